This design comes from an exercise in tuning for small area, a short achievable clock period and few clock cycles per item on the open sky130 flow, not from production work.
At most, simulation tests tie the RTL to the original design; equivalence was not proved.
Runs are listed by start time; runs that overlapped did not see each other's results, and the first one shown may already differ from the original design.
Not every run is shown, and edits may drop behaviour that the tests do not exercise.
Only the layout flow was run in runs 3 to 5, 8 and 12; the RTL was not checked for function there.

## config.mk

```make
export PLATFORM = sky130hd
export DESIGN_NAME = led_scroll_engine
export DESIGN_NICKNAME = led_scroll_engine
export VERILOG_FILES = /design/flow/design.v
export SDC_FILE = /design/flow/constraint.sdc
export NUM_CORES = 4
export LEC_CHECK = 0
export CAP_MARGIN = 20
export CORE_MARGIN = 2
export CORE_UTILIZATION = 45
export PLACE_DENSITY = 0.6
export SLEW_MARGIN = 20
```

## constraint.sdc

```tcl
create_clock -name core_clock -period 8.0 [get_ports {in_clk}]
set_input_delay 1.6000 -clock core_clock [delete_from_list [all_inputs] [get_ports {in_clk}]]
set_output_delay 1.6000 -clock core_clock [all_outputs]
set_load 0.01 [all_outputs]
```

## design.v

```verilog
package led_pkg;
    localparam int FRAME_WORDS = 32;
    localparam int ROWS        = 8;
    localparam int DEVICES     = 4;
    localparam int COL_W       = 8;
    localparam int ROW_LSB  = 8;
    localparam int ROW_MSB  = 11;
    localparam int DATA_LSB = 0;
    localparam int DATA_MSB = 7;
    typedef enum logic [2:0] {
        S_IDLE,
        S_FETCH,
        S_WRITE,
        S_START,
        S_WAIT_ACK,
        S_WAIT_DONE,
        S_HOLD
    } state_t;
    function automatic logic [15:0] make_word(input logic [2:0] row, input logic [7:0] data);
        logic [15:0] word;
        word                    = '0;
        word[ROW_MSB:ROW_LSB]   = {1'b0, row} + 4'd1;
        word[DATA_MSB:DATA_LSB] = data;
        make_word = word;
    endfunction
endpackage
module led_col_ram #(
    parameter int ADDR_W = 8
) (
    input  logic              clk_i,
    input  logic              we_i,
    input  logic [ADDR_W-1:0] waddr_i,
    input  logic [led_pkg::COL_W-1:0] wdata_i,
    input  logic              re_i,
    input  logic [ADDR_W-1:0] raddr_i,
    output logic [led_pkg::COL_W-1:0] rdata_o
);
    localparam int COL_DEPTH = 2 ** ADDR_W;
    logic [led_pkg::COL_W-1:0] mem_q [COL_DEPTH];
    logic [led_pkg::COL_W-1:0] rdata_q;
    always_ff @(posedge clk_i) begin
        if (we_i) begin
            mem_q[waddr_i] <= wdata_i;
        end
        if (re_i) begin
            rdata_q <= mem_q[raddr_i];
        end
    end
    assign rdata_o = rdata_q;
endmodule
module led_scroll_engine #(
    parameter int ADDR_W = 8
) (
    input  logic              in_clk,
    input  logic              in_rst,
    input  logic [7:0]        in_col_data,
    input  logic [ADDR_W-1:0] in_col_addr,
    input  logic              in_col_we,
    input  logic [ADDR_W:0]   in_msg_len,
    input  logic              in_enable,
    input  logic [15:0]       in_hold,
    input  logic              in_drv_ready,
    output logic [15:0]       out_drv_data,
    output logic [4:0]        out_drv_addr,
    output logic              out_drv_we,
    output logic              out_drv_start,
    output logic [ADDR_W-1:0] out_offset,
    output logic              out_busy,
    output logic              out_frame_done
);
    localparam logic [ADDR_W:0] DEPTH_L   = {1'b1, {ADDR_W{1'b0}}};
    localparam logic [4:0]      LAST_WORD = 5'(led_pkg::FRAME_WORDS - 1);
    function automatic logic [ADDR_W:0] clamp_len(input logic [ADDR_W:0] len);
        clamp_len = (len > DEPTH_L) ? DEPTH_L : len;
    endfunction
    function automatic logic [ADDR_W-1:0] start_offset(input logic [ADDR_W-1:0] base,
                                                       input logic [ADDR_W:0]   len);
        start_offset = ({1'b0, base} >= len) ? '0 : base;
    endfunction
    led_pkg::state_t            state_q;
    logic [4:0]        k_q;
    logic [3:0]        b_q;
    logic [ADDR_W-1:0] ptr_q;
    logic [ADDR_W-1:0] offset_q;
    logic [ADDR_W:0]   len_q;
    logic [15:0]       hold_q;
    logic [7:0]        shift_q;
    logic [15:0]       drv_data_q;
    logic [4:0]        drv_addr_q;
    logic              drv_we_q;
    logic              drv_start_q;
    logic              frame_done_q;
    logic              col_rd_en;
    logic [ADDR_W-1:0] col_rd_addr;
    logic [7:0]        col_rd_data;
    logic [ADDR_W:0]   rd_addr_inc;
    logic [ADDR_W-1:0] ptr_d;
    logic              cap_bit;
    logic [7:0]        shift_d;
    logic [ADDR_W:0]   off_inc;
    logic [ADDR_W-1:0] offset_adv_d;
    logic [ADDR_W:0]   len_d;
    assign col_rd_addr = (b_q == 4'd0 && k_q[1:0] == 2'd0) ? offset_q : ptr_q;
    assign col_rd_en   = (state_q == led_pkg::S_FETCH) && (b_q < 4'd8) && (len_q != '0);
    assign rd_addr_inc = {1'b0, col_rd_addr} + 1'b1;
    assign ptr_d       = (rd_addr_inc >= len_q) ? '0 : rd_addr_inc[ADDR_W-1:0];
    assign cap_bit = col_rd_data[k_q[4:2]] & (len_q != '0);
    assign shift_d = {shift_q[6:0], cap_bit};
    assign off_inc      = {1'b0, offset_q} + 1'b1;
    assign offset_adv_d = (len_q == '0 || off_inc >= len_q) ? '0 : off_inc[ADDR_W-1:0];
    assign len_d        = clamp_len(in_msg_len);
    led_col_ram #(
        .ADDR_W (ADDR_W)
    ) u_col_ram (
        .clk_i   (in_clk),
        .we_i    (in_col_we),
        .waddr_i (in_col_addr),
        .wdata_i (in_col_data),
        .re_i    (col_rd_en),
        .raddr_i (col_rd_addr),
        .rdata_o (col_rd_data)
    );
    always_ff @(posedge in_clk) begin
        if (in_rst) begin
            state_q      <= led_pkg::S_IDLE;
            k_q          <= '0;
            b_q          <= '0;
            ptr_q        <= '0;
            offset_q     <= '0;
            len_q        <= '0;
            hold_q       <= '0;
            shift_q      <= '0;
            drv_data_q   <= '0;
            drv_addr_q   <= '0;
            drv_we_q     <= 1'b0;
            drv_start_q  <= 1'b0;
            frame_done_q <= 1'b0;
        end else begin
            drv_we_q     <= 1'b0;
            drv_start_q  <= 1'b0;
            frame_done_q <= 1'b0;
            case (state_q)
                led_pkg::S_IDLE: begin
                    if (in_enable && in_drv_ready) begin
                        state_q  <= led_pkg::S_FETCH;
                        k_q      <= '0;
                        b_q      <= '0;
                        len_q    <= len_d;
                        offset_q <= start_offset(offset_q, len_d);
                    end
                end
                led_pkg::S_FETCH: begin
                    if (col_rd_en) begin
                        ptr_q <= ptr_d;
                    end
                    if (b_q != 4'd0) begin
                        shift_q <= shift_d;
                    end
                    if (b_q == 4'd8) begin
                        state_q    <= led_pkg::S_WRITE;
                        drv_we_q   <= 1'b1;
                        drv_addr_q <= k_q;
                        drv_data_q <= led_pkg::make_word(k_q[4:2], shift_d);
                    end else begin
                        b_q <= b_q + 4'd1;
                    end
                end
                led_pkg::S_WRITE: begin
                    if (k_q == LAST_WORD) begin
                        state_q     <= led_pkg::S_START;
                        drv_start_q <= 1'b1;
                    end else begin
                        state_q <= led_pkg::S_FETCH;
                        k_q     <= k_q + 5'd1;
                        b_q     <= '0;
                    end
                end
                led_pkg::S_START: begin
                    state_q <= led_pkg::S_WAIT_ACK;
                end
                led_pkg::S_WAIT_ACK: begin
                    if (!in_drv_ready) begin
                        state_q <= led_pkg::S_WAIT_DONE;
                    end
                end
                led_pkg::S_WAIT_DONE: begin
                    if (in_drv_ready) begin
                        state_q      <= led_pkg::S_HOLD;
                        frame_done_q <= 1'b1;
                        hold_q       <= in_hold;
                    end
                end
                led_pkg::S_HOLD: begin
                    if (hold_q == 16'd0) begin
                        if (in_enable) begin
                            state_q  <= led_pkg::S_FETCH;
                            k_q      <= '0;
                            b_q      <= '0;
                            len_q    <= len_d;
                            offset_q <= start_offset(offset_adv_d, len_d);
                        end else begin
                            state_q  <= led_pkg::S_IDLE;
                            offset_q <= offset_adv_d;
                        end
                    end else begin
                        hold_q <= hold_q - 16'd1;
                    end
                end
                default: begin
                    state_q <= led_pkg::S_IDLE;
                end
            endcase
        end
    end
    assign out_drv_data   = drv_data_q;
    assign out_drv_addr   = drv_addr_q;
    assign out_drv_we     = drv_we_q;
    assign out_drv_start  = drv_start_q;
    assign out_offset     = offset_q;
    assign out_busy       = (state_q != led_pkg::S_IDLE);
    assign out_frame_done = frame_done_q;
endmodule
```

## run.sh

```bash
#!/bin/bash
# synth_recipe.tcl (not shown) runs the flow's synth.tcl, then flattens the netlist and writes it again
# the make line also repeats each setting of config.mk as NAME=value (left out here)
make -C /OpenROAD-flow-scripts/flow DESIGN_CONFIG=/design/flow/config.mk WORK_HOME=/design/flow/orfs CLKGATE_MAP_FILE= SYNTH_SCRIPT=/design/flow/synth_recipe.tcl finish
```

==> flow_summary_export.csv, run 1 <==
group,metric,value,unit
global_routing,grt_first_pass_wirelength,378,mm
clock_tree,cts_resized,0,
synth,syn_area_per_cell,14.5,um2
critical_path,cp-end-kind,"flip-flop",
synth,ys_ff_latch,2136,
synth,synth_edf_count,2056,
sta,tightest_slew,1.19,ns
die,die-height,440,um
finish,fillers,15774,
synth,syn_inst,5895,
die,dieArea,0.194,mm2
sta,hold_viol_final,0,
sta,final-setup-viol-count,0,
drt,drt-pass1-iter-count,6,
synth,yosysMostFrequentCell,"edfxtp_1",
clock_tree,clk_pin_slew,0.06,ns
clock_tree,cts_inserted_buffers,212,
drt,vias,53836,
critical_path,crit_path_max_fanout,54,
synth,synthTopCellsByArea,"edfxtp_1, nand2_1, mux2i_1, a21oi_1, dfxtp_1",
global_routing,grt_antenna_before_repair,9,
worst_hold_path,hold_path_class,"reg -> reg",
finish,drive_above_1_share,0.0931,
synth,ys_seq_area_frac,0.740,
synth,synthFlopType,"edfxtp_1",
finish,multi_input_area,0.0205,mm2
drt,drt-initial-drc-count,8048,
run_status,status,"finished clean",
finish,ff_latch_area,0.0633,mm2
critical_path,slowest_stage,"nor4_1",
drt,wl_per_cell,31.1,um
critical_path,criticalPathCategory,"reg -> reg",
place,place.gp.congestion,0.931,
die,core-area,0.190,mm2
drt,routed_via_density,6.23,
clock_tree,post_cts_buffers,0,
synth,synth_top_area_cell,"edfxtp_1",
die,ios,79,
critical_path,path_cells,"inv_1, ha_1, and4bb_1, mux2_8, nand2_4, buf_4, buf_4, a21oi_1, or4_1, o21ai_0, o22ai_1, nor4_1, nor4_1",
global_routing,grt-ovfl-total,0,
synth,async_flop_share,0,
synth,synth_warnings,2,
critical_path,crit_arrival,6.61,ns
die,start_util,0.452,
global_routing,first_global_vias,50783,
drt,drc,0,
global_routing,grt_max_degree,181,
place,numPortBuffers,74,
synth,synth_cell_types,80,
place,hpwl,162,mm
global_routing,grt_use_total,0.272,
sta,slew_violations,0,
clock_tree,clock-sinks,2136,
synth,synth_common_cells,"edfxtp_1, nand2_1, nor2_1",
synth,synth.cell_area,0.0856,mm2
sta,setup_tns,0,ns
sta,worst_clock_skew,0.0482,ns
sta,slew_headroom,0.208,
synth,synth_top_area_frac,0.721,
critical_path,crit_family,"simple AND/OR/NAND/NOR gates",
clock_tree,cts_tree,"built",
critical_path,cpPeakStageDelay,1.01,ns
drt,ant_nets,0,
clock_tree,cts_root_buffer,"clkbuf_16",
finish,finalNetCount,6030,
job,drv_cap,0,
sta,max_freq,165,MHz
sta,rsz0062_at_grt,"no",
sta,fin_crit,6.06,ns
sta,whs,0.456,ns
die,rows,160,
critical_path,start_kind,"flip-flop",
critical_path,crit_buf_inv,3,
die,die_w,440,um
finish,syn_to_final_growth,12.0,%
clock_tree,clock_latency,0.89,ns
critical_path,cp.required,8.55,ns
place,placed_cells,8236,
drt,drt-total-wl,269,mm
clock_tree,cts-htree-levels,4,
finish,final_cells,8638,
sta,finalCritPeriodShare,0.758,
clock_tree,cts_buffer_depth,3,
clock_tree,cts-hold-fix-buffers,0,
==> cells by family (layout without fill, tap and decap cells) <==
family          count (synthesis)  after routing  synth area share
simple gates                 1805           1805            0.0889
compound gates               1074           1074            0.0820
flops                        2136           2136             0.740
fa+ha+maj                      43             43           0.00628
mux                           408            408            0.0569
xor+xnor                       17             17           0.00174
buf+inv                       411            636            0.0245
other cells                     1              8         0.0000438
==> layer usage <==
layer,track usage,up-vias,share of wire
met5,0,-,0.00086
met1,0.374,27338,0.39
li1,-,22705,-
met2,0.420,3261,0.45
met3,0.0669,526,0.11
met4,0.101,6,0.040
==> area by class of cell <==
cell class | count | share of cell area
sequential | 2136 | 0.660
multi-input combinational | 3351 | 0.213
clock buffer | 259 | 0.0578
tap | 2511 | 0.0328
timing repair buffer | 209 | 0.0206
clock inverter | 137 | 0.0135
inverter | 31 | 0.00146
antenna | 4 | 0.000104
==> worst min-delay path, cell delays in order, from the launching register on <==
cell     delay (ns)
dfxtp_1        0.31
nand2_1        0.05
a21oi_1        0.05
==> state kept, by name, indices dropped and copies added, names as in the netlist <==
| signal | flops |
|---|---|
| u_col_ram.mem_q | 2048 |
| hold_q | 16 |
| drv_data_q | 12 |
| len_q | 9 |
| offset_q | 8 |
| ptr_q | 8 |
| u_col_ram.rdata_q | 8 |
| shift_q | 7 |
| drv_addr_q | 5 |
| k_q | 5 |
| b_q | 4 |
| state_q | 3 |
| drv_start_q | 1 |
| drv_we_q | 1 |
| frame_done_q | 1 |
==> through the flow <==
stage               worst slack (ns)  instance area (um2)   util
floorplan                       3.49                85600      -
global placement                1.73                89000  0.469
detailed placement              2.06                89000  0.470
CTS                             2.01                95800  0.506
global route                    1.75                95900  0.506
finish                          1.94                95900  0.506
==> layout by cell type (no fill, tap or decap), types with 19 or more instances in the layout <==
cell / instances
a2111oi_0: 32
a211oi_1: 40
a21oi_1: 344
a221o_1: 29
a221oi_1: 81
a22oi_1: 63
a31oi_1: 51
a32oi_1: 26
buf_4: 120
bufinv_16: 20
clkbuf_1: 44
clkbuf_16: 215
clkdlybuf4s50_1: 65
clkinv_1: 62
clkinv_2: 33
dfxtp_1: 80
edfxtp_1: 2056
ha_1: 43
inv_1: 29
mux2_2: 22
mux2i_1: 311
mux4_2: 59
nand2_1: 1001
nand2b_1: 19
nand3_1: 181
nand4_1: 42
nor2_1: 357
nor2b_1: 19
nor3_1: 62
nor4_1: 26
o21ai_0: 168
o221ai_1: 34
o22ai_1: 87
==> final timing paths <==
path | startpoint | endpoint | slack, ns | cells past startpoint
setup / recovery | b_q[0] | u_col_ram.rdata_q[3] | 1.94 | 13
hold / removal | drv_data_q[2] | drv_data_q[2] | 0.46 | 2
setup reg to reg | b_q[0] | u_col_ram.rdata_q[3] | 1.94 | 13
hold reg to reg | drv_data_q[2] | drv_data_q[2] | 0.46 | 2
Testbench counts, summed over its fixed seeds: cycles 68,617, frames 192.
Power of run 1 is not shown: the default activity estimate is doubtful for this run.
==> run 2, diff against run 1 <==
==> design.v (replaced) <==
package led_pkg;
    localparam int FRAME_WORDS = 32;
    localparam int ROWS        = 8;
    localparam int DEVICES     = 4;
    localparam int COL_W       = 8;
    typedef enum logic [2:0] {
        S_IDLE,
        S_LOAD,
        S_RENDER,
        S_FIN,
        S_START,
        S_WAIT_ACK,
        S_WAIT_DONE,
        S_HOLD
    } state_t;
endpackage
module led_col_ram (
    input  logic       clk_i,
    input  logic       we_i,
    input  logic [7:0] waddr_i,
    input  logic [7:0] wdata_i,
    input  logic       re_i,
    input  logic [7:0] raddr_i,
    output logic [7:0] rdata_o,
    output logic       wpend_o,
    output logic [7:0] wpaddr_o
);
    logic [7:0]  mem_q [256];
    logic        we_q;
    logic [7:0]  waddr_q;
    logic [7:0]  wdata_q;
    logic [15:0] sel_lo_q;
    logic [15:0] sel_hi_q;
    logic [7:0]  grp [16];
    always_ff @(posedge clk_i) begin
        we_q    <= we_i;
        waddr_q <= waddr_i;
        wdata_q <= wdata_i;
        if (we_q) begin
            mem_q[waddr_q] <= wdata_q;
        end
    end
    always_ff @(posedge clk_i) begin
        if (re_i) begin
            for (int a = 0; a < 16; a++) begin
                sel_lo_q[a] <= (raddr_i[3:0] == 4'(a));
                sel_hi_q[a] <= (raddr_i[7:4] == 4'(a));
            end
        end
    end
    assign wpend_o  = we_q;
    assign wpaddr_o = waddr_q;
    always_comb begin
        rdata_o = '0;
        for (int h = 0; h < 16; h++) begin
            grp[h] = '0;
            for (int l = 0; l < 16; l++) begin
                grp[h] = grp[h] | (mem_q[16*h+l] & {8{sel_lo_q[l]}});
            end
            rdata_o = rdata_o | (grp[h] & {8{sel_hi_q[h]}});
        end
    end
endmodule
module led_scroll_engine #(
    parameter int ADDR_W = 8
) (
    input  logic              in_clk,
    input  logic              in_rst,
    input  logic [7:0]        in_col_data,
    input  logic [ADDR_W-1:0] in_col_addr,
    input  logic              in_col_we,
    input  logic [ADDR_W:0]   in_msg_len,
    input  logic              in_enable,
    input  logic [15:0]       in_hold,
    input  logic              in_drv_ready,
    output logic [15:0]       out_drv_data,
    output logic [4:0]        out_drv_addr,
    output logic              out_drv_we,
    output logic              out_drv_start,
    output logic [ADDR_W-1:0] out_offset,
    output logic              out_busy,
    output logic              out_frame_done
);
    localparam logic [ADDR_W:0] DEPTH_L = {1'b1, {ADDR_W{1'b0}}};
    function automatic logic [ADDR_W:0] clamp_len(input logic [ADDR_W:0] len);
        clamp_len = (len > DEPTH_L) ? DEPTH_L : len;
    endfunction
    function automatic logic [ADDR_W-1:0] start_offset(input logic [ADDR_W-1:0] base,
                                                       input logic [ADDR_W:0]   len);
        start_offset = ({1'b0, base} >= len) ? '0 : base;
    endfunction
    function automatic logic [ADDR_W-1:0] step_mod(input logic [ADDR_W-1:0] a,
                                                   input logic [ADDR_W:0]   lenm1);
        step_mod = (lenm1[ADDR_W] || a == lenm1[ADDR_W-1:0]) ? '0 : a + 1'b1;
    endfunction
    led_pkg::state_t   state_q;
    logic [4:0]        cnt_q;
    logic [ADDR_W-1:0] ptr_q;
    logic [ADDR_W-1:0] offset_q;
    logic [ADDR_W:0]   len_q;
    logic [ADDR_W:0]   lenm1_q;
    logic [ADDR_W-1:0] offset_adv_q;
    logic [15:0]       hold_q;
    logic [7:0]        buf_q [8];
    logic              ori_q;
    logic [7:0]        drv_data_q;
    logic [3:0]        drv_row_q;
    logic [4:0]        drv_addr_q;
    logic              drv_we_q;
    logic              drv_start_q;
    logic              frame_done_q;
    logic [7:0]        col_rd_data;
    logic [ADDR_W-1:0] offset_adv_d;
    logic [ADDR_W:0]   len_d;
    logic [ADDR_W-1:0] begin_off;
    logic              hold_end;
    logic              go_fast;
    logic              go_load;
    logic              step;
    logic              shift;
    logic [4:0]        s_idx;
    logic [7:0]        head;
    logic              ptr_ld;
    logic [3:0]        pl_q;
    logic              wpend;
    logic [7:0]        wpaddr;
    logic [7:0]        wdist;
    logic              pl_hit;
    logic              idle;
    logic              go_idle;
    logic              go_pre;
    logic              pl_shift;
    logic              pl_restart;
    logic [ADDR_W:0]   off_end;
    logic [ADDR_W-1:0] ptr_d;
    led_col_ram u_col_ram (
        .clk_i   (in_clk),
        .we_i    (in_col_we),
        .waddr_i (in_col_addr),
        .wdata_i (in_col_data),
        .re_i    (ptr_ld),
        .raddr_i (ptr_d),
        .rdata_o (col_rd_data),
        .wpend_o (wpend),
        .wpaddr_o(wpaddr)
    );
    always_ff @(posedge in_clk) begin
        offset_adv_q <= step_mod(offset_q, lenm1_q);
    end
    assign offset_adv_d = offset_adv_q;
    assign len_d        = clamp_len(in_msg_len);
    assign hold_end  = (state_q == led_pkg::S_HOLD) && (hold_q == 16'd0);
    assign go_fast   = hold_end && in_enable && (len_d == len_q);
    assign idle      = (state_q == led_pkg::S_IDLE);
    assign go_idle   = idle && in_enable && in_drv_ready;
    assign go_pre    = go_idle && (pl_q == 4'd9) && !pl_hit && (off_end < len_d);
    assign go_load   = (go_idle && !go_pre) ||
                       (hold_end && in_enable && (len_d != len_q));
    assign wdist      = wpaddr - offset_q;
    assign pl_hit     = wpend && (wdist <= 8'd8);
    assign off_end    = {1'b0, offset_q} + 9'd9;
    assign pl_restart = idle && (pl_hit || pl_q == 4'd0);
    assign pl_shift   = idle && !go_idle && !pl_hit && (pl_q != 4'd0) && (pl_q != 4'd9);
    assign begin_off = start_offset((state_q == led_pkg::S_IDLE) ? offset_q : offset_adv_d, len_d);
    assign step  = go_fast || go_pre || (state_q == led_pkg::S_RENDER);
    assign shift = step || (state_q == led_pkg::S_LOAD) || pl_shift;
    assign s_idx = (state_q == led_pkg::S_RENDER) ? cnt_q : 5'd0;
    always_comb begin
        for (int j = 0; j < 8; j++) begin
            head[7-j] = ori_q ? buf_q[j][0] : buf_q[0][j];
        end
    end
    always_ff @(posedge in_clk) begin
        if (shift) begin
            for (int i = 0; i < 8; i++) begin
                for (int j = 0; j < 8; j++) begin
                    if (!ori_q) begin
                        buf_q[i][j] <= (i == 7) ? col_rd_data[j] : buf_q[(i+1)%8][j];
                    end else begin
                        buf_q[i][j] <= (j == 7) ? col_rd_data[i] : buf_q[i][(j+1)%8];
                    end
                end
            end
        end
    end
    assign ptr_ld = go_load || shift || (pl_restart && !go_idle);
    assign ptr_d  = go_load ? begin_off :
                    pl_restart ? offset_q :
                    (step && s_idx == 5'd23) ? offset_adv_d :
                    idle ? ptr_q + 8'd1 : step_mod(ptr_q, lenm1_q);
    always_ff @(posedge in_clk) begin
        if (ptr_ld) begin
            ptr_q <= ptr_d;
        end
    end
    always_ff @(posedge in_clk) begin
        drv_data_q <= head & {8{!lenm1_q[ADDR_W] || idle}};
        drv_row_q  <= {1'b0, s_idx[2:0]} + 4'd1;
        drv_addr_q <= {s_idx[2:0], s_idx[4:3]};
    end
    always_ff @(posedge in_clk) begin
        if (in_rst) begin
            state_q      <= led_pkg::S_IDLE;
            cnt_q        <= '0;
            offset_q     <= '0;
            len_q        <= '0;
            lenm1_q      <= '1;
            hold_q       <= '0;
            ori_q        <= 1'b0;
            pl_q         <= '0;
            drv_we_q     <= 1'b0;
            drv_start_q  <= 1'b0;
            frame_done_q <= 1'b0;
        end else begin
            drv_we_q     <= step;
            drv_start_q  <= 1'b0;
            frame_done_q <= 1'b0;
            if (shift && ((state_q == led_pkg::S_LOAD) ? (cnt_q[2:0] == 3'd7) :
                          idle ? (pl_q == 4'd8) : (s_idx[2:0] == 3'd7))) begin
                ori_q <= ~ori_q;
            end
            if (!idle) begin
                pl_q <= '0;
            end
            case (state_q)
                led_pkg::S_IDLE: begin
                    if (go_load) begin
                        state_q  <= led_pkg::S_LOAD;
                        cnt_q    <= '0;
                        len_q    <= len_d;
                        lenm1_q  <= len_d - 1'b1;
                        offset_q <= begin_off;
                    end else if (go_pre) begin
                        state_q  <= led_pkg::S_RENDER;
                        cnt_q    <= 5'd1;
                        len_q    <= len_d;
                        lenm1_q  <= len_d - 1'b1;
                    end
                    if (go_idle) begin
                        pl_q <= '0;
                    end else if (pl_restart) begin
                        pl_q <= 4'd1;
                    end else if (pl_q != 4'd9) begin
                        pl_q <= pl_q + 4'd1;
                    end
                end
                led_pkg::S_LOAD: begin
                    if (cnt_q[2:0] == 3'd7) begin
                        state_q <= led_pkg::S_RENDER;
                        cnt_q   <= '0;
                    end else begin
                        cnt_q <= cnt_q + 5'd1;
                    end
                end
                led_pkg::S_RENDER: begin
                    cnt_q <= cnt_q + 5'd1;
                    if (cnt_q == 5'd31) begin
                        state_q <= led_pkg::S_FIN;
                    end
                end
                led_pkg::S_FIN: begin
                    state_q     <= led_pkg::S_START;
                    drv_start_q <= 1'b1;
                end
                led_pkg::S_START: begin
                    state_q <= led_pkg::S_WAIT_ACK;
                end
                led_pkg::S_WAIT_ACK: begin
                    if (!in_drv_ready) begin
                        state_q <= led_pkg::S_WAIT_DONE;
                    end
                end
                led_pkg::S_WAIT_DONE: begin
                    if (in_drv_ready) begin
                        state_q      <= led_pkg::S_HOLD;
                        frame_done_q <= 1'b1;
                        hold_q       <= in_hold;
                    end
                end
                led_pkg::S_HOLD: begin
                    if (hold_q == 16'd0) begin
                        len_q   <= len_d;
                        lenm1_q <= len_d - 1'b1;
                        if (go_fast) begin
                            state_q  <= led_pkg::S_RENDER;
                            cnt_q    <= 5'd1;
                            offset_q <= offset_adv_d;
                        end else if (go_load) begin
                            state_q  <= led_pkg::S_LOAD;
                            cnt_q    <= '0;
                            offset_q <= begin_off;
                        end else begin
                            state_q  <= led_pkg::S_IDLE;
                            offset_q <= offset_adv_d;
                        end
                    end else begin
                        hold_q <= hold_q - 16'd1;
                    end
                end
                default: begin
                    state_q <= led_pkg::S_IDLE;
                end
            endcase
        end
    end
    assign out_drv_data   = {4'h0, drv_row_q, drv_data_q};
    assign out_drv_addr   = drv_addr_q;
    assign out_drv_we     = drv_we_q;
    assign out_drv_start  = drv_start_q;
    assign out_offset     = offset_q;
    assign out_busy       = (state_q != led_pkg::S_IDLE);
    assign out_frame_done = frame_done_q;
endmodule
--- a/config.mk
+++ b/config.mk
@@ -7,2 +7,3 @@
 export LEC_CHECK = 0
+export ABC_CLOCK_PERIOD_IN_PS = 3000
 export CAP_MARGIN = 20
@@ -11,2 +12,3 @@
 export PLACE_DENSITY = 0.6
+export SETUP_SLACK_MARGIN = 5
 export SLEW_MARGIN = 20
==> run 2 against run 1 <==
Worst setup slack improved by 2.6 ns. Core utilization rose by 4.4 points. Synthesized cell count fell by 15%. Die area fell by 1.7%. Critical path type is now reg -> out. Largest cell class unchanged. Highest routed layer unchanged.
==> flow_summary_export.csv, run 2 <==
group,metric,value,unit
critical_path,slowest_stage,"dfxtp_4",
sta,tightest_slew,1.24,ns
synth,yosysMostFrequentCell,"edfxtp_1",
clock_tree,cts-hold-fix-buffers,0,
synth,synth_xor_area_frac,0.00489,
clock_tree,cts_buffer_depth,3,
synth,synthAdderAreaFrac,0.00520,
critical_path,start_kind,"flip-flop",
sta,setup_tns,0,ns
synth,synth_mux_area_frac,0.00920,
die,core-area,0.186,mm2
synth,synth_compound_area_frac,0.118,
synth,synth_cell_types,73,
clock_tree,cts_tree,"built",
critical_path,path_cells,"nor3_4, clkinvlp_4, buf_6, buf_6",
synth,synth.cell_area,0.0842,mm2
global_routing,grt_use_total,0.298,
finish,drive_above_1_share,0.243,
run_status,status,"finished clean",
synth,synth_common_cells,"edfxtp_1, a22oi_1, nor2_1",
finish,num_antenna_cells,0,
drt,drc,0,
clock_tree,clock_latency,0.88,ns
job,drv_cap,0,
global_routing,grt.met1_usage,0.406,
sta,fin_crit,3.47,ns
global_routing,grt_max_degree,190,
synth,synth_warnings,4,
clock_tree,cts_root_buffer,"clkbuf_16",
die,die-height,436,um
sta,worst_clock_skew,0.0387,ns
synth,synthTopCellsByArea,"edfxtp_1, a22oi_1, dfxtp_1, a22o_1, a221oi_1",
global_routing,grt_busiest_layer,"met2",
drt,vias,53270,
finish,largest_reg_flops,2048,
drt,wl_per_cell,36.5,um
global_routing,grt_antenna_before_repair,12,
global_routing,use_met3,0.0819,
synth,async_flop_share,0,
die,ios,79,
global_routing,grt-ovfl-total,0,
synth,synth_edf_count,2152,
critical_path,cp.required,6.40,ns
synth,synth_top_area_frac,0.768,
finish,reg_top3,"u_col_ram.mem_q x2048, buf_q x64",
clock_tree,cts_inserted_buffers,222,
sta,slew_headroom,0.171,
global_routing,first_global_vias,50043,
critical_path,crit_family,"buffers and inverters",
die,start_util,0.453,
clock_tree,clk_pin_slew,0.06,ns
global_routing,grt.met2_usage,0.444,
finish,syn_to_final_growth,21.4,%
synth,syn_area_per_cell,16.9,um2
sta,slew_violations,0,
die,die_w,436,um
critical_path,criticalPathCategory,"reg -> out",
drt,routed_via_density,6.63,
sta,max_freq,289,MHz
sta,hold_viol_final,0,
sta,finalCritPeriodShare,0.433,
synth,ys_seq_area_frac,0.792,
drt,drt-initial-drc-count,8561,
synth,syn_inst,4992,
synth,synthSimpleGateAreaFrac,0.0532,
place,numPortBuffers,74,
critical_path,crit_top_cell,"buf_6",
synth,synthFlopType,"edfxtp_1",
drt,drt-pass1-iter-count,10,
critical_path,crit_buf_inv,3,
finish,final_common_cell,"edfxtp_1",
die,dieArea,0.190,mm2
global_routing,grt_first_pass_wirelength,398,mm
synth,synth_comb_area_leader,"compound AO/OA/AOI/OAI gates",
sta,rsz0062_at_grt,"yes",
finish,layout_common_cells,"edfxtp_1, a22oi_1, clkbuf_16",
critical_path,crit_arrival,1.87,ns
critical_path,cpPeakStageDelay,0.35,ns
die,rows,158,
drt,drt-total-wl,293,mm
synth,synth_top_area_cell,"edfxtp_1",
critical_path,crit_path_max_fanout,2,
finish,finalNetCount,5451,
finish,largest_register,"u_col_ram.mem_q",
critical_path,cp-end-kind,"primary output",
place,place.gp.congestion,0.872,
place,hpwl,143,mm
clock_tree,cts-htree-levels,4,
drt,ant_nets,0,
sta,final-setup-viol-count,0,
clock_tree,clock-sinks,2252,
worst_hold_path,hold_path_class,"reg -> reg",
synth,ys_ff_latch,2252,
## run 2: repair_timing
| action | CTS | global route |
|---|---|---|
| gates resized for setup | 899 | 182 |
| cloned | 56 | 10 |
| pin swaps | 118 | 80 |
| endpoints found under the hold margin | 0 | 0 |
| setup endpoints to repair | 1851 | 946 |
| setup buffers | 149 | 68 |
## run 2: per-layer routing
metal | part of all wire | vias to the layer above
met1 | 0.37 | 27288
met2 | 0.45 | 3908
met4 | 0.056 | 18
li1 | - | 21338
met3 | 0.13 | 718
met5 | 0.00039 | -
## run 2: cell type report
cell class	instances	area (um2)
Fill cell	14220	83500
Sequential cell	2252	66700
Multi-Input combinational cell	2384	18900
Timing Repair Buffer	462	6030
Clock buffer	286	5850
Tap cell	2480	3100
Clock inverter	124	1290
Inverter	48	256
## run 2: cells by family (layout without fill, tap and decap cells)
| group | count (synthesis) | in the layout |
|---|---|---|
| buffers and inverters | 370 | 920 |
| adder cells (fa/ha/maj) | 35 | 35 |
| other | 1 | 4 |
| XOR/XNOR | 47 | 47 |
| multiplexers | 72 | 72 |
| AND/OR/NAND/NOR | 884 | 885 |
| flip-flops | 2252 | 2252 |
| AO/OA/AOI/OAI | 1331 | 1341 |
## run 2: worst paths after layout
check | startpoint | end | slack, ns | cells past startpoint
max | state_q[0] | out_busy | 4.53 | 4
min reg2reg | buf_q[0][0] | drv_data_q[7] | 0.44 | 1
min | buf_q[0][0] | drv_data_q[7] | 0.44 | 1
max reg2reg | state_q[0] | u_col_ram.sel_lo_q[10] | 4.54 | 15
## run 2: stage by stage
stage / hold WS [ns] / std cells / util / area, um2 / setup slack [ns]
4_1_cts: 0.452 / 7958 / 0.542 / 101000 / 4.53
6_report: 0.445 / 8036 / 0.550 / 102000 / 4.53
2_1_floorplan: 0.429 / 4995 / - / 84300 / 2.03
3_5_place_dp: 0.439 / 7343 / 0.474 / 88000 / 2.15
5_1_grt: 0.484 / 8036 / 0.550 / 102000 / 4.44
3_3_place_gp: 0.441 / 7340 / 0.474 / 88000 / 2.24
## run 2: worst register-to-register path, cell delays in order, from the launching register on
cell and delay [ns]:
dfxtp_4 0.35, nor3_4 0.24, clkinvlp_4 0.16, buf_8 0.19, mux2i_4 0.22, ha_1 0.28, nand2b_1 0.15, a21o_1 0.17
a21o_1 0.18, a21oi_1 0.13, o21a_2 0.18, o22ai_4 0.13, buf_12 0.17, o22a_4 0.30, buf_4 0.18, nor4_2 0.24
Testbench counts for the RTL of run 2, summed over its fixed seeds: cycles 13,321, frames 192.
Power of run 2 is not shown: the default activity estimate is doubtful for this run.
==> run 3, diff against run 2 <==
==> design.v (replaced) <==
package led_pkg;
    localparam int FRAME_WORDS = 32;
    localparam int ROWS        = 8;
    localparam int DEVICES     = 4;
    localparam int COL_W       = 8;
    typedef enum logic [2:0] {
        S_IDLE,
        S_LOAD,
        S_RENDER,
        S_FIN,
        S_START,
        S_WAIT_ACK,
        S_WAIT_DONE,
        S_HOLD
    } state_t;
endpackage
module led_col_ram (
    input  logic        clk_i,
    input  logic        we_i,
    input  logic [7:0]  waddr_i,
    input  logic [7:0]  wdata_i,
    input  logic [15:0] sel_lo_i,
    input  logic [15:0] sel_hi_i,
    output logic [7:0]  rdata_o,
    output logic        wpend_o,
    output logic [7:0]  wpaddr_o
);
    logic [7:0] mem_q [256];
    logic       we_q;
    logic [7:0] waddr_q;
    logic [7:0] wdata_q;
    logic [7:0] grp [16];
    always_ff @(posedge clk_i) begin
        we_q    <= we_i;
        waddr_q <= waddr_i;
        wdata_q <= wdata_i;
        if (we_q) begin
            mem_q[waddr_q] <= wdata_q;
        end
    end
    assign wpend_o  = we_q;
    assign wpaddr_o = waddr_q;
    always_comb begin
        rdata_o = '0;
        for (int h = 0; h < 16; h++) begin
            grp[h] = '0;
            for (int l = 0; l < 16; l++) begin
                grp[h] = grp[h] | (mem_q[16*h+l] & {8{sel_lo_i[l]}});
            end
            rdata_o = rdata_o | (grp[h] & {8{sel_hi_i[h]}});
        end
    end
endmodule
module led_scroll_engine #(
    parameter int ADDR_W = 8
) (
    input  logic              in_clk,
    input  logic              in_rst,
    input  logic [7:0]        in_col_data,
    input  logic [ADDR_W-1:0] in_col_addr,
    input  logic              in_col_we,
    input  logic [ADDR_W:0]   in_msg_len,
    input  logic              in_enable,
    input  logic [15:0]       in_hold,
    input  logic              in_drv_ready,
    output logic [15:0]       out_drv_data,
    output logic [4:0]        out_drv_addr,
    output logic              out_drv_we,
    output logic              out_drv_start,
    output logic [ADDR_W-1:0] out_offset,
    output logic              out_busy,
    output logic              out_frame_done
);
    localparam logic [ADDR_W:0] DEPTH_L = {1'b1, {ADDR_W{1'b0}}};
    function automatic logic [ADDR_W:0] clamp_len(input logic [ADDR_W:0] len);
        clamp_len = (len > DEPTH_L) ? DEPTH_L : len;
    endfunction
    function automatic logic [ADDR_W-1:0] step_mod(input logic [ADDR_W-1:0] a,
                                                   input logic [ADDR_W:0]   lenm1);
        step_mod = (lenm1[ADDR_W] || a == lenm1[ADDR_W-1:0]) ? '0 : a + 1'b1;
    endfunction
    function automatic logic [15:0] dec16(input logic [3:0] a);
        dec16 = 16'd1 << a;
    endfunction
    led_pkg::state_t   state_q;
    logic              busy_q;
    logic [4:0]        cnt_q;
    logic [3:0]        pl_q;
    logic              ori_q;
    logic [ADDR_W-1:0] offset_q;
    logic [ADDR_W-1:0] offset_adv_q;
    logic [ADDR_W:0]   off10_q;
    logic [ADDR_W:0]   lraw_q;
    logic [ADDR_W:0]   lenm1_q;
    logic [15:0]       hold_q;
    logic              hz_q;
    logic [ADDR_W-1:0] ptr_q;
    logic [15:0]       sel_lo_q;
    logic [15:0]       sel_hi_q;
    logic [7:0]        rd_q;
    logic [7:0]        buf_q [8];
    logic [7:0]        drv_data_q;
    logic [3:0]        drv_row_q;
    logic [4:0]        drv_addr_q;
    logic              drv_we_q;
    logic              drv_start_q;
    logic              frame_done_q;
    logic [7:0]        col_rd_data;
    logic              wpend;
    logic [7:0]        wpaddr;
    logic [7:0]        wdist;
    logic              idle;
    logic              in_hold_st;
    logic              hold_end;
    logic              go_idle;
    logic              go_pre;
    logic              go_fast;
    logic              go_load;
    logic [ADDR_W-1:0] base;
    logic              beg_zero;
    logic [ADDR_W-1:0] begin_off;
    logic              pl_hit;
    logic              pl_restart;
    logic              pl_read;
    logic              step;
    logic              shift;
    logic              rd_en;
    logic              jump;
    logic              wrap;
    logic [4:0]        s_idx;
    logic [7:0]        head;
    led_col_ram u_col_ram (
        .clk_i    (in_clk),
        .we_i     (in_col_we),
        .waddr_i  (in_col_addr),
        .wdata_i  (in_col_data),
        .sel_lo_i (sel_lo_q),
        .sel_hi_i (sel_hi_q),
        .rdata_o  (col_rd_data),
        .wpend_o  (wpend),
        .wpaddr_o (wpaddr)
    );
    always_ff @(posedge in_clk) begin
        offset_adv_q <= step_mod(offset_q, lenm1_q);
        off10_q      <= {1'b0, offset_q} + 9'd10;
    end
    assign idle       = !busy_q;
    assign in_hold_st = (state_q == led_pkg::S_HOLD);
    assign hold_end   = in_hold_st && hz_q;
    assign go_idle = idle && in_enable && in_drv_ready;
    assign go_pre  = go_idle && (pl_q == 4'd10) && !pl_hit &&
                     !off10_q[ADDR_W] && (off10_q < in_msg_len);
    assign go_fast = hold_end && in_enable && (in_msg_len == lraw_q);
    assign go_load = (go_idle && !go_pre) ||
                     (hold_end && in_enable && (in_msg_len != lraw_q));
    assign base      = idle ? offset_q : offset_adv_q;
    assign beg_zero  = ({1'b0, base} >= in_msg_len);
    assign begin_off = beg_zero ? '0 : base;
    assign wdist      = wpaddr - offset_q;
    assign pl_hit     = wpend && (wdist <= 8'd9);
    assign pl_restart = idle && (pl_hit || pl_q == 4'd0);
    assign pl_read    = idle && !pl_restart && (pl_q != 4'd10);
    assign step  = go_fast || go_pre || (state_q == led_pkg::S_RENDER);
    assign s_idx = (state_q == led_pkg::S_RENDER) ? cnt_q : 5'd0;
    assign shift = step ||
                   ((state_q == led_pkg::S_LOAD) && (cnt_q != 5'd0)) ||
                   (pl_read && !go_idle && (pl_q != 4'd1));
    assign rd_en = step || (state_q == led_pkg::S_LOAD) || (pl_read && !go_idle);
    assign jump = step && (s_idx == 5'd22);
    assign wrap = !idle && (lenm1_q[ADDR_W] || ptr_q == lenm1_q[ADDR_W-1:0]);
    always_ff @(posedge in_clk) begin
        if (go_load) begin
            ptr_q    <= begin_off;
            sel_lo_q <= beg_zero ? 16'd1 : dec16(base[3:0]);
            sel_hi_q <= beg_zero ? 16'd1 : dec16(base[7:4]);
        end else if (pl_restart) begin
            ptr_q    <= offset_q;
            sel_lo_q <= dec16(offset_q[3:0]);
            sel_hi_q <= dec16(offset_q[7:4]);
        end else if (jump) begin
            ptr_q    <= offset_adv_q;
            sel_lo_q <= dec16(offset_adv_q[3:0]);
            sel_hi_q <= dec16(offset_adv_q[7:4]);
        end else if (rd_en) begin
            if (wrap) begin
                ptr_q    <= '0;
                sel_lo_q <= 16'd1;
                sel_hi_q <= 16'd1;
            end else begin
                ptr_q    <= ptr_q + 1'b1;
                sel_lo_q <= {sel_lo_q[14:0], sel_lo_q[15]};
                if (sel_lo_q[15]) begin
                    sel_hi_q <= {sel_hi_q[14:0], sel_hi_q[15]};
                end
            end
        end
    end
    always_ff @(posedge in_clk) begin
        if (rd_en) begin
            rd_q <= col_rd_data;
        end
    end
    always_comb begin
        for (int j = 0; j < 8; j++) begin
            head[7-j] = ori_q ? buf_q[j][0] : buf_q[0][j];
        end
    end
    always_ff @(posedge in_clk) begin
        if (shift) begin
            for (int i = 0; i < 8; i++) begin
                for (int j = 0; j < 8; j++) begin
                    if (!ori_q) begin
                        buf_q[i][j] <= (i == 7) ? rd_q[j] : buf_q[(i+1)%8][j];
                    end else begin
                        buf_q[i][j] <= (j == 7) ? rd_q[i] : buf_q[i][(j+1)%8];
                    end
                end
            end
        end
    end
    always_ff @(posedge in_clk) begin
        drv_data_q <= head & {8{!lenm1_q[ADDR_W] || idle}};
        drv_row_q  <= {1'b0, s_idx[2:0]} + 4'd1;
        drv_addr_q <= {s_idx[2:0], s_idx[4:3]};
    end
    always_ff @(posedge in_clk) begin
        if (in_rst) begin
            state_q      <= led_pkg::S_IDLE;
            busy_q       <= 1'b0;
            cnt_q        <= '0;
            pl_q         <= '0;
            ori_q        <= 1'b0;
            offset_q     <= '0;
            lraw_q       <= '0;
            lenm1_q      <= '1;
            hold_q       <= '0;
            hz_q         <= 1'b0;
            drv_we_q     <= 1'b0;
            drv_start_q  <= 1'b0;
            frame_done_q <= 1'b0;
        end else begin
            drv_we_q     <= step;
            drv_start_q  <= 1'b0;
            frame_done_q <= 1'b0;
            if (shift && ((state_q == led_pkg::S_LOAD) ? (cnt_q[3:0] == 4'd8) :
                          idle ? (pl_q == 4'd9) : (s_idx[2:0] == 3'd7))) begin
                ori_q <= ~ori_q;
            end
            if (go_load || go_pre || go_fast) begin
                lraw_q  <= in_msg_len;
                lenm1_q <= clamp_len(in_msg_len) - 1'b1;
            end
            if (!idle || go_idle) begin
                pl_q <= '0;
            end else if (pl_restart) begin
                pl_q <= 4'd1;
            end else if (pl_q != 4'd10) begin
                pl_q <= pl_q + 4'd1;
            end
            case (state_q)
                led_pkg::S_IDLE: begin
                    if (go_load) begin
                        state_q  <= led_pkg::S_LOAD;
                        busy_q   <= 1'b1;
                        cnt_q    <= '0;
                        offset_q <= begin_off;
                    end else if (go_pre) begin
                        state_q  <= led_pkg::S_RENDER;
                        busy_q   <= 1'b1;
                        cnt_q    <= 5'd1;
                    end
                end
                led_pkg::S_LOAD: begin
                    if (cnt_q[3:0] == 4'd8) begin
                        state_q <= led_pkg::S_RENDER;
                        cnt_q   <= '0;
                    end else begin
                        cnt_q <= cnt_q + 5'd1;
                    end
                end
                led_pkg::S_RENDER: begin
                    cnt_q <= cnt_q + 5'd1;
                    if (cnt_q == 5'd31) begin
                        state_q <= led_pkg::S_FIN;
                    end
                end
                led_pkg::S_FIN: begin
                    state_q     <= led_pkg::S_START;
                    drv_start_q <= 1'b1;
                end
                led_pkg::S_START: begin
                    state_q <= led_pkg::S_WAIT_ACK;
                end
                led_pkg::S_WAIT_ACK: begin
                    if (!in_drv_ready) begin
                        state_q <= led_pkg::S_WAIT_DONE;
                    end
                end
                led_pkg::S_WAIT_DONE: begin
                    if (in_drv_ready) begin
                        state_q      <= led_pkg::S_HOLD;
                        frame_done_q <= 1'b1;
                        hold_q       <= in_hold;
                        hz_q         <= (in_hold == 16'd0);
                    end
                end
                led_pkg::S_HOLD: begin
                    if (hz_q) begin
                        if (go_fast) begin
                            state_q  <= led_pkg::S_RENDER;
                            cnt_q    <= 5'd1;
                            offset_q <= offset_adv_q;
                        end else if (go_load) begin
                            state_q  <= led_pkg::S_LOAD;
                            cnt_q    <= '0;
                            offset_q <= begin_off;
                        end else begin
                            state_q  <= led_pkg::S_IDLE;
                            busy_q   <= 1'b0;
                            offset_q <= offset_adv_q;
                        end
                    end else begin
                        hold_q <= hold_q - 16'd1;
                        hz_q   <= (hold_q == 16'd1);
                    end
                end
                default: begin
                    state_q <= led_pkg::S_IDLE;
                    busy_q  <= 1'b0;
                end
            endcase
        end
    end
    assign out_drv_data   = {4'h0, drv_row_q, drv_data_q};
    assign out_drv_addr   = drv_addr_q;
    assign out_drv_we     = drv_we_q;
    assign out_drv_start  = drv_start_q;
    assign out_offset     = offset_q;
    assign out_busy       = busy_q;
    assign out_frame_done = frame_done_q;
endmodule
==> run 3 against run 2 <==
Still clean on timing, DRC and antenna. Critical path depth fell by 1. Global-route usage fell by 0.51 points. First-iteration DRC count up 4.9%. Synthesized cell count grew 4.2%. Sequential share of layout area fell by 1.2 points. Clock skew increased by 0.0087 ns. Largest cell class unchanged. Highest routed layer unchanged.
==> flow_summary_export.csv, run 3 <==
group,metric,value,unit
clock_tree,cts_inserted_buffers,221,
synth,ys_ff_latch,2271,
sta,slew_violations,0,
finish,drive_above_1_share,0.244,
drt,vias,55429,
sta,max_freq,294,MHz
critical_path,crit_arrival,3.90,ns
clock_tree,cts-htree-levels,4,
place,numPortBuffers,74,
global_routing,grt_max_degree,201,
sta,setup_tns,0,ns
die,die_w,441,um
sta,hold_viol_final,0,
synth,yosysMostFrequentCell,"edfxtp_1",
drt,drt-initial-drc-count,8981,
run_status,status,"finished clean",
critical_path,criticalPathCategory,"reg -> reg",
drt,drt-pass1-iter-count,13,
critical_path,r2r_end,"u_col_ram.mem_q[91][5]",
synth,synth_top_area_frac,0.754,
synth,synth_edf_count,2160,
clock_tree,clk_pin_slew,0.06,ns
critical_path,crit_path_max_fanout,16,
place,hpwl,149,mm
global_routing,grt_use_total,0.293,
finish,layout_common_cells,"edfxtp_1, a22oi_1, a22o_1",
sta,tightest_slew,1.18,ns
sta,rsz0062_at_grt,"yes",
finish,reg_top3,"u_col_ram.mem_q x2048, buf_q x64",
drt,drt-total-wl,298,mm
clock_tree,cts-hold-fix-buffers,0,
drt,drc,0,
drt,wl_met1,112,mm
critical_path,cp.required,8.49,ns
die,dieArea,0.195,mm2
drt,routed_via_density,6.71,
place,placed_area,0.0900,mm2
finish,largest_register,"u_col_ram.mem_q",
sta,slew_headroom,0.208,
synth,async_flop_share,0,
place,place.gp.congestion,0.853,
worst_hold_path,min_path_cells,0,
worst_hold_path,min_to,"buf_q[7][7]",
finish,finalNetCount,5651,
finish,final_common_cell,"edfxtp_1",
clock_tree,cts_buffer_depth,3,
die,die-height,441,um
drt,wl_met2,134,mm
clock_tree,cts_tree,"built",
sta,setup_slack,4.59,ns
drt,routed-wl-met3,37.4,mm
job,drv_cap,0,
clock_tree,cts_root_buffer,"clkbuf_16",
synth,synthTopCellsByArea,"edfxtp_1, a22oi_1, a221oi_1, a22o_1, dfxtp_1",
sta,fin_crit,3.41,ns
critical_path,start_kind,"flip-flop",
drt,ant_nets,0,
finish,fillers,14476,
synth,syn_inst,5203,
drt,wl_per_cell,36.0,um
critical_path,reg2reg_slack,4.59,ns
global_routing,first_global_vias,51923,
synth,synth.cell_area,0.0860,mm2
worst_hold_path,hold_path_class,"reg -> reg",
synth,synth_cell_types,71,
die,rows,160,
synth,synth_top_area_cell,"edfxtp_1",
finish,ff_latch_area,0.0672,mm2
die,core-area,0.190,mm2
die,start_util,0.453,
sta,finalCritPeriodShare,0.426,
global_routing,grt_first_pass_wirelength,402,mm
sta,final-setup-viol-count,0,
drt,top_layer_used,"met5",
critical_path,worstRegToRegCells,3,
finish,syn_to_final_growth,21.7,%
synth,ys_seq_area_frac,0.780,
finish,largest_reg_flops,2048,
synth,syn_area_per_cell,16.5,um2
critical_path,r2r-start,"u_col_ram.waddr_q[6]",
place,dp_slack,2.76,ns
synth,synthFlopType,"edfxtp_1",
finish,multi_input_area,0.0206,mm2
global_routing,grt_antenna_before_repair,9,
clock_tree,clock_latency,0.89,ns
worst_hold_path,hold_start,"rd_q[7]",
die,ios,79,
clock_tree,clock-sinks,2271,
synth,synth_warnings,4,
finish,design_area,0.105,mm2
global_routing,grt-ovfl-total,0,
synth,synth_common_cells,"edfxtp_1, a22oi_1, nor2_1",
critical_path,cp-end-kind,"flip-flop",
sta,worst_clock_skew,0.0474,ns
==> run 3: cell count changes in the layout (fill, tap and decap cells not counted), sizes merged, moves of 37 or more <==
cell and change:
a22oi -274, a221oi +162, a22o +136, nand2 +48
o21ai -45, nor2 +37
==> run 3: area by class of cell <==
cell class              count  share of cell area
inverters                  44             0.00226
clock inverters           123              0.0119
multi-input cells        2547               0.197
flip-flops and latches   2271               0.641
clock buffers             286              0.0555
well taps                2511              0.0300
diodes                      5            0.000119
repair buffers            475              0.0616
==> run 3: worst max-delay path by stage <==
stage                              start                      to
floorplan                  in_msg_len[3]             buf_q[0][0]
global placement           in_msg_len[2]            sel_lo_q[10]
detailed placement         in_msg_len[2]             sel_lo_q[5]
CTS                 u_col_ram.waddr_q[6]  u_col_ram.mem_q[90][2]
global route                 offset_q[1]             buf_q[6][3]
finish              u_col_ram.waddr_q[6]  u_col_ram.mem_q[91][5]
==> run 3: metal layers <==
metal | track usage | up-vias
met5 | 0 | -
met4 | 0.122 | 10
met3 | 0.0736 | 767
met2 | 0.447 | 4157
met1 | 0.401 | 28291
li1 | - | 22204
==> run 3: kinds of logic (layout without fill, tap and decap cells) <==
logic type,count (synthesis),in the layout,share of synthesized area
buf+inv,397,928,0.0180
flops,2271,2271,0.780
other cells,1,9,0.0000436
mux,87,87,0.0112
xor+xnor,51,51,0.00519
simple gates,949,954,0.0523
fa+ha+maj,45,45,0.00663
compound gates,1402,1406,0.127
==> run 3: worst max-delay path: stages (launching register included) <==
cell	delay, ns
dfxtp_2	0.66
nor2b_1	0.73
nand2_1	0.84
nor2_2	0.78
==> run 3: metrics by stage <==
stage	cells	hold WS [ns]	utilization
after floorplan	5206	0.400	-
after detailed placement	7551	0.407	0.473
after CTS	8170	0.421	0.539
after global placement	7547	0.411	0.473
final	8262	0.424	0.551
after global routing	8258	0.429	0.551
==> run 3: what timing repair did <==
item	CTS	global route
endpoints found under the setup margin	2048	1626
gates resized for setup	858	279
setup buffers	152	67
cloned	58	20
pin swaps	99	116
Power of run 3 is not shown: the default activity estimate is doubtful for this run.
==> run 4, diff against run 3 <==
--- a/design.v
+++ b/design.v
@@ -23,21 +23,11 @@
     input  logic [15:0] sel_hi_i,
-    output logic [7:0]  rdata_o,
-    output logic        wpend_o,
-    output logic [7:0]  wpaddr_o
+    output logic [7:0]  rdata_o
 );
     logic [7:0] mem_q [256];
-    logic       we_q;
-    logic [7:0] waddr_q;
-    logic [7:0] wdata_q;
     logic [7:0] grp [16];
     always_ff @(posedge clk_i) begin
-        we_q    <= we_i;
-        waddr_q <= waddr_i;
-        wdata_q <= wdata_i;
-        if (we_q) begin
-            mem_q[waddr_q] <= wdata_q;
+        if (we_i) begin
+            mem_q[waddr_i] <= wdata_i;
         end
     end
-    assign wpend_o  = we_q;
-    assign wpaddr_o = waddr_q;
     always_comb begin
@@ -108,4 +98,2 @@
     logic [7:0]        col_rd_data;
-    logic              wpend;
-    logic [7:0]        wpaddr;
     logic [7:0]        wdist;
@@ -138,5 +126,3 @@
         .sel_hi_i (sel_hi_q),
-        .rdata_o  (col_rd_data),
-        .wpend_o  (wpend),
-        .wpaddr_o (wpaddr)
+        .rdata_o  (col_rd_data)
     );
@@ -150,3 +136,3 @@
     assign go_idle = idle && in_enable && in_drv_ready;
-    assign go_pre  = go_idle && (pl_q == 4'd10) && !pl_hit &&
+    assign go_pre  = go_idle && (pl_q == 4'd10) && !pl_hit && !in_col_we &&
                      !off10_q[ADDR_W] && (off10_q < in_msg_len);
@@ -158,4 +144,6 @@
     assign begin_off = beg_zero ? '0 : base;
-    assign wdist      = wpaddr - offset_q;
-    assign pl_hit     = wpend && (wdist <= 8'd9);
+    assign wdist = in_col_addr - offset_q;
+    always_ff @(posedge in_clk) begin
+        pl_hit <= in_col_we && (wdist <= 8'd9);
+    end
     assign pl_restart = idle && (pl_hit || pl_q == 4'd0);
==> run 4 against run 3 <==
Still clean on timing, DRC and antenna. Non-clock buffer count is 22 higher. Cell area is 0.37% higher. Area after synthesis is 0.53% lower. First-iteration DRC count is 7.9% higher. Core utilization is 0.32 points higher. Count of clock-buffer cells in the layout is 13 lower. Via count is 0.64% higher. Critical path type unchanged. Critical endpoint is now rd_q[1]. Highest routed layer unchanged.
==> flow_summary_export.csv, run 4 <==
group,metric,value,unit
run_status,status,"finished clean",
sta,slew_headroom,0.174,
clock_tree,cts_inserted_buffers,220,
global_routing,grt_first_pass_wirelength,417,mm
die,die_w,440,um
clock_tree,clock-sinks,2255,
synth,syn_inst,5221,
global_routing,grt_use_total,0.307,
die,ios,79,
place,hpwl,153,mm
drt,drt-pass1-iter-count,8,
die,die-height,440,um
sta,finalCritPeriodShare,0.423,
critical_path,reg2reg_slack,4.62,ns
critical_path,crit_start,"sel_lo_q[0]",
finish,syn_to_final_growth,22.8,%
drt,vias,55781,
clock_tree,clock_latency,0.86,ns
sta,rsz0062_at_grt,"yes",
sta,hold_viol_final,0,
finish,ff_latch_area,0.0668,mm2
critical_path,start_kind,"flip-flop",
sta,max_freq,296,MHz
synth,synth_top_area_frac,0.758,
die,start_util,0.451,
synth,synth_top_area_cell,"edfxtp_1",
critical_path,cp.required,8.58,ns
synth,synth_common_cells,"edfxtp_1, a22oi_1, nor2_1",
critical_path,r2r-start,"sel_lo_q[0]",
finish,final_common_cell,"edfxtp_1",
synth,ys_seq_area_frac,0.780,
critical_path,crit_end,"rd_q[1]",
sta,whs,0.424,ns
synth,synthTopCellsByArea,"edfxtp_1, a22oi_1, dfxtp_1, a221oi_1, a22o_1",
synth,synth_cell_types,79,
drt,drc,0,
sta,setup_tns,0,ns
critical_path,crit_arrival,3.96,ns
synth,ys_ff_latch,2255,
global_routing,grt_max_degree,210,
clock_tree,cts_tree,"built",
die,core-area,0.190,mm2
place,place.gp.congestion,0.896,
drt,drt-initial-drc-count,9690,
global_routing,grt-ovfl-total,0,
critical_path,r2r_end,"rd_q[1]",
synth,yosysMostFrequentCell,"edfxtp_1",
finish,fillers,14473,
finish,drive_above_1_share,0.242,
clock_tree,cts-htree-levels,4,
place,placed_cells,7585,
synth,async_flop_share,0,
finish,multi_input_area,0.0211,mm2
synth,synth_edf_count,2160,
synth,synth.cell_area,0.0856,mm2
clock_tree,cts_root_buffer,"clkbuf_16",
die,dieArea,0.194,mm2
synth,synth_warnings,4,
synth,synthFlopType,"edfxtp_1",
clock_tree,clk_pin_slew,0.06,ns
die,rows,160,
sta,tightest_slew,1.24,ns
finish,largest_register,"u_col_ram.mem_q",
drt,routed_via_density,6.70,
synth,syn_area_per_cell,16.4,um2
critical_path,crit_path_max_fanout,5,
finish,layout_common_cells,"edfxtp_1, a22oi_1, nor2_4",
global_routing,first_global_vias,52634,
sta,final-setup-viol-count,0,
global_routing,grt_antenna_before_repair,20,
drt,drt-total-wl,303,mm
finish,reg_top3,"u_col_ram.mem_q x2048, buf_q x64",
sta,fin_crit,3.38,ns
critical_path,worstRegToRegCells,11,
finish,finalNetCount,5705,
sta,worst_clock_skew,0.0468,ns
sta,slew_violations,0,
drt,wl_per_cell,36.5,um
job,drv_cap,0,
place,numPortBuffers,74,
critical_path,cp-end-kind,"flip-flop",
finish,largest_reg_flops,2048,
clock_tree,cts_buffer_depth,3,
finish,final_cells,8323,
critical_path,criticalPathCategory,"reg -> reg",
worst_hold_path,hold_path_class,"reg -> reg",
drt,ant_nets,0,
-- run 4: cell types whose count changed after synthesis, sizes merged, moves of 30 or more --
cell    delta
o21ai     +56
clkbuf    -31
nand4     -30
a22o     -127
nor2      -51
nand3     +74
a22oi    +238
a221oi   -131
-- run 4: final cells by class --
class / instances / area share
Sequential cell: 2255 / 0.636
Multi-Input combinational cell: 2591 / 0.201
Timing Repair Buffer: 497 / 0.0655
Clock buffer: 273 / 0.0551
Tap cell: 2511 / 0.0299
Clock inverter: 135 / 0.0108
Inverter: 49 / 0.00179
Antenna cell: 12 / 0.000286
-- run 4: metal layers --
layer  vias up  global-route usage  routed length, um
met5         -                   0                 94
met4        14               0.145              16400
met3       767              0.0817              39300
met2      4134               0.460             135000
met1     28583               0.419             112000
li1      22283                   -                  -
-- run 4: logic make-up after synthesis --
logic type,after synthesis,share of synthesized area
AO/OA/AOI/OAI,1433,0.125
XOR/XNOR,53,0.00542
adder cells (fa/ha/maj),45,0.00667
buffers and inverters,385,0.0179
flip-flops,2255,0.780
multiplexers,83,0.0106
other,1,0.0000438
AND/OR/NAND/NOR,966,0.0546
-- run 4: stage by stage --
step / area (um2) / utilization / worst slack (ns)
6_report: 105000 / 0.554 / 4.62
5_1_grt: 105000 / 0.554 / 4.68
4_1_cts: 104000 / 0.547 / 4.72
3_5_place_dp: 91000 / 0.480 / 2.58
3_3_place_gp: 91000 / 0.480 / 2.54
2_1_floorplan: 87500 / - / 4.05
-- run 4: repair_timing --
action                                  4_1_cts  5_1_grt
hold buffers                                  0        0
cloned                                       55        5
endpoints found under the setup margin     2244     1426
setup buffers                               202       56
resized for setup                           725      163
pin swaps                                   186       87
-- run 4: how the worst min path moves through the flow --
stage / from / endpoint / slack (ns) / cells after the start
4_1_cts: rd_q[7] / buf_q[7][7] / 0.43 / 0
5_1_grt: rd_q[7] / buf_q[7][7] / 0.44 / 0
3_5_place_dp: rd_q[7] / buf_q[7][7] / 0.41 / 0
3_3_place_gp: rd_q[7] / buf_q[7][7] / 0.40 / 0
6_report: rd_q[7] / buf_q[7][7] / 0.42 / 0
2_1_floorplan: rd_q[7] / buf_q[7][7] / 0.40 / 0
-- run 4: critical path, cell delays in order, from the launching register on --
cell and delay (ns):
edfxtp_1 0.41, buf_12 0.17, buf_12 0.14, buf_12 0.15, buf_16 0.17, a22o_1 0.23
a221oi_2 0.19, nand3_1 0.13, o21ai_1 0.16, buf_4 0.23, nand4_1 0.46, or4_4 0.64
Power of run 4 is not shown: the default activity estimate is doubtful for this run.
==> run 5, diff against run 4 <==
--- a/design.v
+++ b/design.v
@@ -26,6 +26,18 @@
     logic [7:0] mem_q [256];
-    logic [7:0] grp [16];
+    logic [7:0]  grp [16];
+    logic [15:0] wsel_lo_q;
+    logic [15:0] wsel_hi_q;
+    logic [7:0]  wdata_q;
     always_ff @(posedge clk_i) begin
-        if (we_i) begin
-            mem_q[waddr_i] <= wdata_i;
+        for (int a = 0; a < 16; a++) begin
+            wsel_lo_q[a] <= we_i && (waddr_i[3:0] == 4'(a));
+            wsel_hi_q[a] <= (waddr_i[7:4] == 4'(a));
+        end
+        wdata_q <= wdata_i;
+        for (int h = 0; h < 16; h++) begin
+            for (int l = 0; l < 16; l++) begin
+                if (wsel_hi_q[h] && wsel_lo_q[l]) begin
+                    mem_q[16*h+l] <= wdata_q;
+                end
+            end
         end
--- a/config.mk
+++ b/config.mk
@@ -11,2 +11,4 @@
 export CORE_UTILIZATION = 45
+export CTS_CLUSTER_DIAMETER = 60
+export CTS_CLUSTER_SIZE = 20
 export PLACE_DENSITY = 0.6
==> run 5 against run 4 <==
Synthesized cell count decreased by 1.2%. Critical endpoint is now sel_hi_q[11]. The layout now fails its checks (antenna rules). Clock skew up 0.0071 ns. Highest routed layer unchanged. Largest cell class unchanged. Non-clock buffer count is 161 lower.
==> flow_summary_export.csv, run 5 <==
group,metric,value,unit
synth,syn_inst,5156,
sta,setup_slack,4.85,ns
die,die_w,443,um
finish,syn_to_final_growth,15.2,%
synth,synthFlopType,"edfxtp_1",
drt,wl_per_cell,35.2,um
die,dieArea,0.196,mm2
critical_path,cp-end-kind,"flip-flop",
critical_path,start_kind,"primary input",
critical_path,reg2reg_slack,4.92,ns
global_routing,grt_busiest_layer,"met2",
job,drv_cap,0,
clock_tree,clk_pin_slew,0.07,ns
sta,slew_headroom,0.145,
drt,ant_nets,1,
global_routing,first_global_vias,49558,
sta,whs,0.461,ns
clock_tree,cts_root_buffer,"clkbuf_16",
sta,tightest_slew,1.28,ns
synth,synth_xor_area_frac,0.00545,
place,dp_slack,2.58,ns
global_routing,grt.met2_usage,0.432,
drt,drt-pass1-iter-count,6,
finish,largest_register,"u_col_ram.mem_q",
critical_path,crit_arrival,3.71,ns
sta,rsz0062_at_grt,"yes",
sta,worst_clock_skew,0.0540,ns
synth,synthSimpleGateAreaFrac,0.0562,
place,hpwl,146,mm
finish,reg_top3,"u_col_ram.mem_q x2048, buf_q x64",
run_status,status,"complete, but fails checks",
synth,ys_ff_latch,2295,
sta,finalCritPeriodShare,0.394,
global_routing,grt_antenna_before_repair,24,
worst_hold_path,min_to,"drv_data_q[7]",
critical_path,slowest_stage,"or4_4",
place,place.gp.congestion,0.865,
sta,final-setup-viol-count,0,
synth,synth_top_area_cell,"edfxtp_1",
worst_hold_path,min_path_cells,1,
critical_path,worstRegToRegCells,9,
sta,hold_viol_final,0,
clock_tree,cts_buffer_depth,3,
run_status,checkFailReasons,"antenna rules",
critical_path,crit_buf_inv,3,
synth,synth.cell_area,0.0868,mm2
clock_tree,cts-hold-fix-buffers,0,
finish,layout_common_cells,"edfxtp_1, a22oi_1, a22o_1",
synth,ys_seq_area_frac,0.779,
synth,synth_common_cells,"edfxtp_1, a22oi_1, a22o_1",
die,ios,79,
critical_path,r2r-start,"sel_lo_q[7]",
drt,routed_via_density,6.67,
synth,async_flop_share,0,
die,start_util,0.452,
global_routing,grt-ovfl-total,0,
drt,drc,0,
global_routing,grt_first_pass_wirelength,388,mm
finish,final_cells,8041,
critical_path,path_cells,"buf_12, inv_12, ha_4, or4_4, a211oi_4, a21bo_4, o211ai_4, nor3_4, o211ai_1, buf_4",
synth,synth_warnings,5,
sta,setup_tns,0,ns
critical_path,crit_family,"compound AO/OA/AOI/OAI gates",
global_routing,grt.met1_usage,0.388,
synth,synthAdderAreaFrac,0.00657,
clock_tree,clock_latency,0.88,ns
clock_tree,cts-htree-levels,4,
clock_tree,clock-sinks,2295,
clock_tree,cts_tree,"built",
synth,synth_compound_area_frac,0.126,
critical_path,crit_path_max_fanout,8,
synth,synth_edf_count,2160,
drt,vias,53623,
sta,slew_violations,0,
critical_path,cp.required,8.56,ns
synth,synth_comb_area_leader,"compound AO/OA/AOI/OAI gates",
clock_tree,cts_inserted_buffers,163,
synth,synth_cell_types,79,
synth,syn_area_per_cell,16.8,um2
die,die-height,443,um
finish,drive_above_1_share,0.160,
worst_hold_path,hold_path_class,"reg -> reg",
die,core-area,0.192,mm2
sta,max_freq,317,MHz
synth,synth_top_area_frac,0.747,
finish,finalNetCount,5417,
finish,largest_reg_flops,2048,
global_routing,grt_max_degree,185,
finish,final_common_cell,"edfxtp_1",
drt,drt-initial-drc-count,8602,
critical_path,cpPeakStageDelay,0.42,ns
global_routing,grt_use_total,0.279,
worst_hold_path,hold_start,"buf_q[0][0]",
sta,fin_crit,3.15,ns
global_routing,use_met3,0.0554,
place,numPortBuffers,74,
drt,drt-total-wl,283,mm
synth,synth_mux_area_frac,0.00959,
place,placed_cells,7520,
die,rows,161,
critical_path,criticalPathCategory,"in -> reg",
synth,synthTopCellsByArea,"edfxtp_1, a22oi_1, a22o_1, dfxtp_1, a221oi_1",
critical_path,r2r_end,"rd_q[1]",
synth,yosysMostFrequentCell,"edfxtp_1",
[run 5: changes by cell type after synthesis, sizes merged, moves of 78 or more]
cell	previous run	this run
a22oi	673	461
and2	8	265
a22o	184	309
a221oi	200	307
nor2	335	132
nand3	202	124
[run 5: layer usage]
metal  vias up  wire, um  share of wire
met3       595     33200           0.12
met4        10     11100          0.039
li1      21635         -              -
met5         -        46        0.00016
met2      3800    131000           0.46
met1     27583    109000           0.38
[run 5: cell type report]
cell class	instances	area (um2)
diodes	67	168
clock buffers	185	4210
clock inverters	102	1380
fillers	15240	92000
inverters	38	200
multi-input cells	2492	19000
flip-flops and latches	2295	67600
well taps	2526	3160
repair buffers	336	4250
[run 5: cells by family after synthesis]
family                     after synthesis
AOI/OAI and AO/OA                     1417
xor gates and xnor gates                54
adders and majority gates               45
buffers and inverters                  381
DFF                                   2295
muxes                                   75
other                                    1
and+or+nand+nor                        888
[run 5: worst max-delay path by stage]
| stage | depth (start not counted) | to | slack (ns) | start |
|---|---|---|---|---|
| after global placement | 9 | sel_lo_q[15] | 2.13 | in_msg_len[4] |
| after global routing | 11 | sel_hi_q[11] | 4.79 | in_msg_len[4] |
| after detailed placement | 10 | buf_q[5][7] | 2.58 | in_msg_len[6] |
| after CTS | 10 | sel_hi_q[0] | 4.85 | in_msg_len[8] |
| final | 10 | sel_hi_q[11] | 4.85 | in_msg_len[8] |
| after floorplan | 10 | sel_hi_q[0] | 3.51 | in_msg_len[8] |
[run 5: metrics by stage]
stage,instance area [um2],util
global route,99800,0.520
detailed placement,90500,0.471
global placement,90500,0.471
finish,100000,0.521
CTS,98700,0.514
floorplan,87000,-
[run 5: what timing repair did]
item / 4_1_cts / 5_1_grt
cloned: 32 / 14
pin swaps: 56 / 73
setup buffers: 76 / 45
setup endpoints to repair: 203 / 171
resized for setup: 475 / 130
Power of run 5 is not shown: the default activity estimate is doubtful for this run.
==> run 6, diff against run 5 <==
--- a/design.v
+++ b/design.v
@@ -23,3 +23,4 @@
     input  logic [15:0] sel_hi_i,
-    output logic [7:0]  rdata_o
+    output logic [7:0]  rdata_a_o,
+    output logic [7:0]  rdata_b_o
 );
@@ -45,3 +46,4 @@
     always_comb begin
-        rdata_o = '0;
+        rdata_a_o = '0;
+        rdata_b_o = '0;
         for (int h = 0; h < 16; h++) begin
@@ -51,3 +53,7 @@
             end
-            rdata_o = rdata_o | (grp[h] & {8{sel_hi_i[h]}});
+            if (h < 8) begin
+                rdata_a_o = rdata_a_o | (grp[h] & {8{sel_hi_i[h]}});
+            end else begin
+                rdata_b_o = rdata_b_o | (grp[h] & {8{sel_hi_i[h]}});
+            end
         end
@@ -109,3 +115,6 @@
     logic              frame_done_q;
-    logic [7:0]        col_rd_data;
+    logic [7:0]        col_rd_a;
+    logic [7:0]        col_rd_b;
+    logic [7:0]        rd_a_q;
+    logic [7:0]        rd_b_q;
     logic [7:0]        wdist;
@@ -138,3 +147,4 @@
         .sel_hi_i (sel_hi_q),
-        .rdata_o  (col_rd_data)
+        .rdata_a_o(col_rd_a),
+        .rdata_b_o(col_rd_b)
     );
@@ -199,5 +209,7 @@
         if (rd_en) begin
-            rd_q <= col_rd_data;
+            rd_a_q <= col_rd_a;
+            rd_b_q <= col_rd_b;
         end
     end
+    assign rd_q = rd_a_q | rd_b_q;
     always_comb begin
==> run 6 against run 5 <==
Now clean on timing, DRC and antenna. Hold slack gained 0.0082 ns. Worst setup slack lost 0.014 ns. Global-route usage shrank 2.0 points. Flip-flop and latch count grew 8.
==> flow_summary_export.csv, run 6 <==
group,metric,value,unit
global_routing,grt_first_pass_wirelength,367,mm
critical_path,slowest_stage,"or4_4",
die,core-area,0.192,mm2
drt,drt-pass1-iter-count,9,
clock_tree,clk_pin_slew,0.07,ns
die,die_w,444,um
drt,drt-total-wl,267,mm
global_routing,grt_use_total,0.258,
worst_hold_path,hold_path_class,"reg -> reg",
critical_path,crit_arrival,3.68,ns
finish,layout_common_cells,"edfxtp_1, a22o_1, a221oi_1",
clock_tree,cts_buffer_depth,3,
finish,reg_top3,"u_col_ram.mem_q x2048, buf_q x64",
synth,synth_common_cells,"edfxtp_1, a221oi_1, a22o_1",
sta,slew_violations,0,
die,dieArea,0.197,mm2
critical_path,path_cells,"buf_12, clkinv_8, ha_4, or4_4, nor3_4, nand3_4, o211ai_1, a211oi_4, buf_12, o211ai_1, buf_4",
die,die-height,444,um
clock_tree,cts_root_buffer,"clkbuf_16",
clock_tree,cts_inserted_buffers,155,
place,place.gp.congestion,0.848,
drt,drt-initial-drc-count,7967,
sta,max_freq,316,MHz
sta,tightest_slew,1.29,ns
synth,syn_inst,5089,
die,ios,79,
synth,async_flop_share,0,
critical_path,start_kind,"primary input",
synth,ys_seq_area_frac,0.780,
critical_path,cpPeakStageDelay,0.42,ns
finish,finalNetCount,5238,
synth,synth.cell_area,0.0870,mm2
drt,vias,51710,
drt,routed_via_density,6.61,
critical_path,cp-end-kind,"flip-flop",
place,numPortBuffers,74,
global_routing,grt-ovfl-total,0,
clock_tree,cts-htree-levels,4,
global_routing,grt_max_degree,201,
sta,hold_viol_final,0,
sta,worst_clock_skew,0.0412,ns
sta,finalCritPeriodShare,0.396,
drt,drc,0,
finish,final_common_cell,"edfxtp_1",
critical_path,criticalPathCategory,"in -> reg",
sta,whs,0.469,ns
sta,final-setup-viol-count,0,
synth,synth_warnings,5,
synth,synthFlopType,"edfxtp_1",
clock_tree,clock-sinks,2303,
sta,rsz0062_at_grt,"yes",
synth,yosysMostFrequentCell,"edfxtp_1",
finish,largest_register,"u_col_ram.mem_q",
job,drv_cap,0,
sta,fin_crit,3.17,ns
synth,synth_top_area_frac,0.749,
synth,syn_area_per_cell,17.1,um2
clock_tree,clock_latency,0.82,ns
synth,ys_ff_latch,2303,
sta,setup_tns,0,ns
die,rows,161,
critical_path,crit_path_max_fanout,8,
clock_tree,cts-hold-fix-buffers,0,
drt,ant_nets,0,
finish,fin_util,0.509,
synth,synth_top_area_cell,"edfxtp_1",
finish,largest_reg_flops,2048,
finish,syn_to_final_growth,12.6,%
die,start_util,0.452,
synth,synth_cell_types,67,
finish,drive_above_1_share,0.134,
run_status,status,"finished clean",
clock_tree,cts_tree,"built",
sta,slew_headroom,0.141,
drt,wl_per_cell,34.2,um
place,hpwl,141,mm
global_routing,first_global_vias,48438,
synth,synth_edf_count,2168,
synth,synthTopCellsByArea,"edfxtp_1, a221oi_1, a22o_1, dfxtp_1, and2_1",
global_routing,grt_antenna_before_repair,22,
critical_path,cp.required,8.51,ns
-- run 6: cell count changes after synthesis, sizes merged, moves of 22 or more --
cell | previous run | this run
a22o | 309 | 513
buf | 101 | 41
nand2 | 86 | 108
a21oi | 73 | 106
nand3 | 124 | 33
a22oi | 461 | 68
o21ai | 153 | 84
a221oi | 307 | 518
clkbuf | 242 | 308
-- run 6: path summary, 6_finish.rpt --
path	from	to	slack [ns]	cells past startpoint
worst max-delay path	in_msg_len[8]	sel_hi_q[8]	4.83	11
worst min-delay path	lraw_q[4]	lraw_q[4]	0.47	2
worst max register to register	sel_lo_q[10]	rd_a_q[7]	4.90	6
worst min register to register	lraw_q[4]	lraw_q[4]	0.47	2
-- run 6: cells by family (layout without fill, tap and decap cells) --
kind of cell | count (synthesis) | in the layout | synth area share
AND/OR/NAND/NOR | 820 | 823 | 0.0518
adder cells (fa/ha/maj) | 45 | 45 | 0.00656
buffers and inverters | 396 | 562 | 0.0174
AO/OA/AOI/OAI | 1408 | 1409 | 0.131
multiplexers | 65 | 65 | 0.00813
XOR/XNOR | 51 | 51 | 0.00514
flip-flops | 2303 | 2303 | 0.780
other | 1 | 38 | 0.0000431
-- run 6: metrics by stage --
stage          worst slack, ns  cell area (um2)  std cells
5_1_grt                   4.79            97800       7790
6_report                  4.83            97900       7822
3_3_place_gp              2.67            90600       7419
3_5_place_dp              2.64            90600       7419
4_1_cts                   4.82            96900       7737
2_1_floorplan             3.45            87200       5092
-- run 6: layout make-up --
| class | count | area (um2) |
|---|---|---|
| antenna | 34 | 85.1 |
| sequential | 2303 | 67900 |
| fill | 15538 | 94500 |
| multi-input combinational | 2397 | 18800 |
| clock buffer | 199 | 4280 |
| timing repair buffer | 243 | 2720 |
| inverter | 47 | 209 |
| clock inverter | 73 | 769 |
| tap | 2526 | 3160 |
-- run 6: worst max-delay path: cells and delay by family --
kind	cells	cell delay, ns
compound gates	3	0.66
buf+inv	4	0.52
simple gates	3	0.75
fa+ha+maj	1	0.14
-- run 6: per-layer routing --
layer | routed length (um) | up-vias | global-route usage
li1 | - | 21263 | -
met1 | 106000 | 26766 | 0.368
met2 | 124000 | 3202 | 0.403
met3 | 28400 | 475 | 0.0471
met4 | 9010 | 4 | 0.0843
met5 | 27 | - | 0
-- run 6: what timing repair did --
action	CTS	global route
resized for setup	314	113
gates cloned	10	15
setup buffers	36	36
endpoints found under the setup margin	218	177
endpoints found under the hold margin	0	0
pin swaps	39	33
Testbench counts for the RTL of run 6, summed over its fixed seeds: cycles 13,321, frames 192.
Power of run 6 is not shown: the default activity estimate is doubtful for this run.
==> run 7, diff against run 6 <==
--- a/config.mk
+++ b/config.mk
@@ -11,4 +11,4 @@
 export CORE_UTILIZATION = 45
-export CTS_CLUSTER_DIAMETER = 60
-export CTS_CLUSTER_SIZE = 20
+export CTS_CLUSTER_DIAMETER = 90
+export CTS_CLUSTER_SIZE = 30
 export PLACE_DENSITY = 0.6
==> run 7 against run 6 <==
Count of clock-buffer cells in the layout decreased by 79. Synthesized cell count did not move. Area after synthesis unchanged. Register-to-register slack got worse by 0.03 ns. Critical path depth shrank 5. Clock skew is 0.0065 ns higher. Via count decreased by 1.5%. Worst setup slack better by 0.037 ns. Flip-flop and latch count is the same. Critical path type is now reg -> reg. Highest routed layer is now met4.
==> flow_summary_export.csv, run 7 <==
group,metric,value,unit
synth,synth_common_cells,"edfxtp_1, a221oi_1, a22o_1",
synth,synth_cell_types,67,
critical_path,crit_path_max_fanout,74,
finish,layout_common_cells,"edfxtp_1, a22o_1, a221oi_1",
run_status,status,"finished clean",
synth,synth_warnings,5,
synth,ys_seq_area_frac,0.780,
finish,fin_util,0.498,
global_routing,grt_use_total,0.256,
drt,ant_nets,0,
critical_path,worstRegToRegCells,6,
sta,fin_crit,3.13,ns
global_routing,grt_first_pass_wirelength,364,mm
place,numPortBuffers,74,
worst_hold_path,hold_path_class,"reg -> reg",
sta,worst_clock_skew,0.0476,ns
clock_tree,cts_buffer_depth,3,
critical_path,r2r-start,"sel_lo_q[15]",
synth,yosysMostFrequentCell,"edfxtp_1",
synth,ys_ff_latch,2303,
sta,rsz0062_at_grt,"yes",
finish,largest_register,"u_col_ram.mem_q",
synth,synth.cell_area,0.0870,mm2
synth,async_flop_share,0,
worst_hold_path,min_to,"drv_data_q[7]",
die,die_w,444,um
critical_path,cp-end-kind,"flip-flop",
critical_path,slowest_stage,"a221oi_1",
clock_tree,clock_latency,0.78,ns
sta,hold_viol_final,0,
finish,finalNetCount,5172,
critical_path,crit_buf_inv,1,
finish,final_common_cell,"edfxtp_1",
die,rows,161,
sta,setup_tns,0,ns
drt,drc,0,
finish,largest_reg_flops,2048,
global_routing,grt_max_degree,201,
critical_path,cpPeakStageDelay,0.55,ns
synth,syn_inst,5089,
synth,synth_top_area_frac,0.749,
finish,fillers,15745,
clock_tree,clk_pin_slew,0.12,ns
drt,drt-pass1-iter-count,6,
finish,syn_to_final_growth,10.1,%
critical_path,crit_top_cell,"nand4_1",
drt,drt-initial-drc-count,7583,
drt,drt-total-wl,265,mm
synth,synth_top_area_cell,"edfxtp_1",
critical_path,cp.required,8.40,ns
sta,slew_headroom,0.159,
drt,routed_via_density,6.62,
clock_tree,cts-htree-levels,3,
job,drv_cap,0,
drt,wl_per_cell,34.4,um
clock_tree,clock-sinks,2303,
die,dieArea,0.197,mm2
clock_tree,cts_root_buffer,"clkbuf_16",
critical_path,reg2reg_slack,4.87,ns
critical_path,criticalPathCategory,"reg -> reg",
synth,synthFlopType,"edfxtp_1",
sta,finalCritPeriodShare,0.391,
die,core-area,0.192,mm2
critical_path,crit_family,"compound AO/OA/AOI/OAI gates",
place,hpwl,141,mm
clock_tree,cts_inserted_buffers,93,
clock_tree,cts-hold-fix-buffers,0,
die,start_util,0.452,
clock_tree,cts_tree,"built",
place,place.gp.congestion,0.848,
finish,reg_top3,"u_col_ram.mem_q x2048, buf_q x64",
synth,syn_area_per_cell,17.1,um2
die,ios,79,
worst_hold_path,min_path_cells,1,
sta,final-setup-viol-count,0,
critical_path,start_kind,"flip-flop",
global_routing,grt-ovfl-total,0,
worst_hold_path,hold_start,"buf_q[0][0]",
synth,synth_edf_count,2168,
critical_path,r2r_end,"rd_a_q[4]",
finish,drive_above_1_share,0.113,
sta,tightest_slew,1.26,ns
drt,vias,50920,
global_routing,grt_antenna_before_repair,19,
global_routing,first_global_vias,47793,
synth,synthTopCellsByArea,"edfxtp_1, a221oi_1, a22o_1, dfxtp_1, and2_1",
sta,slew_violations,0,
die,die-height,444,um
sta,max_freq,319,MHz
critical_path,crit_arrival,3.53,ns
critical_path,path_cells,"buf_12, a22o_1, a221oi_1, nand4_1, a22oi_2, nand4_1",
run 7: cells by family after synthesis:
group | Yosys count | share of synthesized area
compound gates | 1408 | 0.131
xor+xnor | 51 | 0.00514
fa+ha+maj | 45 | 0.00656
buf+inv | 396 | 0.0174
flops | 2303 | 0.780
mux | 65 | 0.00813
other cells | 1 | 0.0000431
simple gates | 820 | 0.0518
run 7: metal layers:
metal / wire length, um / global-route usage / share of wire
met1: 106000 / 0.371 / 0.40
met4: 7990 / 0.0727 / 0.030
met5: 0 / 0 / 0
met3: 26500 / 0.0392 / 0.10
met2: 124000 / 0.403 / 0.47
run 7: through the flow:
step           setup slack, ns  cells  hold WS, ns  cell area [um2]
3_3_place_gp              2.67   7419        0.453            90600
6_report                  4.87   7695        0.466            95700
2_1_floorplan             3.45   5092        0.429            87200
4_1_cts                   4.74   7618        0.477            94800
5_1_grt                   4.81   7663        0.499            95600
3_5_place_dp              2.64   7419        0.454            90600
run 7: final cells by class:
type | count | area [um2] | share of cell area
Clock buffer | 120 | 2480 | 0.0259
Clock inverter | 29 | 389 | 0.00406
Inverter | 47 | 208 | 0.00217
Timing Repair Buffer | 239 | 2750 | 0.0288
Tap cell | 2526 | 3160 | 0.0330
Antenna cell | 34 | 85.1 | 0.000889
Sequential cell | 2303 | 67900 | 0.709
Multi-Input combinational cell | 2397 | 18800 | 0.196
run 7: how the worst max path moves through the flow:
stage,slack [ns],from,cells past startpoint,endpoint
detailed placement,2.64,in_msg_len[8],8,buf_q[5][1]
finish,4.87,sel_lo_q[15],6,rd_a_q[4]
global route,4.81,in_msg_len[8],12,sel_hi_q[11]
global placement,2.67,in_msg_len[8],8,buf_q[5][1]
CTS,4.74,busy_q,11,sel_hi_q[10]
floorplan,3.45,in_msg_len[8],9,ori_q
run 7: repair_timing:
item	in CTS	in global routing
gates cloned	10	11
endpoints found under the setup margin	218	198
setup buffers	40	32
resized for setup	308	110
pin swaps	43	27
Power of run 7 is not shown: the default activity estimate is doubtful for this run.
==> run 8, diff against run 7 <==
--- a/design.v
+++ b/design.v
@@ -28,17 +28,5 @@
     logic [7:0]  grp [16];
-    logic [15:0] wsel_lo_q;
-    logic [15:0] wsel_hi_q;
-    logic [7:0]  wdata_q;
     always_ff @(posedge clk_i) begin
-        for (int a = 0; a < 16; a++) begin
-            wsel_lo_q[a] <= we_i && (waddr_i[3:0] == 4'(a));
-            wsel_hi_q[a] <= (waddr_i[7:4] == 4'(a));
-        end
-        wdata_q <= wdata_i;
-        for (int h = 0; h < 16; h++) begin
-            for (int l = 0; l < 16; l++) begin
-                if (wsel_hi_q[h] && wsel_lo_q[l]) begin
-                    mem_q[16*h+l] <= wdata_q;
-                end
-            end
+        if (we_i) begin
+            mem_q[waddr_i] <= wdata_i;
         end
==> run 8 against run 7 <==
Still clean on timing, DRC and antenna. Sequential share of layout area decreased by 5.1 points. Register-to-register slack about the same. Die area decreased by 1.4%. Global-route usage increased by 3.2 points.
==> flow_summary_export.csv, run 8 <==
group,metric,value,unit
synth,synth_warnings,4,
sta,whs,0.468,ns
global_routing,grt-ovfl-total,0,
synth,ys_seq_area_frac,0.781,
critical_path,cp-end-kind,"flip-flop",
sta,rsz0062_at_grt,"yes",
sta,hold_viol_final,0,
die,core-area,0.190,mm2
finish,drive_above_1_share,0.226,
drt,drt-initial-drc-count,8253,
critical_path,worstRegToRegCells,8,
sta,slew_headroom,0.227,
critical_path,path_cells,"buf_8, inv_4, ha_4, and3_4, a221o_1, a211o_4, and3_4, and3b_2, o2111ai_4, buf_6",
global_routing,grt_first_pass_wirelength,396,mm
global_routing,grt_antenna_before_repair,10,
place,numPortBuffers,74,
synth,synth_top_area_cell,"edfxtp_1",
finish,finalNetCount,5476,
finish,final_common_cell,"edfxtp_1",
sta,slew_violations,0,
critical_path,start_kind,"primary input",
global_routing,first_global_vias,50233,
synth,synth_common_cells,"edfxtp_1, a221oi_1, a22o_1",
critical_path,cp.required,8.49,ns
die,die-height,441,um
drt,wl_per_cell,36.6,um
worst_hold_path,hold_path_class,"reg -> reg",
finish,syn_to_final_growth,18.7,%
finish,largest_register,"u_col_ram.mem_q",
clock_tree,cts_inserted_buffers,91,
synth,syn_inst,5093,
critical_path,crit_arrival,3.67,ns
die,dieArea,0.194,mm2
clock_tree,cts-htree-levels,3,
sta,max_freq,315,MHz
synth,synth_top_area_frac,0.759,
die,die_w,441,um
die,start_util,0.452,
drt,routed_via_density,6.81,
finish,design_area,0.102,mm2
worst_hold_path,min_to,"drv_data_q[7]",
clock_tree,cts_root_buffer,"clkbuf_16",
worst_hold_path,min_path_cells,1,
synth,syn_area_per_cell,16.8,um2
critical_path,r2r-start,"sel_lo_q[4]",
critical_path,slowest_stage,"a221o_1",
synth,yosysMostFrequentCell,"edfxtp_1",
clock_tree,clk_pin_slew,0.11,ns
synth,async_flop_share,0,
place,placed_cells,7426,
drt,vias,54053,
job,drv_cap,0,
critical_path,r2r_end,"rd_b_q[1]",
clock_tree,clock-sinks,2263,
worst_hold_path,hold_start,"buf_q[0][0]",
global_routing,grt_max_degree,203,
finish,layout_common_cells,"edfxtp_1, a22o_1, a221oi_1",
drt,drt-total-wl,290,mm
die,ios,79,
drt,ant_nets,0,
sta,setup_tns,0,ns
synth,ys_ff_latch,2263,
synth,synth_cell_types,81,
critical_path,reg2reg_slack,4.88,ns
synth,synthFlopType,"edfxtp_1",
critical_path,cpPeakStageDelay,0.31,ns
sta,finalCritPeriodShare,0.397,
finish,reg_top3,"u_col_ram.mem_q x2048, buf_q x64",
sta,tightest_slew,1.16,ns
critical_path,criticalPathCategory,"in -> reg",
clock_tree,cts_buffer_depth,3,
critical_path,crit_path_max_fanout,7,
clock_tree,clock_latency,0.78,ns
drt,drc,0,
place,placed_area,0.0912,mm2
clock_tree,cts_tree,"built",
drt,drt-pass1-iter-count,8,
place,place.gp.congestion,0.882,
synth,synth.cell_area,0.0858,mm2
run_status,status,"finished clean",
synth,synthTopCellsByArea,"edfxtp_1, a221oi_1, a22o_1, dfxtp_1, a22oi_1",
finish,final_cells,7936,
place,hpwl,146,mm
synth,synth_edf_count,2168,
sta,fin_crit,3.17,ns
global_routing,grt_use_total,0.289,
critical_path,crit_top_cell,"and3_4",
sta,worst_clock_skew,0.0469,ns
die,rows,160,
finish,largest_reg_flops,2048,
clock_tree,cts-hold-fix-buffers,0,
sta,final-setup-viol-count,0,
==> run 8: critical path: cells and delay by family <==
kind	cells	cell delay, ns
compound gates	3	0.90
simple gates	3	0.61
buf+inv	3	0.35
fa+ha+maj	1	0.19
==> run 8: cell families (layout without fill, tap and decap cells) <==
group	count (synthesis)	in the layout	share of synthesized area
XOR/XNOR	52	52	0.00531
multiplexers	53	53	0.00683
flip-flops	2263	2263	0.781
buffers and inverters	410	721	0.0185
AND/OR/NAND/NOR	865	871	0.0485
adder cells (fa/ha/maj)	45	45	0.00665
AO/OA/AOI/OAI	1404	1410	0.133
other	1	10	0.0000437
==> run 8: layout make-up <==
type,instances,area (um2)
flip-flops and latches,2263,67000
clock buffers,99,2350
repair buffers,540,7570
multi-input cells,2435,21100
clock inverters,28,355
well taps,2511,3140
inverters,54,272
fillers,14665,88000
diodes,6,15.0
==> run 8: timing repair <==
action                                   CTS  global route
cloned                                    49            12
pin swaps                                152           124
hold endpoints to repair                   0             0
setup buffers                            227            89
gates resized for setup                  571           197
endpoints found under the setup margin  2266          1715
==> run 8: how the worst max path moves through the flow <==
stage / start / end / slack [ns]
finish: in_msg_len[6] / sel_hi_q[11] / 4.83
detailed placement: in_msg_len[8] / sel_hi_q[11] / 2.45
global route: in_msg_len[5] / sel_hi_q[11] / 4.80
global placement: in_msg_len[8] / sel_hi_q[10] / 2.53
CTS: in_msg_len[5] / sel_hi_q[11] / 4.83
floorplan: in_msg_len[8] / ptr_q[0] / 3.58
==> run 8: stage by stage <==
step                      utilization  setup WS [ns]
after detailed placement        0.480           2.45
after CTS                       0.524           4.83
final                           0.536           4.83
after global routing            0.536           4.80
after global placement          0.480           2.53
after floorplan                     -           3.58
==> run 8: per-layer routing <==
metal  GRT usage  up-vias  part of all wire
li1            -    21729                 -
met1       0.405    28142              0.38
met2       0.447     3638              0.46
met3      0.0502      540              0.11
met4       0.120        4             0.045
met5           0        -          0.000079
Power of run 8 is not shown: the default activity estimate is doubtful for this run.
==> run 9, diff against run 8 <==
--- a/design.v
+++ b/design.v
@@ -28,5 +28,17 @@
     logic [7:0]  grp [16];
+    logic [15:0] wsel_lo_q;
+    logic [15:0] wsel_hi_q;
+    logic [7:0]  wdata_q;
     always_ff @(posedge clk_i) begin
-        if (we_i) begin
-            mem_q[waddr_i] <= wdata_i;
+        for (int a = 0; a < 16; a++) begin
+            wsel_lo_q[a] <= we_i && (waddr_i[3:0] == 4'(a));
+            wsel_hi_q[a] <= (waddr_i[7:4] == 4'(a));
+        end
+        wdata_q <= wdata_i;
+        for (int h = 0; h < 16; h++) begin
+            for (int l = 0; l < 16; l++) begin
+                if (wsel_hi_q[h] && wsel_lo_q[l]) begin
+                    mem_q[16*h+l] <= wdata_q;
+                end
+            end
         end
--- a/config.mk
+++ b/config.mk
@@ -10,6 +10,6 @@
 export CORE_MARGIN = 2
-export CORE_UTILIZATION = 45
+export CORE_UTILIZATION = 55
 export CTS_CLUSTER_DIAMETER = 90
 export CTS_CLUSTER_SIZE = 30
-export PLACE_DENSITY = 0.6
+export PLACE_DENSITY = 0.7
 export SETUP_SLACK_MARGIN = 5
==> run 9 against run 8 <==
Still clean. Via count shrank 3.2%. Count of clock-buffer cells in the layout grew 41. Fmax is 3.6% lower. Core utilization rose by 8.0 points. First-iteration DRC count rose by 9.9%. Register-to-register slack worse by 0.05 ns. Area after synthesis increased by 1.4%. Worst setup slack got worse by 0.12 ns. Global-route usage grew 1.7 points. Cell area shrank 5.2%. Largest cell class unchanged.
==> flow_summary_export.csv, run 9 <==
group,metric,value,unit
clock_tree,clock-sinks,2303,
drt,ant_nets,0,
synth,synth_common_cells,"edfxtp_1, a221oi_1, a22o_1",
clock_tree,cts_inserted_buffers,91,
drt,vias,52322,
synth,syn_inst,5089,
finish,largest_register,"u_col_ram.mem_q",
synth,synth_top_area_frac,0.749,
critical_path,crit_arrival,3.76,ns
critical_path,crit_buf_inv,6,
drt,drt-pass1-iter-count,6,
global_routing,grt_antenna_before_repair,17,
place,hpwl,136,mm
sta,slew_headroom,0.207,
place,dp_slack,2.71,ns
finish,largest_reg_flops,2048,
global_routing,grt_use_total,0.306,
die,rows,145,
sta,fin_crit,3.29,ns
synth,async_flop_share,0,
synth,synth_edf_count,2168,
drt,drt-total-wl,259,mm
die,die-height,402,um
global_routing,grt-ovfl-total,0,
die,die_w,402,um
global_routing,grt_first_pass_wirelength,355,mm
die,dieArea,0.161,mm2
synth,ys_ff_latch,2303,
clock_tree,clock_latency,0.79,ns
drt,drt-initial-drc-count,9072,
synth,yosysMostFrequentCell,"edfxtp_1",
global_routing,grt_max_degree,208,
sta,tightest_slew,1.19,ns
sta,rsz0062_at_grt,"yes",
finish,reg_top3,"u_col_ram.mem_q x2048, buf_q x64",
finish,syn_to_final_growth,11.0,%
synth,syn_area_per_cell,17.1,um2
critical_path,path_cells,"buf_12, clkinv_8, ha_4, or4_4, nor3_4, nand3_4, o211ai_1, buf_4, a211oi_4, buf_12, o211ai_1, buf_4, buf_8",
drt,routed_via_density,7.17,
synth,synthFlopType,"edfxtp_1",
place,place.gp.congestion,0.894,
die,ios,79,
finish,finalNetCount,5229,
synth,ys_seq_area_frac,0.780,
critical_path,criticalPathCategory,"in -> reg",
drt,drc,0,
clock_tree,cts_buffer_depth,3,
finish,layout_common_cells,"edfxtp_1, a22o_1, a221oi_1",
critical_path,crit_family,"simple AND/OR/NAND/NOR gates",
synth,synth_top_area_cell,"edfxtp_1",
critical_path,cpPeakStageDelay,0.43,ns
drt,wl_per_cell,35.4,um
finish,drive_above_1_share,0.129,
finish,design_area,0.0966,mm2
place,placed_area,0.0900,mm2
sta,max_freq,304,MHz
place,numPortBuffers,74,
clock_tree,cts_root_buffer,"clkbuf_16",
critical_path,cp.required,8.47,ns
sta,setup_slack,4.71,ns
sta,finalCritPeriodShare,0.411,
global_routing,first_global_vias,48707,
clock_tree,cts-htree-levels,3,
sta,hold_viol_final,0,
place,placed_cells,6959,
finish,final_cells,7299,
clock_tree,cts_tree,"built",
worst_hold_path,hold_path_class,"reg -> reg",
critical_path,slowest_stage,"or4_4",
sta,setup_tns,0,ns
job,drv_cap,0,
finish,final_common_cell,"edfxtp_1",
sta,final-setup-viol-count,0,
sta,worst_clock_skew,0.0468,ns
critical_path,cp-end-kind,"flip-flop",
synth,synthTopCellsByArea,"edfxtp_1, a221oi_1, a22o_1, dfxtp_1, and2_1",
critical_path,crit_path_max_fanout,8,
die,core-area,0.157,mm2
critical_path,start_kind,"primary input",
sta,slew_violations,0,
synth,synth_cell_types,67,
run_status,status,"finished clean",
synth,synth_warnings,5,
clock_tree,clk_pin_slew,0.11,ns
die,start_util,0.555,
synth,synth.cell_area,0.0870,mm2
[run 9: path summary, 6_finish.rpt]
path	startpoint	to	slack, ns	cells past startpoint
setup / recovery	in_msg_len[8]	sel_hi_q[1]	4.71	13
hold / removal	buf_q[0][0]	drv_data_q[7]	0.46	1
setup reg to reg	sel_lo_q[1]	rd_a_q[2]	4.83	6
hold reg to reg	buf_q[0][0]	drv_data_q[7]	0.46	1
[run 9: cell type report]
type	count	area (um2)
diodes	36	90.1
clock buffers	140	2530
clock inverters	20	244
fillers	10936	60000
inverters	47	219
multi-input cells	2397	19200
flip-flops and latches	2303	67900
well taps	2058	2570
repair buffers	297	3850
repair inverters	1	16.3
[run 9: cell families after synthesis]
kind of cell    Yosys count  share of synthesized area
compound gates         1408                      0.131
xor+xnor                 51                    0.00514
fa+ha+maj                45                    0.00656
buf+inv                 396                     0.0174
flops                  2303                      0.780
mux                      65                    0.00813
other cells               1                  0.0000431
simple gates            820                     0.0518
[run 9: worst reg2reg max path, stage by stage (launching register included)]
cell      delay, ns
edfxtp_1       0.50
buf_12         0.25
a22o_4         0.57
a221oi_4       0.24
nand4_1        0.22
a22oi_2        0.42
nand4_1        0.54
[run 9: through the flow]
step | utilization | hold WS (ns)
2_1_floorplan | - | 0.429
3_5_place_dp | 0.575 | 0.443
4_1_cts | 0.607 | 0.469
6_report | 0.617 | 0.462
3_3_place_gp | 0.575 | 0.453
5_1_grt | 0.616 | 0.501
[run 9: what timing repair did]
action / in CTS / in global routing
hold buffers: 0 / 0
setup buffers: 60 / 43
pin swaps: 49 / 79
hold endpoints to repair: 0 / 0
setup endpoints to repair: 218 / 195
resized for setup: 347 / 177
cloned: 29 / 11
[run 9: metal layers]
| metal | part of all wire | vias to the layer above | GRT usage |
|---|---|---|---|
| met5 | 0.00024 | - | 0 |
| met3 | 0.13 | 590 | 0.0595 |
| met4 | 0.047 | 8 | 0.139 |
| li1 | - | 21146 | - |
| met1 | 0.37 | 26754 | 0.421 |
| met2 | 0.46 | 3824 | 0.476 |
Testbench counts for the RTL of run 9, summed over its fixed seeds: cycles 13,321, frames 192.
Power of run 9 is not shown: the default activity estimate is doubtful for this run.
==> run 10, diff against run 9 <==
--- a/config.mk
+++ b/config.mk
@@ -10,6 +10,6 @@
 export CORE_MARGIN = 2
-export CORE_UTILIZATION = 55
-export CTS_CLUSTER_DIAMETER = 90
-export CTS_CLUSTER_SIZE = 30
-export PLACE_DENSITY = 0.7
+export CORE_UTILIZATION = 45
+export CTS_CLUSTER_DIAMETER = 75
+export CTS_CLUSTER_SIZE = 25
+export PLACE_DENSITY = 0.6
 export SETUP_SLACK_MARGIN = 5
==> run 10 against run 9 <==
Core utilization is 11 points lower. Global-route usage is 4.9 points lower. Die area is 22% higher. Area after synthesis stayed put. Wire length is 2.6% higher. Still clean. Critical endpoint is now sel_lo_q[13]. Non-clock buffer count is 51 lower. Count of clock-buffer cells in the layout is 12 higher. Flip-flop and latch count stayed put.
==> flow_summary_export.csv, run 10 <==
group,metric,value,unit
clock_tree,clock-sinks,2303,
synth,synthFlopType,"edfxtp_1",
global_routing,grt_use_total,0.257,
synth,syn_area_per_cell,17.1,um2
die,rows,161,
clock_tree,cts_root_buffer,"clkbuf_16",
finish,finalNetCount,5204,
sta,slew_violations,0,
finish,largest_register,"u_col_ram.mem_q",
die,dieArea,0.197,mm2
finish,reg_top3,"u_col_ram.mem_q x2048, buf_q x64",
drt,drc,0,
synth,synth_warnings,5,
synth,synth_edf_count,2168,
sta,max_freq,323,MHz
finish,multi_input_area,0.0188,mm2
synth,synth_common_cells,"edfxtp_1, a221oi_1, a22o_1",
sta,rsz0062_at_grt,"yes",
die,core-area,0.192,mm2
critical_path,cp-end-kind,"flip-flop",
drt,vias,51277,
drt,drt-total-wl,265,mm
synth,syn_inst,5089,
finish,final_common_cell,"edfxtp_1",
finish,largest_reg_flops,2048,
sta,hold_viol_final,0,
critical_path,cp.required,8.64,ns
drt,drt-pass1-iter-count,6,
critical_path,slowest_stage,"or4_4",
clock_tree,clk_pin_slew,0.09,ns
die,ios,79,
run_status,status,"finished clean",
synth,synth_top_area_frac,0.749,
finish,fillers,15625,
die,start_util,0.452,
synth,async_flop_share,0,
drt,wl_per_cell,34.1,um
clock_tree,cts_tree,"built",
synth,synth_cell_types,67,
synth,yosysMostFrequentCell,"edfxtp_1",
sta,tightest_slew,1.25,ns
critical_path,path_cells,"buf_12, clkinv_8, ha_4, or4_4, nor3_4, nand3_4, buf_4, buf_6, a21o_4, buf_12, buf_12, o32ai_1",
drt,drt-initial-drc-count,7764,
finish,drive_above_1_share,0.131,
global_routing,grt_antenna_before_repair,18,
critical_path,cpPeakStageDelay,0.42,ns
critical_path,crit_buf_inv,6,
clock_tree,cts_buffer_depth,3,
worst_hold_path,hold_path_class,"reg -> reg",
critical_path,crit_arrival,3.74,ns
die,die-height,444,um
finish,layout_common_cells,"edfxtp_1, a22o_1, a221oi_1",
place,numPortBuffers,74,
sta,setup_tns,0,ns
sta,final-setup-viol-count,0,
sta,slew_headroom,0.167,
place,hpwl,141,mm
place,place.gp.congestion,0.848,
die,die_w,444,um
synth,synth_top_area_cell,"edfxtp_1",
synth,ys_seq_area_frac,0.780,
global_routing,grt_first_pass_wirelength,365,mm
synth,ys_ff_latch,2303,
clock_tree,clock_latency,0.82,ns
clock_tree,cts-htree-levels,3,
drt,routed_via_density,6.58,
critical_path,crit_top_cell,"buf_12",
synth,synth.cell_area,0.0870,mm2
clock_tree,cts_inserted_buffers,120,
finish,syn_to_final_growth,11.8,%
clock_tree,cts-hold-fix-buffers,0,
global_routing,grt_max_degree,201,
sta,fin_crit,3.10,ns
critical_path,crit_family,"simple AND/OR/NAND/NOR gates",
sta,worst_clock_skew,0.0574,ns
drt,ant_nets,0,
critical_path,start_kind,"primary input",
global_routing,first_global_vias,48036,
job,drv_cap,0,
finish,ff_latch_area,0.0679,mm2
global_routing,grt-ovfl-total,0,
critical_path,crit_path_max_fanout,8,
sta,finalCritPeriodShare,0.387,
synth,synthTopCellsByArea,"edfxtp_1, a221oi_1, a22o_1, dfxtp_1, and2_1",
critical_path,criticalPathCategory,"in -> reg",
==> run 10: cell counts after synthesis <==
Identical to the previous run, type by type.
==> run 10: stage by stage <==
step | cell area [um2] | hold slack, ns | utilization | instances | setup WS [ns]
5_1_grt | 97100 | 0.496 | 0.505 | 7746 | 4.84
3_3_place_gp | 90600 | 0.453 | 0.471 | 7419 | 2.67
4_1_cts | 96100 | 0.475 | 0.500 | 7694 | 4.91
3_5_place_dp | 90600 | 0.454 | 0.471 | 7419 | 2.64
2_1_floorplan | 87200 | 0.429 | - | 5092 | 3.45
6_report | 97200 | 0.467 | 0.505 | 7789 | 4.90
==> run 10: worst paths after layout <==
path,endpoint,cells after the start,startpoint,slack (ns)
setup reg to reg,rd_a_q[7],6,sel_lo_q[10],4.91
hold / removal,drv_data_q[7],1,buf_q[0][0],0.47
hold reg to reg,drv_data_q[7],1,buf_q[0][0],0.47
setup / recovery,sel_lo_q[13],12,in_msg_len[8],4.90
==> run 10: metal layers <==
metal	wire [um]	part of all wire	GRT usage
met1	106000	0.40	0.371
met2	124000	0.47	0.402
met3	26500	0.10	0.0406
met4	8230	0.031	0.0801
met5	11	0.000041	0
==> run 10: cell type report <==
cell class              count  share of cell area
flip-flops and latches   2303               0.699
multi-input cells        2395               0.193
clock buffers             152              0.0328
well taps                2526              0.0325
repair buffers            246              0.0289
clock inverters            72              0.0104
inverters                  47             0.00221
diodes                     48             0.00124
==> run 10: kinds of logic (layout without fill, tap and decap cells) <==
family                   Yosys count  after routing  synth area share
AO/OA/AOI/OAI                   1408           1409             0.131
XOR/XNOR                          51             51           0.00514
adder cells (fa/ha/maj)           45             45           0.00656
buffers and inverters            396            517            0.0174
flip-flops                      2303           2303             0.780
multiplexers                      65             65           0.00813
other                              1             52         0.0000431
AND/OR/NAND/NOR                  820            821            0.0518
==> run 10: timing repair <==
action	4_1_cts	5_1_grt
endpoints found under the setup margin	218	161
gates resized for setup	333	117
cloned	9	13
setup buffers	42	34
pin swaps	44	41
Power of run 10 is not shown: the default activity estimate is doubtful for this run.
==> run 11, diff against run 10 <==
--- a/config.mk
+++ b/config.mk
@@ -10,6 +10,6 @@
 export CORE_MARGIN = 2
-export CORE_UTILIZATION = 45
+export CORE_UTILIZATION = 38
 export CTS_CLUSTER_DIAMETER = 75
 export CTS_CLUSTER_SIZE = 25
-export PLACE_DENSITY = 0.6
+export PLACE_DENSITY = 0.5
 export SETUP_SLACK_MARGIN = 5
==> run 11 against run 10 <==
Non-clock buffer count is 38 higher. Worst setup slack lost 0.10 ns. Cell count up 6.4%. Hold slack improved by 0.00066 ns. Critical path type is now reg -> reg. Critical endpoint is now rd_b_q[4]. Largest cell class unchanged.
==> flow_summary_export.csv, run 11 <==
group,metric,value,unit
synth,synthFlopType,"edfxtp_1",
synth,synth_top_area_frac,0.749,
synth,synthTopCellsByArea,"edfxtp_1, a221oi_1, a22o_1, dfxtp_1, and2_1",
finish,largest_reg_flops,2048,
sta,final-setup-viol-count,0,
synth,ys_seq_area_frac,0.780,
global_routing,grt_first_pass_wirelength,393,mm
critical_path,cp.required,8.49,ns
synth,async_flop_share,0,
finish,syn_to_final_growth,13.6,%
synth,yosysMostFrequentCell,"edfxtp_1",
critical_path,criticalPathCategory,"reg -> reg",
drt,wl_per_cell,34.7,um
synth,synth_edf_count,2168,
sta,slew_violations,0,
finish,drive_above_1_share,0.146,
finish,largest_register,"u_col_ram.mem_q",
drt,drt-total-wl,288,mm
finish,layout_common_cells,"edfxtp_1, a22o_1, a221oi_1",
worst_hold_path,hold_path_class,"reg -> reg",
die,die_w,482,um
global_routing,grt_max_degree,151,
global_routing,grt_antenna_before_repair,25,
sta,rsz0062_at_grt,"yes",
sta,max_freq,312,MHz
clock_tree,cts_inserted_buffers,131,
drt,drt-initial-drc-count,7070,
critical_path,crit_path_max_fanout,92,
sta,slew_headroom,0.217,
die,dieArea,0.233,mm2
synth,ys_ff_latch,2303,
clock_tree,cts_buffer_depth,3,
clock_tree,cts-htree-levels,4,
sta,worst_clock_skew,0.0427,ns
job,drv_cap,0,
sta,hold_viol_final,0,
die,rows,175,
finish,fillers,19973,
drt,routed_via_density,6.17,
sta,setup_tns,0,ns
die,die-height,482,um
synth,syn_area_per_cell,17.1,um2
place,hpwl,151,mm
global_routing,first_global_vias,48806,
synth,synth_warnings,5,
synth,synth_common_cells,"edfxtp_1, a221oi_1, a22o_1",
die,ios,79,
critical_path,crit_arrival,3.69,ns
global_routing,grt-ovfl-total,0,
clock_tree,clock-sinks,2303,
clock_tree,cts_root_buffer,"clkbuf_16",
run_status,status,"finished clean",
global_routing,grt_use_total,0.239,
clock_tree,cts-hold-fix-buffers,0,
drt,ant_nets,0,
drt,drt-pass1-iter-count,6,
drt,vias,51175,
critical_path,cp-end-kind,"flip-flop",
sta,finalCritPeriodShare,0.400,
synth,syn_inst,5089,
clock_tree,clock_latency,0.83,ns
sta,fin_crit,3.20,ns
synth,synth_cell_types,67,
die,start_util,0.382,
synth,synth_top_area_cell,"edfxtp_1",
drt,drc,0,
sta,tightest_slew,1.17,ns
synth,synth.cell_area,0.0870,mm2
finish,finalNetCount,5256,
die,core-area,0.227,mm2
critical_path,start_kind,"flip-flop",
place,numPortBuffers,74,
clock_tree,clk_pin_slew,0.09,ns
place,place.gp.congestion,0.828,
finish,final_common_cell,"edfxtp_1",
clock_tree,cts_tree,"built",
finish,reg_top3,"u_col_ram.mem_q x2048, buf_q x64",
## run 11: changes by cell type in the layout (fill, tap and decap cells not counted), sizes merged
cell and change:
nand3 +2, dlygate4sd2 -1, inv -10, bufbuf +13, diode -28, clkbuf +4, clkinv +9, buf +32
clkdlybuf4s15 -10, dlymetal6s2s +1, clkinvlp +5, a21o +1
## run 11: what timing repair did
item / CTS / global route
setup buffers: 55 / 29
gates cloned: 22 / 12
pin swaps: 67 / 43
gates resized for setup: 387 / 126
setup endpoints to repair: 218 / 183
## run 11: final timing paths
| kind | start | slack (ns) | to | cells past startpoint |
|---|---|---|---|---|
| setup / recovery | sel_lo_q[8] | 4.80 | rd_b_q[4] | 6 |
| setup reg to reg | sel_lo_q[8] | 4.80 | rd_b_q[4] | 6 |
| hold / removal | buf_q[0][0] | 0.47 | drv_data_q[7] | 1 |
| hold reg to reg | buf_q[0][0] | 0.47 | drv_data_q[7] | 1 |
## run 11: cell type report
type                    count  area (um2)  share of cell area
flip-flops and latches   2303       67900               0.687
multi-input cells        2398       19000               0.192
well taps                3009        3760              0.0381
clock buffers             153        3500              0.0354
repair buffers            284        3460              0.0350
clock inverters            76         947             0.00959
inverters                  47         220             0.00223
diodes                     20        50.0            0.000507
## run 11: worst max-delay path: stages, from the launching register on
cell,delay (ns)
edfxtp_1,0.41
buf_12,0.22
buf_6,0.50
a221oi_2,0.48
nand4_1,0.32
a22oi_1,0.33
nand4_1,0.30
## run 11: metrics by stage
stage	cells	utilization	cell area (um2)	setup slack (ns)	hold WS [ns]
after floorplan	5092	-	87200	3.45	0.429
after global placement	7922	0.401	91300	2.61	0.443
after global routing	8271	0.434	98700	4.80	0.492
after detailed placement	7923	0.401	91300	2.59	0.455
final	8290	0.434	98800	4.80	0.468
after CTS	8229	0.430	97800	4.79	0.474
## run 11: cells by family after synthesis
logic type,share of synthesized area
AOI/OAI and AO/OA,0.131
buffers and inverters,0.0174
xor gates and xnor gates,0.00514
DFF,0.780
and+or+nand+nor,0.0518
other,0.0000431
adders and majority gates,0.00656
muxes,0.00813
## run 11: routing by layer
layer  global-route usage  wire length (um)  up-vias
met5                    0                 0        -
li1                     -                 -    21255
met2                0.387            137000     2377
met4               0.0552              6550        0
met3               0.0344             22500      319
met1                0.340            122000    27224
Power of run 11 is not shown: the default activity estimate is doubtful for this run.
==> run 12, diff against run 11 <==
--- a/design.v
+++ b/design.v
@@ -137,2 +137,3 @@
     logic              jump;
+    logic              load0;
     logic              wrap;
@@ -175,13 +176,10 @@
     assign shift = step ||
-                   ((state_q == led_pkg::S_LOAD) && (cnt_q != 5'd0)) ||
+                   ((state_q == led_pkg::S_LOAD) && (cnt_q[3:1] != 3'd0)) ||
                    (pl_read && !go_idle && (pl_q != 4'd1));
-    assign rd_en = step || (state_q == led_pkg::S_LOAD) || (pl_read && !go_idle);
-    assign jump = step && (s_idx == 5'd22);
+    assign rd_en = step || ((state_q == led_pkg::S_LOAD) && !load0) || (pl_read && !go_idle);
+    assign jump  = step && (s_idx == 5'd22);
+    assign load0 = (state_q == led_pkg::S_LOAD) && (cnt_q == 5'd0);
     assign wrap = !idle && (lenm1_q[ADDR_W] || ptr_q == lenm1_q[ADDR_W-1:0]);
     always_ff @(posedge in_clk) begin
-        if (go_load) begin
-            ptr_q    <= begin_off;
-            sel_lo_q <= beg_zero ? 16'd1 : dec16(base[3:0]);
-            sel_hi_q <= beg_zero ? 16'd1 : dec16(base[7:4]);
-        end else if (pl_restart) begin
+        if (pl_restart || load0) begin
             ptr_q    <= offset_q;
@@ -256,3 +254,3 @@
             frame_done_q <= 1'b0;
-            if (shift && ((state_q == led_pkg::S_LOAD) ? (cnt_q[3:0] == 4'd8) :
+            if (shift && ((state_q == led_pkg::S_LOAD) ? (cnt_q[3:0] == 4'd9) :
                           idle ? (pl_q == 4'd9) : (s_idx[2:0] == 3'd7))) begin
@@ -285,3 +283,3 @@
                 led_pkg::S_LOAD: begin
-                    if (cnt_q[3:0] == 4'd8) begin
+                    if (cnt_q[3:0] == 4'd9) begin
                         state_q <= led_pkg::S_RENDER;
--- a/config.mk
+++ b/config.mk
@@ -10,6 +10,6 @@
 export CORE_MARGIN = 2
-export CORE_UTILIZATION = 38
+export CORE_UTILIZATION = 45
 export CTS_CLUSTER_DIAMETER = 75
 export CTS_CLUSTER_SIZE = 25
-export PLACE_DENSITY = 0.5
+export PLACE_DENSITY = 0.6
 export SETUP_SLACK_MARGIN = 5
==> run 12 against run 11 <==
Cell area grew 0.62%. Wire length shrank 0.97%. Count of clock-buffer cells in the layout shrank 1. Highest routed layer is now met5.
==> flow_summary_export.csv, run 12 <==
group,metric,value,unit
run_status,status,"finished clean",
worst_hold_path,min_to,"lraw_q[1]",
synth,synth_common_cells,"edfxtp_1, a221oi_1, a22o_1",
synth,synth_xor_area_frac,0.00525,
finish,finalNetCount,5285,
finish,final_common_cell,"edfxtp_1",
clock_tree,cts-htree-levels,3,
synth,synth_cell_types,69,
finish,drive_above_1_share,0.148,
finish,largest_register,"u_col_ram.mem_q",
critical_path,path_cells,"buf_4, buf_12, buf_16, a22o_1, a221oi_2, nand4_1, a221oi_4, nand4_1",
synth,synthAdderAreaFrac,0.00672,
sta,rsz0062_at_grt,"yes",
critical_path,crit_arrival,3.63,ns
global_routing,grt-ovfl-total,0,
sta,max_freq,309,MHz
synth,synth_comb_area_leader,"compound AO/OA/AOI/OAI gates",
synth,syn_area_per_cell,17.1,um2
global_routing,grt_max_degree,209,
clock_tree,clock-sinks,2303,
finish,layout_common_cells,"edfxtp_1, a22o_1, a221oi_1",
drt,drt-pass1-iter-count,8,
critical_path,reg2reg_slack,4.76,ns
synth,ys_seq_area_frac,0.782,
clock_tree,cts_root_buffer,"clkbuf_16",
sta,slew_headroom,0.157,
die,die_w,443,um
synth,ys_ff_latch,2303,
critical_path,crit_top_cell,"nand4_1",
worst_hold_path,min_path_cells,2,
synth,synthFlopType,"edfxtp_1",
place,hpwl,141,mm
critical_path,r2r-start,"sel_lo_q[12]",
sta,fin_crit,3.24,ns
synth,async_flop_share,0,
die,ios,79,
critical_path,cp.required,8.39,ns
synth,syn_inst,5075,
sta,setup_tns,0,ns
finish,reg_top3,"u_col_ram.mem_q x2048, buf_q x64",
die,die-height,443,um
synth,synthSimpleGateAreaFrac,0.0534,
sta,slew_violations,0,
critical_path,start_kind,"flip-flop",
clock_tree,cts-hold-fix-buffers,0,
clock_tree,cts_buffer_depth,3,
critical_path,criticalPathCategory,"reg -> reg",
worst_hold_path,hold_path_class,"reg -> reg",
job,drv_cap,0,
synth,yosysMostFrequentCell,"edfxtp_1",
global_routing,grt_use_total,0.281,
critical_path,worstRegToRegCells,8,
global_routing,grt_first_pass_wirelength,389,mm
global_routing,grt_antenna_before_repair,32,
critical_path,cp-end-kind,"flip-flop",
die,start_util,0.452,
clock_tree,cts_inserted_buffers,121,
sta,tightest_slew,1.27,ns
sta,finalCritPeriodShare,0.405,
drt,drt-initial-drc-count,8550,
synth,synth_warnings,5,
clock_tree,cts_tree,"built",
drt,wl_per_cell,36.2,um
die,rows,161,
die,dieArea,0.196,mm2
place,dp_slack,2.71,ns
synth,synth_top_area_frac,0.750,
drt,drt-total-wl,285,mm
synth,synth.cell_area,0.0868,mm2
synth,synth_top_area_cell,"edfxtp_1",
finish,syn_to_final_growth,14.6,%
critical_path,cpPeakStageDelay,0.47,ns
synth,synth_compound_area_frac,0.128,
finish,largest_reg_flops,2048,
finish,fillers,15219,
global_routing,first_global_vias,49012,
die,core-area,0.192,mm2
synth,synth_edf_count,2168,
sta,hold_viol_final,0,
worst_hold_path,hold_start,"lraw_q[1]",
place,place.gp.congestion,0.855,
synth,synth_mux_area_frac,0.00712,
synth,synthTopCellsByArea,"edfxtp_1, a221oi_1, a22o_1, dfxtp_1, and2_1",
drt,vias,52790,
place,numPortBuffers,74,
critical_path,crit_path_max_fanout,23,
drt,drc,0,
sta,final-setup-viol-count,0,
critical_path,crit_start,"sel_lo_q[12]",
sta,setup_slack,4.76,ns
critical_path,r2r_end,"rd_a_q[5]",
drt,routed_via_density,6.70,
clock_tree,clock_latency,0.83,ns
clock_tree,clk_pin_slew,0.09,ns
critical_path,slowest_stage,"nand4_1",
sta,worst_clock_skew,0.0490,ns
drt,ant_nets,0,
[run 12: per-layer routing]
layer  vias up  routed length [um]  GRT usage
met1     27317              108000      0.387
met2      3551              132000      0.435
li1      21329                   -          -
met3       585               33300     0.0569
met5         -                  51          0
met4         8               11900      0.120
[run 12: layout make-up]
| class | instances | area [um2] | area share |
|---|---|---|---|
| Sequential cell | 2303 | 67900 | 0.683 |
| Multi-Input combinational cell | 2388 | 18900 | 0.190 |
| Timing Repair Buffer | 337 | 4890 | 0.0492 |
| Clock buffer | 152 | 3340 | 0.0336 |
| Tap cell | 2526 | 3160 | 0.0318 |
| Clock inverter | 64 | 853 | 0.00858 |
| Inverter | 42 | 189 | 0.00190 |
| Antenna cell | 67 | 168 | 0.00169 |
[run 12: per-stage QoR]
| step | hold WS [ns] | area (um2) | instances | utilization |
|---|---|---|---|---|
| floorplan | 0.429 | 87000 | 5078 | - |
| global placement | 0.453 | 90400 | 7418 | 0.471 |
| detailed placement | 0.466 | 90400 | 7418 | 0.471 |
| CTS | 0.478 | 98300 | 7777 | 0.512 |
| global route | 0.490 | 99300 | 7824 | 0.517 |
| finish | 0.476 | 99400 | 7879 | 0.518 |
[run 12: cells by family after synthesis]
logic type,Yosys count
multiplexers,56
XOR/XNOR,52
flip-flops,2303
other,1
AND/OR/NAND/NOR,840
buffers and inverters,394
AO/OA/AOI/OAI,1383
adder cells (fa/ha/maj),46
[run 12: how the worst max path moves through the flow]
| stage | to | cells past startpoint | slack, ns |
|---|---|---|---|
| after CTS | rd_b_q[0] | 7 | 4.89 |
| after floorplan | buf_q[0][0] | 8 | 4.03 |
| after global routing | rd_b_q[0] | 7 | 4.82 |
| after detailed placement | buf_q[5][7] | 8 | 2.71 |
| final | rd_a_q[5] | 8 | 4.76 |
| after global placement | buf_q[5][5] | 8 | 2.72 |
[run 12: critical path, delay by kind of cell, from the launching register on]
family	cells	cell delay (ns)
simple gates	2	0.89
compound gates	3	0.88
flops	1	0.44
buf+inv	3	0.52
[run 12: timing repair]
action	in CTS	in global routing
gates resized for setup	448	107
gates cloned	51	11
setup buffers	92	22
setup endpoints to repair	200	157
pin swaps	66	63
Power of run 12 is not shown: the default activity estimate is doubtful for this run.
==> run 13, diff against run 12 <==
--- a/design.v
+++ b/design.v
@@ -137,3 +137,2 @@
     logic              jump;
-    logic              load0;
     logic              wrap;
@@ -176,10 +175,13 @@
     assign shift = step ||
-                   ((state_q == led_pkg::S_LOAD) && (cnt_q[3:1] != 3'd0)) ||
+                   ((state_q == led_pkg::S_LOAD) && (cnt_q != 5'd0)) ||
                    (pl_read && !go_idle && (pl_q != 4'd1));
-    assign rd_en = step || ((state_q == led_pkg::S_LOAD) && !load0) || (pl_read && !go_idle);
-    assign jump  = step && (s_idx == 5'd22);
-    assign load0 = (state_q == led_pkg::S_LOAD) && (cnt_q == 5'd0);
+    assign rd_en = step || (state_q == led_pkg::S_LOAD) || (pl_read && !go_idle);
+    assign jump = step && (s_idx == 5'd22);
     assign wrap = !idle && (lenm1_q[ADDR_W] || ptr_q == lenm1_q[ADDR_W-1:0]);
     always_ff @(posedge in_clk) begin
-        if (pl_restart || load0) begin
+        if (go_load) begin
+            ptr_q    <= begin_off;
+            sel_lo_q <= beg_zero ? 16'd1 : dec16(base[3:0]);
+            sel_hi_q <= beg_zero ? 16'd1 : dec16(base[7:4]);
+        end else if (pl_restart) begin
             ptr_q    <= offset_q;
@@ -254,3 +256,3 @@
             frame_done_q <= 1'b0;
-            if (shift && ((state_q == led_pkg::S_LOAD) ? (cnt_q[3:0] == 4'd9) :
+            if (shift && ((state_q == led_pkg::S_LOAD) ? (cnt_q[3:0] == 4'd8) :
                           idle ? (pl_q == 4'd9) : (s_idx[2:0] == 3'd7))) begin
@@ -283,3 +285,3 @@
                 led_pkg::S_LOAD: begin
-                    if (cnt_q[3:0] == 4'd9) begin
+                    if (cnt_q[3:0] == 4'd8) begin
                         state_q <= led_pkg::S_RENDER;
--- a/config.mk
+++ b/config.mk
@@ -13,3 +13,3 @@
 export CTS_CLUSTER_SIZE = 25
-export PLACE_DENSITY = 0.6
+export PLACE_DENSITY = 0.72
 export SETUP_SLACK_MARGIN = 5
==> run 13 against run 12 <==
Cell count shrank 1.5%. First-iteration DRC count grew 12%. Area after synthesis grew 0.24%. Synthesized cell count grew 0.28%. Core utilization shrank 1.5 points. Sequential share of layout area grew 1.9 points. Worst setup slack gained 0.012 ns. Wire length shrank 9.7%. Global-route usage shrank 3.2 points. Register-to-register slack gained 0.09 ns. Critical path depth grew 3. Flip-flop and latch count is the same. Critical endpoint is now sel_hi_q[14]. Largest cell class unchanged.
==> flow_summary_export.csv, run 13 <==
group,metric,value,unit
die,core-area,0.192,mm2
place,place.gp.congestion,0.887,
finish,final_common_cell,"edfxtp_1",
global_routing,grt_antenna_before_repair,20,
synth,synth_top_area_frac,0.749,
global_routing,grt-ovfl-total,0,
synth,synth_edf_count,2168,
die,start_util,0.452,
synth,syn_inst,5089,
drt,ant_nets,0,
drt,drt-pass1-iter-count,7,
job,drv_cap,0,
die,rows,161,
synth,synth.cell_area,0.0870,mm2
sta,max_freq,310,MHz
critical_path,criticalPathCategory,"in -> reg",
synth,synthTopCellsByArea,"edfxtp_1, a221oi_1, a22o_1, dfxtp_1, and2_1",
sta,final-setup-viol-count,0,
sta,tightest_slew,1.31,ns
place,dp_slack,2.81,ns
place,numPortBuffers,74,
finish,largest_reg_flops,2048,
synth,yosysMostFrequentCell,"edfxtp_1",
sta,finalCritPeriodShare,0.403,
synth,async_flop_share,0,
die,dieArea,0.197,mm2
run_status,status,"finished clean",
global_routing,grt_max_degree,218,
synth,ys_ff_latch,2303,
synth,syn_area_per_cell,17.1,um2
sta,slew_violations,0,
global_routing,first_global_vias,49089,
critical_path,crit_path_max_fanout,8,
critical_path,start_kind,"primary input",
synth,synth_cell_types,67,
sta,whs,0.480,ns
sta,setup_slack,4.77,ns
finish,drive_above_1_share,0.119,
finish,largest_register,"u_col_ram.mem_q",
global_routing,grt_first_pass_wirelength,357,mm
clock_tree,cts-htree-levels,3,
drt,wl_per_cell,33.2,um
clock_tree,cts_inserted_buffers,110,
global_routing,grt_use_total,0.249,
critical_path,cp-end-kind,"flip-flop",
synth,synthFlopType,"edfxtp_1",
clock_tree,clk_pin_slew,0.09,ns
critical_path,crit_buf_inv,4,
finish,reg_top3,"u_col_ram.mem_q x2048, buf_q x64",
critical_path,crit_arrival,3.86,ns
drt,routed_via_density,6.80,
drt,vias,52718,
die,die-height,444,um
critical_path,crit_family,"simple AND/OR/NAND/NOR gates",
critical_path,path_cells,"buf_12, buf_4, xnor2_1, nand4_1, nor3_2, nor2_1, a21oi_4, buf_6, buf_6, or3_1, o21ai_0",
worst_hold_path,hold_start,"lraw_q[4]",
clock_tree,clock_latency,0.79,ns
clock_tree,cts_buffer_depth,3,
worst_hold_path,hold_path_class,"reg -> reg",
place,hpwl,133,mm
die,ios,79,
sta,hold_viol_final,0,
drt,drt-initial-drc-count,9552,
clock_tree,cts-hold-fix-buffers,0,
clock_tree,cts_root_buffer,"clkbuf_16",
clock_tree,clock-sinks,2303,
drt,drc,0,
critical_path,cp.required,8.63,ns
sta,slew_headroom,0.126,
finish,layout_common_cells,"edfxtp_1, a22o_1, a221oi_1",
drt,drt-total-wl,258,mm
critical_path,reg2reg_slack,4.85,ns
finish,finalNetCount,5220,
synth,synth_common_cells,"edfxtp_1, a221oi_1, a22o_1",
sta,rsz0062_at_grt,"yes",
finish,syn_to_final_growth,11.2,%
synth,synth_top_area_cell,"edfxtp_1",
sta,setup_tns,0,ns
critical_path,cpPeakStageDelay,0.83,ns
critical_path,crit_start,"in_msg_len[8]",
critical_path,r2r-start,"sel_lo_q[3]",
critical_path,slowest_stage,"nor2_1",
clock_tree,cts_tree,"built",
sta,fin_crit,3.23,ns
synth,ys_seq_area_frac,0.780,
finish,fin_util,0.503,
sta,worst_clock_skew,0.0377,ns
synth,synth_warnings,5,
critical_path,crit_top_cell,"buf_6",
die,die_w,444,um
run 13: final cells by class:
class	count	area, um2
fillers	15122	95600
clock inverters	33	440
flip-flops and latches	2303	67900
repair inverters	1	11.3
repair buffers	265	3200
well taps	2526	3160
inverters	47	226
multi-input cells	2401	18800
clock buffers	154	2970
diodes	28	70.1
run 13: worst reg2reg max path, cell delays in order (launching register included):
cell      delay (ns)
edfxtp_1        0.46
buf_4           0.21
buf_6           0.23
a22o_1          0.39
a221oi_1        0.32
nand4_1         0.26
a22oi_2         0.36
nand4_1         0.48
run 13: kinds of logic (layout without fill, tap and decap cells):
group / count (synthesis) / count (layout) / synth area share
buffers and inverters: 396 / 500 / 0.0174
AO/OA/AOI/OAI: 1408 / 1413 / 0.131
multiplexers: 65 / 65 / 0.00813
AND/OR/NAND/NOR: 820 / 823 / 0.0518
XOR/XNOR: 51 / 51 / 0.00514
flip-flops: 2303 / 2303 / 0.780
other: 1 / 32 / 0.0000431
adder cells (fa/ha/maj): 45 / 45 / 0.00656
run 13: metrics by stage:
| stage | area (um2) | cells |
|---|---|---|
| 2_1_floorplan | 87200 | 5092 |
| 3_3_place_gp | 90500 | 7424 |
| 3_5_place_dp | 90500 | 7424 |
| 4_1_cts | 95600 | 7681 |
| 5_1_grt | 96700 | 7731 |
| 6_report | 96700 | 7758 |
run 13: per-layer routing:
metal / vias to the layer above / global-route usage / wire length [um]
li1: 21171 / - / -
met2: 4290 / 0.388 / 119000
met4: 6 / 0.0936 / 10600
met1: 26605 / 0.343 / 92400
met3: 646 / 0.0549 / 35500
met5: - / 0 / 45
run 13: final timing paths:
kind,to,cells after the start
worst min-delay path,lraw_q[4],2
worst max register to register,rd_a_q[0],7
worst max-delay path,sel_hi_q[14],11
worst min register to register,lraw_q[4],2
run 13: timing repair:
item,in CTS,in global routing
setup endpoints to repair,218,153
resized for setup,298,132
pin swaps,37,50
hold endpoints to repair,0,0
gates cloned,22,14
setup buffers,48,35
Testbench counts for the RTL of run 13, summed over its fixed seeds: cycles 13,321, frames 192.
Power of run 13 is not shown: the default activity estimate is doubtful for this run.

-- static timing again, ports no longer ideal --
How much do the figures lean on ideal ports? The routed layouts below were timed once more, with nothing changed but the port constraints.
Step 1 (the two cells are an assumption about what drives the block):
set clk [get_ports {in_clk}]
set_driving_cell -lib_cell sky130_fd_sc_hd__clkbuf_16 $clk
set_driving_cell -lib_cell sky130_fd_sc_hd__buf_2 [delete_from_list [all_inputs] $clk]
Step 2 times the ports against the registers' clock, not the clock port: input delays grow and output delays shrink by t, the midpoint of the rising clock arrivals with the driver on.
Slacks: ideal ports / drivers / drivers and shift; pairs: ideal ports / drivers.
run	t (ns)	slack for setup (ns)	worst register clock-pin slew, ns	cell pins on the clock port's net
run 1	0.948	1.938 / 1.938 / 1.938	0.07 / 0.07	1
run 2	0.949	4.535 / 4.449 / 3.630	0.07 / 0.07	1
run 3	0.949	4.593 / 4.593 / 3.809	0.07 / 0.07	1
run 4	0.926	4.619 / 4.619 / 4.089	0.07 / 0.07	1
run 5	0.935	4.846 / 4.868 / 3.933	0.09 / 0.09	1
run 6	0.881	4.832 / 4.855 / 3.974	0.09 / 0.09	1
run 7	0.844	4.869 / 4.869 / 4.049	0.12 / 0.12	1
run 8	0.861	4.828 / 4.861 / 4.001	0.12 / 0.12	1
run 9	0.839	4.709 / 4.723 / 3.884	0.12 / 0.12	1
run 10	0.875	4.904 / 4.907 / 4.051	0.10 / 0.10	1
run 11	0.897	4.800 / 4.800 / 3.975	0.10 / 0.10	1
run 12	0.889	4.760 / 4.760 / 4.049	0.11 / 0.11	1
run 13	0.852	4.772 / 4.804 / 3.952	0.10 / 0.10	1
The setup slack of run 5, which loses most, moves by +0.022 ns with the drivers and by -0.913 ns with both steps.
